Background: an optimization exercise with open tools, aiming at small area. Do not read the settings as production practice. Only simulation tests tie the RTL to the original design; equivalence was not proved. The runs stand in the order in which they began. Some may have run side by side, so a run need not build on the results above it, and the first need not be the original design. The series may have gaps, and a smaller design here may also do less where the tests do not look. Power and IR drop assume default switching activity.

<file path="flow/constraint.sdc">
create_clock -name core_clock -period 6.0 [get_ports {clock}]
set_input_delay 1.2000 -clock core_clock [delete_from_list [all_inputs] [get_ports {clock}]]
set_output_delay 1.2000 -clock core_clock [all_outputs]
set_load 0.01 [all_outputs]
</file>
<file path="flow/design.v">
module ssd1306_spi_responder #(
  parameter int  PAGES   = 4,
  parameter int  COLS    = 128,
  parameter int  TIMEOUT = 64,
  localparam int PW      = $clog2(PAGES),
  localparam int CW      = $clog2(COLS),
  localparam int AW      = PW + CW
) (
  input  logic          clock,
  input  logic          reset,
  input  logic          oled_spi_clk,
  input  logic          oled_spi_data,
  input  logic          oled_dc_n,
  input  logic          oled_reset_n,
  input  logic          oled_vdd,
  input  logic          oled_vbat,
  input  logic [AW-1:0] rd_addr,
  output logic [7:0]    rd_data,
  output logic          byte_strobe,
  output logic [7:0]    rx_byte,
  output logic          rx_dc,
  output logic          display_on,
  output logic          charge_pump,
  output logic          seg_remap,
  output logic          com_scan,
  output logic [7:0]    contrast,
  output logic [7:0]    precharge,
  output logic [7:0]    com_pins,
  output logic [PW-1:0] cur_page,
  output logic [CW-1:0] cur_col,
  output logic          panel_active,
  output logic          err_timeout
);
  typedef enum logic [1:0] {ST_OPCODE, ST_ARG1, ST_ARG2} state_t;
  logic [2:0] sclk_q;
  logic [1:0] sdat_q, sdc_q, srst_q, svdd_q, svbat_q;
  always_ff @(posedge clock) begin
    if (reset) begin
      sclk_q  <= '0;
      sdat_q  <= '0;
      sdc_q   <= '0;
      srst_q  <= '0;
      svdd_q  <= 2'b11;
      svbat_q <= 2'b11;
    end else begin
      sclk_q  <= {sclk_q[1:0], oled_spi_clk};
      sdat_q  <= {sdat_q[0], oled_spi_data};
      sdc_q   <= {sdc_q[0], oled_dc_n};
      srst_q  <= {srst_q[0], oled_reset_n};
      svdd_q  <= {svdd_q[0], oled_vdd};
      svbat_q <= {svbat_q[0], oled_vbat};
    end
  end
  logic spi_rise, dat_s, dc_s, rstn_s, vdd_s, vbat_s;
  assign spi_rise = sclk_q[1] & ~sclk_q[2];
  assign dat_s    = sdat_q[1];
  assign dc_s     = sdc_q[1];
  assign rstn_s   = srst_q[1];
  assign vdd_s    = svdd_q[1];
  assign vbat_s   = svbat_q[1];
  logic [2:0] bit_cnt_q;
  logic [6:0] shift_q;
  logic [7:0] shift_d;
  logic       done_q;
  logic [7:0] done_byte_q;
  logic       done_dc_q;
  assign shift_d = {shift_q, dat_s};
  assign err_timeout = 1'b0;
  always_ff @(posedge clock) begin
    if (reset || !rstn_s) begin
      bit_cnt_q     <= '0;
      shift_q       <= '0;
      done_q        <= 1'b0;
      done_byte_q   <= '0;
      done_dc_q     <= 1'b0;
    end else begin
      done_q <= 1'b0;
      if (spi_rise) begin
        shift_q <= shift_d[6:0];
        if (bit_cnt_q == 3'd7) begin
          bit_cnt_q   <= '0;
          done_q      <= 1'b1;
          done_byte_q <= shift_d;
          done_dc_q   <= dc_s;
        end else begin
          bit_cnt_q <= bit_cnt_q + 3'd1;
        end
      end
    end
  end
  logic acc;
  assign acc = done_q & ~vdd_s & rstn_s;
  logic       byte_strobe_q;
  logic [7:0] rx_byte_q;
  logic       rx_dc_q;
  always_ff @(posedge clock) begin
    if (reset) begin
      byte_strobe_q <= 1'b0;
      rx_byte_q     <= '0;
      rx_dc_q       <= 1'b0;
    end else begin
      byte_strobe_q <= acc;
      if (acc) begin
        rx_byte_q <= done_byte_q;
        rx_dc_q   <= done_dc_q;
      end
    end
  end
  state_t        state_q;
  logic [7:0]    op_q;
  logic [CW-1:0] pend_col_q;
  logic [PW-1:0] pend_page_q;
  logic          display_on_q, charge_pump_q, seg_remap_q, com_scan_q;
  logic [7:0]    contrast_q, precharge_q, com_pins_q;
  logic [1:0]    addr_mode_q;
  logic [PW-1:0] cur_page_q, page_start_q, page_end_q;
  logic [CW-1:0] cur_col_q, col_start_q, col_end_q;
  always_ff @(posedge clock) begin
    if (reset || !rstn_s) begin
      state_q       <= ST_OPCODE;
      op_q          <= '0;
      pend_col_q    <= '0;
      pend_page_q   <= '0;
      display_on_q  <= 1'b0;
      charge_pump_q <= 1'b0;
      seg_remap_q   <= 1'b0;
      com_scan_q    <= 1'b0;
      contrast_q    <= 8'h7F;
      precharge_q   <= 8'h22;
      com_pins_q    <= 8'h12;
      addr_mode_q   <= 2'b00;
      cur_page_q    <= '0;
      cur_col_q     <= '0;
      page_start_q  <= '0;
      page_end_q    <= PW'(PAGES - 1);
      col_start_q   <= '0;
      col_end_q     <= CW'(COLS - 1);
    end else if (acc) begin
      if (done_dc_q) begin
        state_q <= ST_OPCODE;
        if (addr_mode_q == 2'b10) begin
          cur_col_q <= cur_col_q + 1'b1;
        end else if (cur_col_q == col_end_q) begin
          cur_col_q  <= col_start_q;
          cur_page_q <= (cur_page_q == page_end_q) ? page_start_q : cur_page_q + 1'b1;
        end else begin
          cur_col_q <= cur_col_q + 1'b1;
        end
      end else begin
        unique case (state_q)
          ST_OPCODE: begin
            op_q <= done_byte_q;
            casez (done_byte_q)
              8'hAE:        display_on_q <= 1'b0;
              8'hAF:        display_on_q <= 1'b1;
              8'hA0:        seg_remap_q  <= 1'b0;
              8'hA1:        seg_remap_q  <= 1'b1;
              8'hC0:        com_scan_q   <= 1'b0;
              8'hC8:        com_scan_q   <= 1'b1;
              8'b0000_????: cur_col_q[3:0] <= done_byte_q[3:0];
              8'b0001_????: cur_col_q  <= CW'({done_byte_q[3:0], cur_col_q[3:0]});
              8'b1011_0???: cur_page_q <= done_byte_q[PW-1:0];
              8'h81, 8'h8D, 8'hD9, 8'hDA,
              8'h20, 8'h21, 8'h22: state_q <= ST_ARG1;
              default: ;
            endcase
          end
          ST_ARG1: begin
            state_q <= ST_OPCODE;
            case (op_q)
              8'h81: contrast_q    <= done_byte_q;
              8'h8D: charge_pump_q <= done_byte_q[2];
              8'hD9: precharge_q   <= done_byte_q;
              8'hDA: com_pins_q    <= done_byte_q;
              8'h20: addr_mode_q   <= done_byte_q[1:0];
              8'h21: begin
                pend_col_q <= done_byte_q[CW-1:0];
                state_q    <= ST_ARG2;
              end
              8'h22: begin
                pend_page_q <= done_byte_q[PW-1:0];
                state_q     <= ST_ARG2;
              end
              default: ;
            endcase
          end
          default: begin
            state_q <= ST_OPCODE;
            if (op_q == 8'h21) begin
              col_start_q <= pend_col_q;
              col_end_q   <= done_byte_q[CW-1:0];
              cur_col_q   <= pend_col_q;
            end else begin
              page_start_q <= pend_page_q;
              page_end_q   <= done_byte_q[PW-1:0];
              cur_page_q   <= pend_page_q;
            end
          end
        endcase
      end
    end
  end
  logic [7:0] gddram [PAGES*COLS];
  logic [7:0] rd_data_q;
  logic       wr_en;
  assign wr_en = acc & done_dc_q;
  always_ff @(posedge clock) begin
    if (wr_en) gddram[{cur_page_q, cur_col_q}] <= done_byte_q;
  end
  always_ff @(posedge clock) begin
    if (reset) rd_data_q <= '0;
    else       rd_data_q <= gddram[rd_addr];
  end
  assign rd_data      = rd_data_q;
  assign byte_strobe  = byte_strobe_q;
  assign rx_byte      = rx_byte_q;
  assign rx_dc        = rx_dc_q;
  assign display_on   = display_on_q;
  assign charge_pump  = charge_pump_q;
  assign seg_remap    = seg_remap_q;
  assign com_scan     = com_scan_q;
  assign contrast     = contrast_q;
  assign precharge    = precharge_q;
  assign com_pins     = com_pins_q;
  assign cur_page     = cur_page_q;
  assign cur_col      = cur_col_q;
  assign panel_active = display_on_q & charge_pump_q & ~vbat_s & ~vdd_s;
endmodule
</file>
<file path="flow/run.sh">
#!/bin/bash
# synth_recipe.tcl (not shown) runs the flow's synth.tcl, then flattens the netlist and writes it again
# the make line also repeats each setting of config.mk as NAME=value (left out here)
make -C /OpenROAD-flow-scripts/flow DESIGN_CONFIG=/design/flow/config.mk WORK_HOME=/design/flow/orfs CLKGATE_MAP_FILE= SYNTH_SCRIPT=/design/flow/synth_recipe.tcl finish
</file>
<file path="flow/config.mk">
export PLATFORM = sky130hd
export DESIGN_NAME = ssd1306_spi_responder
export DESIGN_NICKNAME = ssd1306_spi_responder
export VERILOG_FILES = /design/flow/design.v
export SDC_FILE = /design/flow/constraint.sdc
export NUM_CORES = 4
export LEC_CHECK = 0
export CAP_MARGIN = 20
export CORE_MARGIN = 2
export CORE_UTILIZATION = 35
export SLEW_MARGIN = 20
</file>
==> results of run 1 <==
[how the worst min path moves through the flow]
stage	end	slack [ns]	depth (start not counted)
floorplan	svbat_q[1]	0.39	1
global placement	svbat_q[1]	0.42	1
detailed placement	svbat_q[1]	0.44	1
CTS	svbat_q[1]	0.45	1
global route	sdat_q[1]	0.47	1
finish	sdat_q[1]	0.45	1
[cells in the final DEF, fill, tap and decap left out, types with 10 or more instances in the layout]
master / instances
a211o_1: 19
nand2_4: 16
buf_4: 214
clkinv_2: 74
ha_1: 10
nor3_1: 45
a2111oi_0: 20
a311oi_1: 12
a22oi_1: 88
mux4_1: 10
bufinv_16: 53
a21oi_1: 130
mux2i_1: 391
nand3_1: 92
mux2_2: 50
buf_12: 48
nor2_1: 674
inv_1: 11
nor2b_1: 26
a221oi_1: 18
edfxtp_1: 4096
and2_1: 19
and3_1: 11
o221ai_1: 72
clkbuf_1: 75
clkinvlp_4: 21
o21ai_0: 65
nand2_1: 224
dfxtp_1: 118
nand2b_1: 11
clkinv_1: 93
o211ai_1: 12
o22ai_1: 108
mux4_2: 914
clkbuf_16: 414
a211oi_1: 67
clkdlybuf4s50_1: 64
nand4_1: 15
nor4_1: 27
[cells in the mapped netlist (7+ instances only)]
library cell | n | share of area (%)
nand4_1 | 15 | 0.057
a211o_1 | 19 | 0.10
and2_1 | 21 | 0.080
nor3_1 | 45 | 0.14
buf_1 | 25 | 0.057
nor2b_1 | 31 | 0.12
or4_1 | 9 | 0.041
inv_1 | 13 | 0.030
ha_1 | 10 | 0.076
nor2_1 | 679 | 1.5
xor2_1 | 8 | 0.043
and3_1 | 11 | 0.042
a22oi_1 | 88 | 0.40
edfxtp_1 | 4096 | 75
or2_2 | 10 | 0.038
a221oi_1 | 18 | 0.096
buf_6 | 66 | 0.45
mux2_2 | 50 | 0.34
clkbuf_1 | 225 | 0.51
buf_8 | 12 | 0.11
dfxtp_1 | 127 | 1.5
a21oi_1 | 130 | 0.40
o32ai_1 | 9 | 0.048
nand3_1 | 93 | 0.28
o21ai_0 | 65 | 0.20
o211ai_1 | 12 | 0.055
o221ai_1 | 72 | 0.38
a211oi_1 | 67 | 0.31
mux4_1 | 10 | 0.16
a22o_1 | 7 | 0.037
o311ai_0 | 8 | 0.043
a311oi_1 | 12 | 0.064
o22ai_1 | 108 | 0.41
buf_2 | 94 | 0.29
buf_4 | 71 | 0.32
nand2_1 | 240 | 0.55
o22a_1 | 7 | 0.037
nor4_1 | 29 | 0.11
mux4_2 | 914 | 12
buf_12 | 13 | 0.16
mux2i_1 | 391 | 2.4
a2111oi_0 | 21 | 0.11
nand2b_1 | 13 | 0.049
a31oi_1 | 9 | 0.034
[power groups by stage]
stage | clock, mW | combinational, mW | sequential [mW]
6_report | 26.3 | 1.52 | 31.9
5_1_grt | 27.8 | 1.58 | 31.8
4_1_cts | 26.7 | 1.52 | 31.9
3_5_place_dp | 0 | 1.52 | 32.5
3_3_place_gp | 0 | 1.51 | 32.5
2_1_floorplan | 0 | 0.989 | 32.5
[area by class of cell]
class	instances	area share, %
clock inverters	268	1.59
well taps	6198	4.16
clock buffers	495	5.75
inverters	15	0.0375
repair buffers	338	1.83
flip-flops and latches	4223	67.3
diodes	8	0.0107
multi-input cells	3332	19.3
[sequential cells by signal (all words and copies together) (netlist names), 3 cells and up]
| signal | count |
|---|---|
| col_start_q | 7 |
| precharge_q | 8 |
| pend_col_q | 7 |
| com_pins_q | 8 |
| rx_byte_q | 8 |
| rd_data_q | 8 |
| col_end_q | 7 |
| sclk_q | 3 |
| cur_col_q | 7 |
| shift_q | 7 |
| bit_cnt_q | 3 |
| contrast_q | 8 |
| op_q | 8 |
| done_byte_q | 8 |
| gddram | 4096 |
[layer usage]
layer,vias up,track usage (%),wire length [um]
li1,33900,-,-
met3,682,3.20,37300
met4,12,5.17,13500
met2,3792,29.3,211000
met1,44100,24.9,176000
met5,-,0,70
[logic make-up (layout without fill, tap and decap cells)]
group / after synthesis / in the layout / share of synthesized area, %
xor gates and xnor gates: 14 / 14 / 0.0745
AOI/OAI and AO/OA: 706 / 706 / 3.01
and+or+nand+nor: 1236 / 1236 / 3.25
other: 1 / 9 / 0.00228
buffers and inverters: 529 / 1116 / 1.98
muxes: 1365 / 1365 / 15.4
DFF: 4223 / 4223 / 76.2
adders and majority gates: 10 / 10 / 0.0760
[stage by stage]
stage | setup TNS, ns | instances | setup slack, ns | utilization, % | area (um^2)
floorplan | -1091.03 | 8084 | -2.09 | - | 165000
global placement | -0.285 | 14100 | -0.285 | 36.9 | 173000
detailed placement | 0 | 14100 | 0.377 | 36.9 | 173000
CTS | 0 | 14900 | 1.42 | 39.9 | 187000
global route | 0 | 14900 | 1.37 | 39.9 | 187000
finish | 0 | 14900 | 1.32 | 39.9 | 187000
==> out/metrics.cfg, run 1 <==
[run_status]
status=finished clean

[cts]
cts_buffers=410
cts_buffer_depth=4
cts.htree.levels=5
cts_tree=built
cts_sinks=4223
path_clk_slew_ns=0.07
clk_latency_ns=1.01
cts-hold-fix-buffers=0
postCtsSetupBuffers=0
cts_root_buf=clkbuf_16
postCtsResizedCells=0

[pwr]
p_total_mw=59.7
p_int_mw=47.4
power-per-cell-area_nw_per_um2=320
combPwrFrac_pct=2.5
p_clk_share_pct=44.1
ir_drop_mv=0.270
swShare_pct=20.5
switchingPower_mw=12.3
sequentialPowerShare_pct=53.4
power.static_leakage_nw=49.9

[synth]
ys_types=86
synth_seq_cells=4223
synth_warnings=1
synth.avg_cell_area_um2=20.4
synthArstFlopShare_pct=0
syn_inst=8084
synth_area_um2=165000
synth_edf_count=4096
yosysSeqAreaShare_pct=76.2
synth_ff_type=edfxtp_1

[routing]
firstDrtPassIters=6
drcViolationCount=0
num_vias=82500
wire_per_inst_um=29.4
routed_via_density=5.54
drt_iter0_markers=10900
ant_nets=0
wl_mm=438

[placed_design]
io_buffers=72
gp_congestion=0.831
dpl.hpwl_mm=269

[worst_setup_path]
path_depth=9
r2r_end=gddram[231][5]
r2r_start=cur_page_q[0]
rr_worst_depth=3
crit_family=simple AND/OR/NAND/NOR gates
reg2reg_slack_ns=2.01
end_kind=register
critical-path-max-stage-delay_ns=0.89
cp-endpoint=rd_data_q[6]
crit_start=rd_addr[6]
worst-setup-path-type=primary input to register
crit_chain=clkdlybuf4s50_1 -> buf_4 -> nand2b_1 -> a211oi_1 -> o211ai_1 -> o311ai_0 -> nor4_2 -> a22oi_1 -> o221ai_1
crit_buf_inv=2
required_ns=6.89
cp.arrival_ns=5.58
cpMaxStageDelayCell=nor4_2
startpoint_type=primary input
cp_max_fo=16

[timing]
fmax_mhz=214
slew_violations=0
setup_viol=0
hold_violations=0
slew_headroom_pct=14.4
fin_crit_sh_pct=78.0
tightestPinTransition_ns=1.28
min_period_ns=4.68
timing.hold.ws_ns=0.446
finClkSkew_ns=0.0629
rsz0062_at_grt=false

[floorplanning]
die_h_um=690
start_util_pct=35.2
core-area_um2=468000
die_w_um=690
die_area_um2=476000
io_pins=74
fp-row-count=251

[grt]
overflow=0
grt_pass1_vias=82600
track_usage_pct=18.0
antenna_found_initial=28
grt_max_degree=216
grt_pass1_wl_mm=619

[final_layout]
nets=8347
drive_above_1_share_pct=22.0
n_fill_cell=41000
seq_area_um2=126000
syn2layout_area_growth_pct=13.3
multi_input_area_um2=36100

[job]
cap_violations=0

[min_path]
min_from=sdat_q[0]
hold_class=register to register

==> run 2, diff against run 1 <==
==> flow/design.v (replaced) <==
module ssd1306_spi_responder #(
  parameter int  PAGES   = 4,
  parameter int  COLS    = 128,
  parameter int  TIMEOUT = 64,
  localparam int PW      = $clog2(PAGES),
  localparam int CW      = $clog2(COLS),
  localparam int AW      = PW + CW
) (
  input  logic          clock,
  input  logic          reset,
  input  logic          oled_spi_clk,
  input  logic          oled_spi_data,
  input  logic          oled_dc_n,
  input  logic          oled_reset_n,
  input  logic          oled_vdd,
  input  logic          oled_vbat,
  input  logic [AW-1:0] rd_addr,
  output logic [7:0]    rd_data,
  output logic          byte_strobe,
  output logic [7:0]    rx_byte,
  output logic          rx_dc,
  output logic          display_on,
  output logic          charge_pump,
  output logic          seg_remap,
  output logic          com_scan,
  output logic [7:0]    contrast,
  output logic [7:0]    precharge,
  output logic [7:0]    com_pins,
  output logic [PW-1:0] cur_page,
  output logic [CW-1:0] cur_col,
  output logic          panel_active,
  output logic          err_timeout
);
  logic [2:0] sclk_q;
  logic [1:0] sdat_q, sdc_q, srst_q, svdd_q, svbat_q;
  always_ff @(posedge clock) begin
    sclk_q[2] <= sclk_q[1];
    sdat_q    <= {sdat_q[0], oled_spi_data};
    sdc_q     <= {sdc_q[0], oled_dc_n};
    srst_q    <= {srst_q[0], oled_reset_n};
  end
  always_ff @(posedge clock) begin
    if (reset) begin
      sclk_q[1:0] <= '0;
      svdd_q      <= 2'b11;
      svbat_q     <= 2'b11;
    end else begin
      sclk_q[1:0] <= {sclk_q[0], oled_spi_clk};
      svdd_q      <= {svdd_q[0], oled_vdd};
      svbat_q     <= {svbat_q[0], oled_vbat};
    end
  end
  logic spi_rise, dat_s, dc_s, rstn_s, vdd_s, vbat_s;
  assign spi_rise = sclk_q[1] & ~sclk_q[2];
  assign dat_s    = sdat_q[1];
  assign dc_s     = sdc_q[1];
  assign rstn_s   = srst_q[1];
  assign vdd_s    = svdd_q[1];
  assign vbat_s   = svbat_q[1];
  logic [2:0] bit_cnt_q;
  logic [7:0] shift_q;
  logic       done_q;
  logic       done_dc_q;
  assign err_timeout = 1'b0;
  always_ff @(posedge clock) begin
    if (spi_rise) shift_q <= {shift_q[6:0], dat_s};
    if (spi_rise && bit_cnt_q == 3'd7) done_dc_q <= dc_s;
  end
  always_ff @(posedge clock) begin
    if (reset || !rstn_s) begin
      bit_cnt_q <= '0;
      done_q    <= 1'b0;
    end else begin
      done_q <= spi_rise && bit_cnt_q == 3'd7;
      if (spi_rise) bit_cnt_q <= bit_cnt_q + 3'd1;
    end
  end
  logic [7:0] done_byte;
  assign done_byte = shift_q;
  logic acc;
  assign acc = done_q & ~vdd_s & rstn_s;
  logic       byte_strobe_q;
  logic [7:0] rx_byte_q;
  logic       rx_zero_q;
  logic       rx_dc_q;
  always_ff @(posedge clock) begin
    if (acc) rx_byte_q <= done_byte;
  end
  always_ff @(posedge clock) begin
    if (reset) begin
      byte_strobe_q <= 1'b0;
      rx_zero_q     <= 1'b1;
      rx_dc_q       <= 1'b0;
    end else begin
      byte_strobe_q <= acc;
      if (acc) begin
        rx_zero_q <= 1'b0;
        rx_dc_q   <= done_dc_q;
      end
    end
  end
  typedef enum logic [1:0] {ST_OPCODE, ST_ARG1, ST_ARG2_COL, ST_ARG2_PAGE} state_t;
  state_t        state_q;
  logic          display_on_q, charge_pump_q, seg_remap_q, com_scan_q;
  logic [7:0]    contrast_q, precharge_q, com_pins_q;
  logic [1:0]    addr_mode_q;
  logic [PW-1:0] cur_page_q, page_start_q, page_end_q;
  logic [CW-1:0] cur_col_q, col_start_q, col_end_q;
  always_ff @(posedge clock) begin
    if (reset || !rstn_s) begin
      state_q       <= ST_OPCODE;
      display_on_q  <= 1'b0;
      charge_pump_q <= 1'b0;
      seg_remap_q   <= 1'b0;
      com_scan_q    <= 1'b0;
      contrast_q    <= 8'h7F;
      precharge_q   <= 8'h22;
      com_pins_q    <= 8'h12;
      addr_mode_q   <= 2'b00;
      cur_page_q    <= '0;
      cur_col_q     <= '0;
      page_start_q  <= '0;
      page_end_q    <= PW'(PAGES - 1);
      col_start_q   <= '0;
      col_end_q     <= CW'(COLS - 1);
    end else if (acc) begin
      if (done_dc_q) begin
        state_q <= ST_OPCODE;
        if (addr_mode_q == 2'b10) begin
          cur_col_q <= cur_col_q + 1'b1;
        end else if (cur_col_q == col_end_q) begin
          cur_col_q  <= col_start_q;
          cur_page_q <= (cur_page_q == page_end_q) ? page_start_q : cur_page_q + 1'b1;
        end else begin
          cur_col_q <= cur_col_q + 1'b1;
        end
      end else begin
        unique case (state_q)
          ST_OPCODE: begin
            casez (done_byte)
              8'hAE:        display_on_q <= 1'b0;
              8'hAF:        display_on_q <= 1'b1;
              8'hA0:        seg_remap_q  <= 1'b0;
              8'hA1:        seg_remap_q  <= 1'b1;
              8'hC0:        com_scan_q   <= 1'b0;
              8'hC8:        com_scan_q   <= 1'b1;
              8'b0000_????: cur_col_q[3:0] <= done_byte[3:0];
              8'b0001_????: cur_col_q  <= CW'({done_byte[3:0], cur_col_q[3:0]});
              8'b1011_0???: cur_page_q <= done_byte[PW-1:0];
              8'h81, 8'h8D, 8'hD9, 8'hDA,
              8'h20, 8'h21, 8'h22: state_q <= ST_ARG1;
              default: ;
            endcase
          end
          ST_ARG1: begin
            state_q <= ST_OPCODE;
            if (rx_byte_q[7]) begin
              if (!rx_byte_q[6]) begin
                if (!rx_byte_q[2]) contrast_q    <= done_byte;
                else               charge_pump_q <= done_byte[2];
              end else begin
                if (!rx_byte_q[1]) precharge_q   <= done_byte;
                else               com_pins_q    <= done_byte;
              end
            end else begin
              if (rx_byte_q[1])      state_q     <= ST_ARG2_PAGE;
              else if (rx_byte_q[0]) state_q     <= ST_ARG2_COL;
              else                   addr_mode_q <= done_byte[1:0];
            end
          end
          ST_ARG2_COL: begin
            state_q     <= ST_OPCODE;
            col_start_q <= rx_byte_q[CW-1:0];
            col_end_q   <= done_byte[CW-1:0];
            cur_col_q   <= rx_byte_q[CW-1:0];
          end
          default: begin
            state_q      <= ST_OPCODE;
            page_start_q <= rx_byte_q[PW-1:0];
            page_end_q   <= done_byte[PW-1:0];
            cur_page_q   <= rx_byte_q[PW-1:0];
          end
        endcase
      end
    end
  end
  localparam int RL = 16;                  
  localparam int NR = PAGES * COLS / RL;   
  localparam int LW = $clog2(RL);
  localparam int NE = PAGES * COLS;
  localparam int NL = (NE + 2) / 3;        
  logic          wr_en;
  assign wr_en = acc & done_dc_q;
  logic [LW:0]     rot_q;
  logic            pend_v_q;
  logic [AW-1:0]   pend_a_q;
  logic [8*NE-1:0] mem_q;
  logic        hit;
  logic [7:0]  ins_data;
  logic [LW:0] ins_lap;
  logic        ins_pol;
  assign hit      = pend_v_q & (pend_a_q[LW-1:0] == ~rot_q[LW-1:0]);
  assign ins_lap  = rot_q - (LW+1)'(RL - 1);
  assign ins_pol  = ins_lap[LW];
  assign ins_data = rx_byte_q ^ {8{ins_pol}};
  always_ff @(posedge clock) begin
    rot_q    <= rot_q + 1'b1;
    pend_v_q <= wr_en | (pend_v_q & ~hit);
    if (wr_en) pend_a_q <= {cur_page_q, cur_col_q};
  end
  logic [NR-1:0]   ins;
  logic [8*NR-1:0] ins_sel, ins_in, tail, head_n;
  always_comb begin
    for (int r = 0; r < NR; r++) ins[r] = hit & (pend_a_q[AW-1:LW] == r);
    for (int b = 0; b < 8; b++) begin
      for (int r = 0; r < NR; r++) begin
        ins_sel[b*NR + r] = ins[r];
        ins_in[b*NR + r]  = ins_data[b];
        tail[b*NR + r]    = mem_q[b*NE + r*RL + RL-1];
      end
    end
  end
  ssd1306_muxi #(.N(8*NR)) u_ins (.s(ins_sel), .a(ins_in), .b(tail), .y(head_n));
  always_ff @(posedge clock) begin
    for (int b = 0; b < 8; b++) begin
      for (int r = 0; r < NR; r++) begin
        mem_q[b*NE + r*RL +: RL] <= {mem_q[b*NE + r*RL +: RL-1], head_n[b*NR + r]};
      end
    end
  end
  logic [LW-1:0]     rd_pos;
  logic [LW:0]       rd_lap;
  logic              rd_pol;
  logic [RL-1:0]     pos_n;
  logic [NR-1:0]     ring_n;
  logic [NE-1:0]     sel_rn, sel_pn, sel;
  logic [3*NL-1:0]   sel_x, dat_x;
  logic [8*NL-1:0]   la1, la2, lb1, lb2, lc1, lc2;
  logic [8*NL-1:0]   leaf_n;
  logic              rd_byp;
  logic [7:0]        rd_tree;
  ssd1306_rd_dec #(.AW(AW), .LW(LW)) u_dec (
    .rd_addr(rd_addr), .rot(rot_q[LW-1:0]), .ring_n(ring_n), .pos_n(pos_n)
  );
  always_comb begin
    for (int r = 0; r < NR; r++)
      for (int p = 0; p < RL; p++) begin
        sel_rn[r*RL + p] = ring_n[r];
        sel_pn[r*RL + p] = pos_n[p];
      end
  end
  ssd1306_nor2 #(.N(NE)) u_sel (.a(sel_rn), .b(sel_pn), .y(sel));
  always_comb begin
    sel_x = '0;
    sel_x[NE-1:0] = sel;
    for (int b = 0; b < 8; b++) begin
      dat_x = '0;
      dat_x[NE-1:0] = mem_q[b*NE +: NE];
      for (int k = 0; k < NL; k++) begin
        la1[b*NL + k] = sel_x[3*k];
        la2[b*NL + k] = dat_x[3*k];
        lb1[b*NL + k] = sel_x[3*k+1];
        lb2[b*NL + k] = dat_x[3*k+1];
        lc1[b*NL + k] = sel_x[3*k+2];
        lc2[b*NL + k] = dat_x[3*k+2];
      end
    end
  end
  ssd1306_aoi222 #(.N(8*NL)) u_leaf (
    .a1(la1), .a2(la2), .b1(lb1), .b2(lb2), .c1(lc1), .c2(lc2),
    .y (leaf_n)
  );
  always_comb begin
    for (int b = 0; b < 8; b++) rd_tree[b] = ~&leaf_n[b*NL +: NL];
  end
  assign rd_pos = rd_addr[LW-1:0] + rot_q[LW-1:0];
  assign rd_lap = rot_q - {1'b0, rd_pos};
  assign rd_pol = rd_lap[LW];
  assign rd_byp = pend_v_q & (rd_addr == pend_a_q);
  logic [7:0] rd_raw_q, rd_bdat_q;
  logic       rd_pol_q, rd_byp_q, rd_zero_q;
  always_ff @(posedge clock) begin
    rd_raw_q  <= rd_tree;
    rd_pol_q  <= rd_pol;
    rd_byp_q  <= rd_byp;
    rd_bdat_q <= rx_byte_q;
    rd_zero_q <= reset;
  end
  assign rd_data      = rd_zero_q ? 8'h00 :
                        rd_byp_q  ? rd_bdat_q : rd_raw_q ^ {8{rd_pol_q}};
  assign byte_strobe  = byte_strobe_q;
  assign rx_byte      = rx_zero_q ? 8'h00 : rx_byte_q;
  assign rx_dc        = rx_dc_q;
  assign display_on   = display_on_q;
  assign charge_pump  = charge_pump_q;
  assign seg_remap    = seg_remap_q;
  assign com_scan     = com_scan_q;
  assign contrast     = contrast_q;
  assign precharge    = precharge_q;
  assign com_pins     = com_pins_q;
  assign cur_page     = cur_page_q;
  assign cur_col      = cur_col_q;
  assign panel_active = display_on_q & charge_pump_q & ~vbat_s & ~vdd_s;
endmodule
module ssd1306_aoi222 #(
  parameter int N = 1
) (
  input  logic [N-1:0] a1, a2, b1, b2, c1, c2,
  output logic [N-1:0] y
);
  assign y = ~((a1 & a2) | (b1 & b2) | (c1 & c2));
endmodule
module ssd1306_muxi #(
  parameter int N = 1
) (
  input  logic [N-1:0] s, a, b,
  output logic [N-1:0] y
);
  assign y = ~((s & a) | (~s & b));
endmodule
module ssd1306_rd_dec #(
  parameter int AW = 9,
  parameter int LW = 4
) (
  input  logic [AW-1:0]         rd_addr,
  input  logic [LW-1:0]         rot,
  output logic [2**(AW-LW)-1:0] ring_n,
  output logic [2**LW-1:0]      pos_n
);
  logic [LW-1:0] pos;
  assign pos = rd_addr[LW-1:0] + rot;
  always_comb begin
    for (int r = 0; r < 2**(AW-LW); r++) ring_n[r] = (rd_addr[AW-1:LW] != r);
    for (int p = 0; p < 2**LW; p++)      pos_n[p]  = (pos != p);
  end
endmodule
module ssd1306_nor2 #(
  parameter int N = 1
) (
  input  logic [N-1:0] a, b,
  output logic [N-1:0] y
);
  assign y = ~(a | b);
endmodule
--- a/flow/config.mk
+++ b/flow/config.mk
@@ -7,5 +7,10 @@
 export LEC_CHECK = 0
 export CAP_MARGIN = 20
 export CORE_MARGIN = 2
-export CORE_UTILIZATION = 35
+export CORE_UTILIZATION = 50
+export CTS_BUF_LIST = sky130_fd_sc_hd__clkbuf_8
+export CTS_CLUSTER_DIAMETER = 60
+export CTS_CLUSTER_SIZE = 16
+export GPL_TIMING_DRIVEN = 0
 export SLEW_MARGIN = 20
+export SYNTH_HIERARCHICAL = 1
==> out/metrics.cfg, run 2 <==
[grt]
overflow=0  ; unchanged
grtUsageMet3_pct=6.33  ; +3.1 points
grt_pass1_vias=67500  ; -18%
grt_pass1_wl_mm=495  ; -20%
antenna_found_initial=33  ; +18%
track_usage_pct=30.8  ; +13 points
grtUsageMet1_pct=44.5  ; +20 points
grtUsageMet2_pct=44.6  ; +15 points
grt_max_degree=21  ; -90%
top_usage_layer=met2

[pwr]
p_clk_share_pct=32.0  ; -12 points
power.static_leakage_nw=45.8  ; -8.2%
power-per-cell-area_nw_per_um2=349  ; +9.2%
sequentialPowerShare_pct=66.2  ; +13 points
p_int_mw=33.3  ; -30%
combPwrFrac_pct=1.8  ; -0.7 points
ir_drop_mv=0.236  ; -12%
p_total_mw=42.4  ; -29%
swShare_pct=21.5  ; +0.94 points
switchingPower_mw=9.10  ; -26%

[synth]
synth_comb_area_leader=compound AO/OA/AOI/OAI gates
synthXorXnorAreaFrac_pct=0.433  ; +0.36 points
synth_most_common_cell=dfxtp_1
synth_edf_count=26  ; -99%
syn_inst=7390  ; -8.6%
synth_area_leader_cell=dfxtp_1
ys_types=63  ; -27%
synth_seq_cells=4226  ; +0.071%
synthMuxAreaShare_pct=2.71  ; -13 points
yosysSeqAreaShare_pct=77.6  ; +1.4 points
synthTopCellsByArea=dfxtp_1 77%, a222oi_1 13%, mux2i_1 2.7%, nor2_1 2.1%, nand4_1 2.0%
synth_fa_ha_area_share_pct=0.220  ; +0.14 points
synth_compound_area_share_pct=13.0  ; +10 points
synthArstFlopShare_pct=0  ; unchanged
synth_warnings=8  ; +7
synth_common_cells=4,200 x dfxtp_1, 1,368 x a222oi_1, 602 x nor2_1
synth.avg_cell_area_um2=14.8  ; -27%
synth_top_area_share_pct=76.9  ; +2.2 points
synthSimpleGateAreaFrac_pct=5.77  ; +2.5 points
synth_ff_type=dfxtp_1
synth_area_um2=109000  ; -34%

[floorplanning]
die_area_um2=222000  ; -53%
die_w_um=472  ; -32%
die_h_um=472  ; -32%
start_util_pct=50.4  ; +15 points
fp-row-count=171  ; -32%
core-area_um2=217000  ; -54%
io_pins=74  ; unchanged

[worst_setup_path]
worst-setup-path-type=primary input to register
startpoint_type=primary input
crit_buf_inv=1  ; -1
crit_family=simple AND/OR/NAND/NOR gates
cp_max_fo=16  ; unchanged
cp_common_cell=nand4_1
critical-path-max-stage-delay_ns=1.29  ; +0.40 ns
crit_chain=clkdlybuf4s50_1 -> nor3_1 -> nand2_1 -> nor2_1 -> a222oi_1 -> nand4_1 -> nor4_2 -> nand4_1 -> or3_1
cp.arrival_ns=7.32  ; +1.74 ns
cpMaxStageDelayCell=clkdlybuf4s50_1
required_ns=6.96  ; +0.07 ns
end_kind=register

[cts]
cts_tree=built
cts_sinks=4226  ; +0.071%
cts_buffer_depth=4  ; unchanged
cts_buffers=319  ; -22%
path_clk_slew_ns=0.10  ; +0.03 ns
cts-hold-fix-buffers=0  ; unchanged
clk_latency_ns=1.10  ; +0.09 ns
cts_root_buf=clkbuf_8
cts.htree.levels=5  ; unchanged

[final_layout]
final_cell_mix=4,200 x dfxtp_1, 1,368 x a222oi_1, 595 x nor2_1
largest_register_ffs=4096  ; unchanged
layout_commonest_cell=dfxtp_1
syn2layout_area_growth_pct=11.0
regMostFlops=mem_q
drive_above_1_share_pct=7.31  ; -15 points
nets=7945  ; -4.8%
instances_no_fill=10800  ; -27%
n_fill_cell=17300  ; -58%
reg.largest.list=mem_q x4096, pend_a_q x9

[routing]
drcViolationCount=0  ; unchanged
firstDrtPassIters=13  ; +7
routed_via_density=6.58  ; +19%
drt_iter0_markers=16200  ; +49%
ant_nets=0  ; unchanged
wl_mm=354  ; -19%
num_vias=71100  ; -14%
wire_per_inst_um=32.8  ; +11%

[timing]
slew_violations=0  ; unchanged
min_period_ns=6.36  ; +1.67 ns
setup_ws_ns=-0.357  ; -1.67 ns
fmax_mhz=157  ; -26%
fin_setup_tns_ns=-0.747  ; -0.747 ns
fin_crit_sh_pct=106  ; +28 points
finClkSkew_ns=0.0500  ; -0.0129 ns
slew_headroom_pct=13.7  ; -0.71 points
tightestPinTransition_ns=1.29  ; +0.0183 ns
setup_viol=6  ; +6
rsz0062_at_grt=false
hold_violations=0  ; unchanged

[run_status]
status=failed layout checks
failed_checks=negative setup slack

[placed_design]
dpl.hpwl_mm=257  ; -4.4%
gp_congestion=0.953  ; +15%
place_inst=10400  ; -26%
io_buffers=72  ; unchanged

[min_path]
hold_class=register to register

[job]
cap_violations=0  ; unchanged

run 2: cell types whose count changed after synthesis, sizes merged, moves of 88 or more:
cell    before   now
a22oi       88     0
clkbuf     230    27
mux4       924     0
nand2      240    78
a21oi      130    32
edfxtp    4096    26
mux2i      391   296
o22ai      109     0
nand4       15   357
dfxtp      127  4200
buf        281    15
a222oi       0  1368
run 2: per-stage QoR:
step | area (um^2) | hold WS [ns] | setup WS, ns | utilization, %
after floorplan | 109000 | 0.310 | 1.28 | -
after global placement | 114000 | 0.312 | -8.15 | 52.4
final | 121000 | 0.326 | -0.357 | 55.9
after global routing | 121000 | 0.322 | 0.00493 | 55.9
after CTS | 121000 | 0.319 | 0.0596 | 55.9
after detailed placement | 116000 | 0.312 | -1.88 | 53.6
run 2: logic make-up (layout without fill, tap and decap cells):
kind of cell	after synthesis	after routing
simple gates	1284	1284
mux	296	296
other cells	1	29
flops	4226	4226
compound gates	1452	1452
buf+inv	59	589
xor+xnor	54	54
fa+ha+maj	18	18
run 2: final timing paths:
path / startpoint / end / slack, ns / depth (start not counted)
max reg2reg: rot_q[2] / rd_raw_q[4] / 0.01 / 12
max: rd_addr[6] / rd_raw_q[1] / -0.36 / 9
min: mem_q[3984] / mem_q[3985] / 0.33 / 0
min reg2reg: mem_q[3984] / mem_q[3985] / 0.33 / 0
run 2: final cells by class:
cell class / instances / area [um^2] / area share [%]
inverter: 17 / 63.8 / 0.0526
buffer: 42 / 188 / 0.155
clock buffer: 328 / 4510 / 3.72
sequential: 4226 / 84900 / 69.9
antenna: 12 / 30.0 / 0.0247
multi-input combinational: 3121 / 25100 / 20.7
clock inverter: 19 / 193 / 0.159
tap: 2854 / 3570 / 2.94
timing repair buffer: 183 / 2920 / 2.41
run 2: metal layers:
layer  up-vias  wire length [um]
met4        18             16800
met2      4578            149000
met1     35300            152000
met3       737             36700
li1      30500                 -
met5         -               131
run 2: what timing repair did:
| action | CTS | global route |
|---|---|---|
| pin swaps | 7 | 5 |
| resized for setup | 34 | 2 |
| endpoints found under the setup margin | 8 | 2 |
| setup buffers | 8 | 2 |
run 2: worst reg2reg max path: cells and delay by family, from the launching register on:
kind	cells	cell delay (ns)
compound gates	4	1.92
buf+inv	2	0.46
flops	1	0.53
fa+ha+maj	1	0.37
simple gates	5	2.60
run 2: power groups by stage:
stage                     clock network (mW)  logic (mW)  registers (mW)
after floorplan                            0       0.235            28.7
after global placement                     0       0.624            28.7
after detailed placement                   0       0.697            28.7
after CTS                               13.7       0.716            28.1
after global routing                    14.8       0.734            28.1
final                                   13.6       0.744            28.1
==> run 3, diff against run 2 <==
--- a/flow/design.v
+++ b/flow/design.v
@@ -208,19 +208,25 @@
     pend_v_q <= wr_en | (pend_v_q & ~hit);
     if (wr_en) pend_a_q <= {cur_page_q, cur_col_q};
   end
-  logic [NR-1:0]   ins;
-  logic [8*NR-1:0] ins_sel, ins_in, tail, head_n;
+  logic [NR-1:0]   ins, ins_n;
+  logic [8*NR-1:0] ins_sel, ins_sel_n, ins_in, tail, head_n;
   always_comb begin
-    for (int r = 0; r < NR; r++) ins[r] = hit & (pend_a_q[AW-1:LW] == r);
+    for (int r = 0; r < NR; r++) begin
+      ins[r]   = hit & (pend_a_q[AW-1:LW] == r);
+      ins_n[r] = ~ins[r];
+    end
     for (int b = 0; b < 8; b++) begin
       for (int r = 0; r < NR; r++) begin
-        ins_sel[b*NR + r] = ins[r];
-        ins_in[b*NR + r]  = ins_data[b];
-        tail[b*NR + r]    = mem_q[b*NE + r*RL + RL-1];
+        ins_sel[b*NR + r]   = ins[r];
+        ins_sel_n[b*NR + r] = ins_n[r];
+        ins_in[b*NR + r]    = ins_data[b];
+        tail[b*NR + r]      = mem_q[b*NE + r*RL + RL-1];
       end
     end
   end
-  ssd1306_muxi #(.N(8*NR)) u_ins (.s(ins_sel), .a(ins_in), .b(tail), .y(head_n));
+  ssd1306_oai22 #(.N(8*NR)) u_ins (
+    .a1(ins_sel), .a2(tail), .b1(ins_sel_n), .b2(ins_in), .y(head_n)
+  );
   always_ff @(posedge clock) begin
     for (int b = 0; b < 8; b++) begin
       for (int r = 0; r < NR; r++) begin
@@ -231,7 +237,6 @@
   logic [LW-1:0]     rd_pos;
   logic [LW:0]       rd_lap;
   logic              rd_pol;
-  logic [RL-1:0]     pos_n;
   logic [NR-1:0]     ring_n;
   logic [NE-1:0]     sel_rn, sel_pn, sel;
   logic [3*NL-1:0]   sel_x, dat_x;
@@ -239,15 +244,25 @@
   logic [8*NL-1:0]   leaf_n;
   logic              rd_byp;
   logic [7:0]        rd_tree;
+  localparam int NG  = 4;
+  localparam int NRG = NR / NG;
+  logic [3:0] sl_oh, sh_oh;
   ssd1306_rd_dec #(.AW(AW), .LW(LW)) u_dec (
-    .rd_addr(rd_addr), .rot(rot_q[LW-1:0]), .ring_n(ring_n), .pos_n(pos_n)
+    .rd_addr(rd_addr), .rot(rot_q[LW-1:0]), .ring_n(ring_n), .sl_oh(sl_oh), .sh_oh(sh_oh)
   );
-  always_comb begin
-    for (int r = 0; r < NR; r++)
-      for (int p = 0; p < RL; p++) begin
-        sel_rn[r*RL + p] = ring_n[r];
-        sel_pn[r*RL + p] = pos_n[p];
+  for (genvar g = 0; g < NG; g++) begin : g_pos
+    logic [RL-1:0] pa, pb, pos_g_n;
+    for (genvar p = 0; p < RL; p++) begin : g_p
+      assign pa[p] = sl_oh[p % 4];
+      assign pb[p] = sh_oh[p / 4];
+    end
+    ssd1306_nand2 #(.N(RL)) u_pos (.a(pa), .b(pb), .y(pos_g_n));
+    for (genvar r = 0; r < NRG; r++) begin : g_r
+      for (genvar p = 0; p < RL; p++) begin : g_p2
+        assign sel_rn[(g*NRG + r)*RL + p] = ring_n[g*NRG + r];
+        assign sel_pn[(g*NRG + r)*RL + p] = pos_g_n[p];
       end
+    end
   end
   ssd1306_nor2 #(.N(NE)) u_sel (.a(sel_rn), .b(sel_pn), .y(sel));
   always_comb begin
@@ -270,24 +285,36 @@
     .a1(la1), .a2(la2), .b1(lb1), .b2(lb2), .c1(lc1), .c2(lc2),
     .y (leaf_n)
   );
+  localparam int NP  = 4;
+  localparam int NLP = (NL + NP - 1) / NP;
+  logic [8*NP-1:0] rd_part;
   always_comb begin
-    for (int b = 0; b < 8; b++) rd_tree[b] = ~&leaf_n[b*NL +: NL];
+    for (int b = 0; b < 8; b++)
+      for (int q = 0; q < NP; q++) begin
+        rd_part[b*NP + q] = 1'b0;
+        for (int k = q * NLP; k < (q + 1) * NLP && k < NL; k++)
+          rd_part[b*NP + q] = rd_part[b*NP + q] | ~leaf_n[b*NL + k];
+      end
   end
   assign rd_pos = rd_addr[LW-1:0] + rot_q[LW-1:0];
   assign rd_lap = rot_q - {1'b0, rd_pos};
   assign rd_pol = rd_lap[LW];
   assign rd_byp = pend_v_q & (rd_addr == pend_a_q);
-  logic [7:0] rd_raw_q, rd_bdat_q;
-  logic       rd_pol_q, rd_byp_q, rd_zero_q;
+  logic [8*NP-1:0] rd_part_q;
+  logic [7:0]      rd_bdat_q;
+  logic            rd_pol_q, rd_byp_q, rd_zero_q;
   always_ff @(posedge clock) begin
-    rd_raw_q  <= rd_tree;
+    rd_part_q   <= rd_part;
     rd_pol_q  <= rd_pol;
     rd_byp_q  <= rd_byp;
     rd_bdat_q <= rx_byte_q;
     rd_zero_q <= reset;
   end
+  always_comb begin
+    for (int b = 0; b < 8; b++) rd_tree[b] = |rd_part_q[b*NP +: NP];
+  end
   assign rd_data      = rd_zero_q ? 8'h00 :
-                        rd_byp_q  ? rd_bdat_q : rd_raw_q ^ {8{rd_pol_q}};
+                        rd_byp_q  ? rd_bdat_q : rd_tree ^ {8{rd_pol_q}};
   assign byte_strobe  = byte_strobe_q;
   assign rx_byte      = rx_zero_q ? 8'h00 : rx_byte_q;
   assign rx_dc        = rx_dc_q;
@@ -310,13 +337,13 @@
 );
   assign y = ~((a1 & a2) | (b1 & b2) | (c1 & c2));
 endmodule
-module ssd1306_muxi #(
+module ssd1306_oai22 #(
   parameter int N = 1
 ) (
-  input  logic [N-1:0] s, a, b,
+  input  logic [N-1:0] a1, a2, b1, b2,
   output logic [N-1:0] y
 );
-  assign y = ~((s & a) | (~s & b));
+  assign y = ~((a1 | a2) & (b1 | b2));
 endmodule
 module ssd1306_rd_dec #(
   parameter int AW = 9,
@@ -325,13 +352,34 @@
   input  logic [AW-1:0]         rd_addr,
   input  logic [LW-1:0]         rot,
   output logic [2**(AW-LW)-1:0] ring_n,
-  output logic [2**LW-1:0]      pos_n
+  output logic [3:0]            sl_oh,
+  output logic [3:0]            sh_oh
 );
-  logic [LW-1:0] pos;
-  assign pos = rd_addr[LW-1:0] + rot;
+  logic [3:0] lo_l_oh, lo_h_oh, rot_l_oh, rot_h_oh;
+  logic [3:0] sh0_oh, sh1_oh;
+  logic       cl;
   always_comb begin
     for (int r = 0; r < 2**(AW-LW); r++) ring_n[r] = (rd_addr[AW-1:LW] != r);
-    for (int p = 0; p < 2**LW; p++)      pos_n[p]  = (pos != p);
+    for (int i = 0; i < 4; i++) begin
+      lo_l_oh[i]  = (rd_addr[1:0] == i);
+      lo_h_oh[i]  = (rd_addr[3:2] == i);
+      rot_l_oh[i] = (rot[1:0] == i);
+      rot_h_oh[i] = (rot[3:2] == i);
+    end
+    cl = 1'b0;
+    for (int x = 0; x < 4; x++) begin
+      sl_oh[x]  = 1'b0;
+      sh0_oh[x] = 1'b0;
+      sh1_oh[x] = 1'b0;
+      for (int k = 0; k < 4; k++) begin
+        sl_oh[x]  = sl_oh[x]  | (lo_l_oh[k] & rot_l_oh[(x - k) & 3]);
+        sh0_oh[x] = sh0_oh[x] | (lo_h_oh[k] & rot_h_oh[(x - k) & 3]);
+        sh1_oh[x] = sh1_oh[x] | (lo_h_oh[k] & rot_h_oh[(x - k - 1) & 3]);
+      end
+      for (int k = 0; k < 4; k++)
+        if (x + k >= 4) cl = cl | (lo_l_oh[k] & rot_l_oh[x]);
+    end
+    sh_oh = cl ? sh1_oh : sh0_oh;
   end
 endmodule
 module ssd1306_nor2 #(
@@ -342,3 +390,11 @@
 );
   assign y = ~(a | b);
 endmodule
+module ssd1306_nand2 #(
+  parameter int N = 1
+) (
+  input  logic [N-1:0] a, b,
+  output logic [N-1:0] y
+);
+  assign y = ~(a & b);
+endmodule
--- a/flow/config.mk
+++ b/flow/config.mk
@@ -7,10 +7,11 @@
 export LEC_CHECK = 0
 export CAP_MARGIN = 20
 export CORE_MARGIN = 2
-export CORE_UTILIZATION = 50
+export CORE_UTILIZATION = 65
 export CTS_BUF_LIST = sky130_fd_sc_hd__clkbuf_8
 export CTS_CLUSTER_DIAMETER = 60
 export CTS_CLUSTER_SIZE = 16
 export GPL_TIMING_DRIVEN = 0
+export SETUP_SLACK_MARGIN = 0.2
 export SLEW_MARGIN = 20
 export SYNTH_HIERARCHICAL = 1
==> out/metrics.cfg, run 3 <==
[run_status]
status=finished clean

[timing]
setup_viol=0  ; -6
fin_setup_tns_ns=0  ; +0.747 ns
tightestPinTransition_ns=1.16  ; -0.139 ns
slew_headroom_pct=22.3  ; +8.6 points
min_period_ns=5.69  ; -0.672 ns
rsz0062_at_grt=false
hold_violations=0  ; unchanged
fin_crit_sh_pct=94.8  ; -11 points
finClkSkew_ns=0.0539  ; +0.00394 ns
fmax_mhz=176  ; +12%
slew_violations=0  ; unchanged
setup_ws_ns=0.314  ; +0.672 ns

[final_layout]
largest_register_ffs=4096  ; unchanged
regMostFlops=mem_q
n_fill_cell=11500  ; -33%
nets=8024  ; +0.99%
multi_input_area_um2=24000  ; -4.2%
final_cell_mix=4,224 x dfxtp_1, 1,368 x a222oi_1, 605 x nor2_1
final_util_pct=71.0  ; +15 points
drive_above_1_share_pct=5.69  ; -1.6 points
syn2layout_area_growth_pct=8.51
seq_area_um2=85300  ; +0.57%
reg.largest.list=mem_q x4096, rd_part_q x32, pend_a_q x9
layout_commonest_cell=dfxtp_1

[synth]
synthSimpleGateAreaFrac_pct=6.16  ; +0.39 points
synth_warnings=8  ; unchanged
synthArstFlopShare_pct=0  ; unchanged
ys_types=65  ; +3.2%
synth_fa_ha_area_share_pct=0.167  ; -0.053 points
synth_comb_area_leader=compound AO/OA/AOI/OAI gates
synth_compound_area_share_pct=14.6  ; +1.5 points
synth_area_leader_cell=dfxtp_1
syn_inst=7548  ; +2.1%
synth.avg_cell_area_um2=14.5  ; -2.2%
yosysSeqAreaShare_pct=78.1  ; +0.50 points
synthTopCellsByArea=dfxtp_1 77%, a222oi_1 13%, nor2_1 2.1%, nand4_1 1.9%, o22ai_1 1.5%
synth_top_area_share_pct=77.4  ; +0.50 points
synthXorXnorAreaFrac_pct=0.449  ; +0.016 points
synth_seq_cells=4250  ; +0.57%
synth_ff_type=dfxtp_1
synth_most_common_cell=dfxtp_1
synth_common_cells=4,224 x dfxtp_1, 1,368 x a222oi_1, 609 x nor2_1
synthMuxAreaShare_pct=0.330  ; -2.4 points
synth_area_um2=109000  ; about the same
synth_edf_count=26  ; unchanged

[placed_design]
io_buffers=72  ; unchanged
gp_congestion=0.926  ; -2.9%
post-place-ws_ns=-1.09  ; +0.784 ns
dpl.hpwl_mm=212  ; -18%

[cts]
cts-hold-fix-buffers=0  ; unchanged
clk_latency_ns=1.10  ; about the same
cts_root_buf=clkbuf_8
cts_sinks=4250  ; +0.57%
cts_tree=built
cts_buffers=316  ; -0.94%
cts.htree.levels=5  ; unchanged
path_clk_slew_ns=0.10  ; about the same
cts_buffer_depth=4  ; unchanged

[worst_setup_path]
cpMaxStageDelayCell=a222oi_1
cp.arrival_ns=6.50  ; -0.82 ns
critical-path-max-stage-delay_ns=0.89  ; -0.40 ns
crit_buf_inv=2  ; +1
worst-setup-path-type=primary input to register
r2r_start=rot_q[3]
end_kind=register
required_ns=6.82  ; -0.14 ns
crit_chain=clkdlybuf4s50_1 -> xor2_1 -> mux2i_1 -> o22ai_2 -> buf_6 -> nand2_1 -> nor2_1 -> a222oi_1 -> nand4_1 -> nor4_1 -> nand3_1
rr_worst_depth=10  ; -2
r2r_end=rd_part_q[8]
reg2reg_slack_ns=0.53  ; +0.52 ns
startpoint_type=primary input
cp_max_fo=9  ; -7
crit_family=simple AND/OR/NAND/NOR gates

[floorplanning]
die_area_um2=171000  ; -23%
io_pins=74  ; unchanged
fp-row-count=150  ; -12%
start_util_pct=65.4  ; +15 points
die_h_um=414  ; -12%
core-area_um2=167000  ; -23%
die_w_um=414  ; -12%

[routing]
num_vias=71800  ; +0.95%
routed_via_density=7.02  ; +6.6%
wl_mm=311  ; -12%
drt_iter0_markers=16000  ; -1.2%
firstDrtPassIters=13  ; unchanged
drcViolationCount=0  ; unchanged
ant_nets=0  ; unchanged
wire_per_inst_um=30.4  ; -7.2%

[pwr]
power.static_leakage_nw=45.2  ; -1.3%
sequentialPowerShare_pct=67.1  ; +0.9 points
ir_drop_mv=0.304  ; +29%
switchingPower_mw=8.84  ; -2.9%
p_int_mw=33.3  ; +0.11%
p_clk_share_pct=31.5  ; -0.5 points
power-per-cell-area_nw_per_um2=356  ; +1.9%
p_total_mw=42.2  ; -0.52%
combPwrFrac_pct=1.4  ; -0.4 points
swShare_pct=21.0  ; -0.50 points

[min_path]
min_from=mem_q[3474]
hold_class=register to register
hold_end=mem_q[3475]
whs_path_depth=0  ; unchanged

[grt]
track_usage_pct=35.1  ; +4.4 points
grt_pass1_vias=68400  ; +1.4%
antenna_found_initial=21  ; -36%
overflow=0  ; unchanged
grt_pass1_wl_mm=448  ; -9.3%
grt_max_degree=18  ; -14%

[job]
cap_violations=0  ; unchanged

-- run 3: cell count changes in the layout (fill, tap and decap cells not counted), sizes merged, moves of 8 or more --
cell	change
nand2	+124
nor2	+8
nand4	-32
buf	-64
o22ai	+259
mux2i	-260
o211ai	+8
nor3	+16
nor4	-9
nand3	+11
dfxtp	+24
-- run 3: worst max-delay path by stage --
stage               startpoint            end  slack (ns)  depth (start not counted)
floorplan           rd_addr[0]  rd_part_q[10]        2.50                         10
global placement      rot_q[1]    mem_q[4032]       -2.35                          5
detailed placement  rd_addr[0]   rd_part_q[0]       -1.09                         11
CTS                 rd_addr[0]  rd_part_q[21]        0.21                         11
global route        rd_addr[3]  rd_part_q[16]        0.36                         11
finish              rd_addr[3]   rd_part_q[8]        0.31                         11
-- run 3: metrics by stage --
step                      cell area (um^2)  hold WS, ns  instances
after floorplan                     109000        0.310       7564
after global placement              113000        0.313       9840
after detailed placement            114000        0.322       9879
after CTS                           119000        0.313      10200
after global routing                119000        0.317      10200
final                               119000        0.311      10200
-- run 3: power by group through the flow --
| stage | logic (mW) | clock network [mW] | registers (mW) |
|---|---|---|---|
| after global placement | 0.561 | 0 | 28.9 |
| final | 0.608 | 13.3 | 28.3 |
| after floorplan | 0.241 | 0 | 28.9 |
| after CTS | 0.576 | 13.4 | 28.3 |
| after global routing | 0.609 | 14.4 | 28.3 |
| after detailed placement | 0.571 | 0 | 28.9 |
-- run 3: cell families after synthesis --
kind of cell | count (synthesis)
buf+inv | 57
other cells | 1
xor+xnor | 56
simple gates | 1413
flops | 4250
compound gates | 1721
mux | 36
fa+ha+maj | 14
-- run 3: area by class of cell --
type                       instances  area share, %
tap                             2204           2.33
antenna                           10         0.0211
clock inverter                    14         0.0876
clock buffer                     325           3.77
sequential                      4250           72.0
buffer                            44          0.170
timing repair buffer             111           1.33
multi-input combinational       3257           20.3
inverter                          13         0.0412
-- run 3: per-layer routing --
layer	track usage (%)	vias to the layer above	routed length, um	share of wire (%)
li1	-	31000	-	-
met1	49.7	35200	127000	41
met2	51.3	4654	134000	43
met3	9.06	838	35800	11
met4	15.0	34	14200	4.5
met5	0.362	-	312	0.10
-- run 3: timing repair --
item,in CTS,in global routing
gates resized for setup,5,10
setup buffers,0,0
pin swaps,0,0
setup endpoints to repair,3,18
==> run 4, diff against run 3 <==
==> flow/design.v (replaced) <==
module ssd1306_spi_responder #(
  parameter int  PAGES   = 4,
  parameter int  COLS    = 128,
  parameter int  TIMEOUT = 64,
  localparam int PW      = $clog2(PAGES),
  localparam int CW      = $clog2(COLS),
  localparam int AW      = PW + CW
) (
  input  logic          clock,
  input  logic          reset,
  input  logic          oled_spi_clk,
  input  logic          oled_spi_data,
  input  logic          oled_dc_n,
  input  logic          oled_reset_n,
  input  logic          oled_vdd,
  input  logic          oled_vbat,
  input  logic [AW-1:0] rd_addr,
  output logic [7:0]    rd_data,
  output logic          byte_strobe,
  output logic [7:0]    rx_byte,
  output logic          rx_dc,
  output logic          display_on,
  output logic          charge_pump,
  output logic          seg_remap,
  output logic          com_scan,
  output logic [7:0]    contrast,
  output logic [7:0]    precharge,
  output logic [7:0]    com_pins,
  output logic [PW-1:0] cur_page,
  output logic [CW-1:0] cur_col,
  output logic          panel_active,
  output logic          err_timeout
);
  typedef enum logic [1:0] {ST_OPCODE, ST_ARG1, ST_ARG2} state_t;
  logic [2:0] sclk_q;
  logic [1:0] sdat_q, sdc_q, srst_q, svdd_q, svbat_q;
  always_ff @(posedge clock) begin
    if (reset) begin
      sclk_q  <= '0;
      sdat_q  <= '0;
      sdc_q   <= '0;
      srst_q  <= '0;
      svdd_q  <= 2'b11;
      svbat_q <= 2'b11;
    end else begin
      sclk_q  <= {sclk_q[1:0], oled_spi_clk};
      sdat_q  <= {sdat_q[0], oled_spi_data};
      sdc_q   <= {sdc_q[0], oled_dc_n};
      srst_q  <= {srst_q[0], oled_reset_n};
      svdd_q  <= {svdd_q[0], oled_vdd};
      svbat_q <= {svbat_q[0], oled_vbat};
    end
  end
  logic spi_rise, dat_s, dc_s, rstn_s, vdd_s, vbat_s;
  assign spi_rise = sclk_q[1] & ~sclk_q[2];
  assign dat_s    = sdat_q[1];
  assign dc_s     = sdc_q[1];
  assign rstn_s   = srst_q[1];
  assign vdd_s    = svdd_q[1];
  assign vbat_s   = svbat_q[1];
  logic [2:0] bit_cnt_q;
  logic [7:0] shift_q;
  logic       done_q;
  logic       done_dc_q;
  assign err_timeout = 1'b0;
  always_ff @(posedge clock) begin
    if (spi_rise) shift_q <= {shift_q[6:0], dat_s};
  end
  always_ff @(posedge clock) begin
    if (reset || !rstn_s) begin
      bit_cnt_q <= '0;
      done_q    <= 1'b0;
      done_dc_q <= 1'b0;
    end else begin
      done_q <= 1'b0;
      if (spi_rise) begin
        bit_cnt_q <= bit_cnt_q + 3'd1;
        if (bit_cnt_q == 3'd7) begin
          done_q    <= 1'b1;
          done_dc_q <= dc_s;
        end
      end
    end
  end
  logic [7:0] done_byte;
  assign done_byte = shift_q;
  logic acc;
  assign acc = done_q & ~vdd_s & rstn_s;
  logic       byte_strobe_q;
  logic [7:0] rx_byte_q;
  logic       rx_zero_q;
  logic       rx_dc_q;
  always_ff @(posedge clock) begin
    if (acc) rx_byte_q <= done_byte;
  end
  always_ff @(posedge clock) begin
    if (reset) begin
      byte_strobe_q <= 1'b0;
      rx_zero_q     <= 1'b1;
      rx_dc_q       <= 1'b0;
    end else begin
      byte_strobe_q <= acc;
      if (acc) begin
        rx_zero_q <= 1'b0;
        rx_dc_q   <= done_dc_q;
      end
    end
  end
  state_t        state_q;
  logic [7:0]    op_q;
  logic [CW-1:0] pend_col_q;
  logic [PW-1:0] pend_page_q;
  logic          display_on_q, charge_pump_q, seg_remap_q, com_scan_q;
  logic [7:0]    contrast_q, precharge_q, com_pins_q;
  logic [1:0]    addr_mode_q;
  logic [PW-1:0] cur_page_q, page_start_q, page_end_q;
  logic [CW-1:0] cur_col_q, col_start_q, col_end_q;
  always_ff @(posedge clock) begin
    if (reset || !rstn_s) begin
      state_q       <= ST_OPCODE;
      op_q          <= '0;
      pend_col_q    <= '0;
      pend_page_q   <= '0;
      display_on_q  <= 1'b0;
      charge_pump_q <= 1'b0;
      seg_remap_q   <= 1'b0;
      com_scan_q    <= 1'b0;
      contrast_q    <= 8'h7F;
      precharge_q   <= 8'h22;
      com_pins_q    <= 8'h12;
      addr_mode_q   <= 2'b00;
      cur_page_q    <= '0;
      cur_col_q     <= '0;
      page_start_q  <= '0;
      page_end_q    <= PW'(PAGES - 1);
      col_start_q   <= '0;
      col_end_q     <= CW'(COLS - 1);
    end else if (acc) begin
      if (done_dc_q) begin
        state_q <= ST_OPCODE;
        if (addr_mode_q == 2'b10) begin
          cur_col_q <= cur_col_q + 1'b1;
        end else if (cur_col_q == col_end_q) begin
          cur_col_q  <= col_start_q;
          cur_page_q <= (cur_page_q == page_end_q) ? page_start_q : cur_page_q + 1'b1;
        end else begin
          cur_col_q <= cur_col_q + 1'b1;
        end
      end else begin
        unique case (state_q)
          ST_OPCODE: begin
            op_q <= done_byte;
            casez (done_byte)
              8'hAE:        display_on_q <= 1'b0;
              8'hAF:        display_on_q <= 1'b1;
              8'hA0:        seg_remap_q  <= 1'b0;
              8'hA1:        seg_remap_q  <= 1'b1;
              8'hC0:        com_scan_q   <= 1'b0;
              8'hC8:        com_scan_q   <= 1'b1;
              8'b0000_????: cur_col_q[3:0] <= done_byte[3:0];
              8'b0001_????: cur_col_q  <= CW'({done_byte[3:0], cur_col_q[3:0]});
              8'b1011_0???: cur_page_q <= done_byte[PW-1:0];
              8'h81, 8'h8D, 8'hD9, 8'hDA,
              8'h20, 8'h21, 8'h22: state_q <= ST_ARG1;
              default: ;
            endcase
          end
          ST_ARG1: begin
            state_q <= ST_OPCODE;
            case (op_q)
              8'h81: contrast_q    <= done_byte;
              8'h8D: charge_pump_q <= done_byte[2];
              8'hD9: precharge_q   <= done_byte;
              8'hDA: com_pins_q    <= done_byte;
              8'h20: addr_mode_q   <= done_byte[1:0];
              8'h21: begin
                pend_col_q <= done_byte[CW-1:0];
                state_q    <= ST_ARG2;
              end
              8'h22: begin
                pend_page_q <= done_byte[PW-1:0];
                state_q     <= ST_ARG2;
              end
              default: ;
            endcase
          end
          default: begin
            state_q <= ST_OPCODE;
            if (op_q == 8'h21) begin
              col_start_q <= pend_col_q;
              col_end_q   <= done_byte[CW-1:0];
              cur_col_q   <= pend_col_q;
            end else begin
              page_start_q <= pend_page_q;
              page_end_q   <= done_byte[PW-1:0];
              cur_page_q   <= pend_page_q;
            end
          end
        endcase
      end
    end
  end
  localparam int RL = 16;                  
  localparam int NR = PAGES * COLS / RL;   
  localparam int LW = $clog2(RL);
  logic             wr_en;
  assign wr_en = acc & done_dc_q;
  logic [LW-1:0]    rot_q;
  logic             pend_v_q;
  logic [AW-1:0]    pend_a_q;
  logic [8*RL-1:0]  ring_q [NR];
  logic hit;
  assign hit = pend_v_q & (pend_a_q[LW-1:0] == ~rot_q);
  always_ff @(posedge clock) begin
    rot_q    <= rot_q + 1'b1;
    pend_v_q <= wr_en | (pend_v_q & ~hit);
    if (wr_en) pend_a_q <= {cur_page_q, cur_col_q};
  end
  for (genvar r = 0; r < NR; r++) begin : g_ring
    logic ins;
    assign ins = hit & (pend_a_q[AW-1:LW] == r);
    always_ff @(posedge clock) begin
      ring_q[r] <= {ring_q[r][8*RL-9:0], ins ? rx_byte_q : ring_q[r][8*RL-1 -: 8]};
    end
  end
  logic [LW-1:0] rd_pos;
  logic [7:0]    rd_ring;
  logic          rd_byp;
  logic [7:0]    rd_data_q;
  assign rd_pos  = rd_addr[LW-1:0] + rot_q;
  assign rd_ring = ring_q[rd_addr[AW-1:LW]][8*rd_pos +: 8];
  assign rd_byp  = pend_v_q & (rd_addr == pend_a_q);
  always_ff @(posedge clock) begin
    if (reset)       rd_data_q <= '0;
    else if (rd_byp) rd_data_q <= rx_byte_q;
    else             rd_data_q <= rd_ring;
  end
  assign rd_data      = rd_data_q;
  assign byte_strobe  = byte_strobe_q;
  assign rx_byte      = rx_zero_q ? 8'h00 : rx_byte_q;
  assign rx_dc        = rx_dc_q;
  assign display_on   = display_on_q;
  assign charge_pump  = charge_pump_q;
  assign seg_remap    = seg_remap_q;
  assign com_scan     = com_scan_q;
  assign contrast     = contrast_q;
  assign precharge    = precharge_q;
  assign com_pins     = com_pins_q;
  assign cur_page     = cur_page_q;
  assign cur_col      = cur_col_q;
  assign panel_active = display_on_q & charge_pump_q & ~vbat_s & ~vdd_s;
endmodule
--- a/flow/config.mk
+++ b/flow/config.mk
@@ -7,11 +7,10 @@
 export LEC_CHECK = 0
 export CAP_MARGIN = 20
 export CORE_MARGIN = 2
-export CORE_UTILIZATION = 65
+export CORE_UTILIZATION = 50
 export CTS_BUF_LIST = sky130_fd_sc_hd__clkbuf_8
 export CTS_CLUSTER_DIAMETER = 60
 export CTS_CLUSTER_SIZE = 16
 export GPL_TIMING_DRIVEN = 0
-export SETUP_SLACK_MARGIN = 0.2
+export SETUP_SLACK_MARGIN = 0.3
 export SLEW_MARGIN = 20
-export SYNTH_HIERARCHICAL = 1
==> out/metrics.cfg, run 4 <==
[run_status]
stop_stage=5_1_grt
status=did not finish
firstError=[ERROR GRT-0232] Routing congestion too high. Check the congestion heatmap in the GUI.

[synth]
synthXorXnorAreaFrac_pct=0.274  ; -0.17 points
synth.avg_cell_area_um2=12.8  ; -12%
synthMuxAreaShare_pct=3.83  ; +3.5 points
synth_fa_ha_area_share_pct=0.0910  ; -0.076 points
ys_types=89  ; +37%
synth_seq_cells=4231  ; -0.45%
synthSimpleGateAreaFrac_pct=7.99  ; +1.8 points
synth_comb_area_leader=compound AO/OA/AOI/OAI gates
synthArstFlopShare_pct=0  ; unchanged
synth_compound_area_share_pct=13.6  ; -0.92 points
synth_edf_count=25  ; -3.8%
synth_top_area_share_pct=71.2  ; -6.2 points
yosysSeqAreaShare_pct=71.8  ; -6.3 points
synth_most_common_cell=dfxtp_1
synth_area_leader_cell=dfxtp_1
synth_common_cells=4,206 x dfxtp_1, 1,200 x a22oi_1, 383 x nand2_1
synthTopCellsByArea=dfxtp_1 71%, a22oi_1 7.6%, mux2_2 2.5%, and3_1 1.8%, mux2i_1 1.3%
syn_inst=9237  ; +22%
synth_ff_type=dfxtp_1
synth_area_um2=118000  ; +8.2%
synth_warnings=2  ; -6

[floorplanning]
die_w_um=490  ; +18%
io_pins=74  ; unchanged
start_util_pct=50.3  ; -15 points
fp-row-count=178  ; +19%
die_h_um=490  ; +18%

[placed_design]
io_buffers=71  ; -1.4%
place_inst=12700  ; +29%
gp_congestion=1.31  ; +41%
dpl.hpwl_mm=655  ; +210%

[cts]
cts_buffer_depth=4  ; unchanged
cts_root_buf=clkbuf_8
cts_sinks=4231  ; -0.45%
cts_buffers=319  ; +0.95%
cts.htree.levels=5  ; unchanged
cts-hold-fix-buffers=0  ; unchanged

[grt]
overflow=6
track_usage_pct=77.8
antenna_found_initial=406
grt_max_degree=18

[timing]
crit_endpoint=rd_data_q[3]$_SDFF_PP0_/D
worstEpCategory=register data pin

[run 4: cell families after synthesis]
group	count (synthesis)
buf+inv	625
compound gates	2135
flops	4231
xor+xnor	37
simple gates	1785
fa+ha+maj	8
other cells	1
mux	415
[run 4: routing by layer]
metal / track usage, % / overflow
met1: 79.4 / 0
met2: 86.6 / 1
met3: 70.9 / 0
met4: 71.4 / 5
met5: 54.2 / 0
[run 4: worst min-delay path by stage]
stage	to	slack, ns
floorplan	ring_q[16][80]	0.32
CTS	ring_q[7][46]	0.30
global placement	ring_q[4][78]	0.33
detailed placement	ring_q[9][92]	0.33
[run 4: power by group through the flow]
stage | logic, mW | clock network (mW) | registers (mW)
floorplan | 0.425 | 0 | 28.8
detailed placement | 2.13 | 0 | 28.8
CTS | 2.15 | 14.1 | 28.1
global placement | 1.87 | 0 | 28.8
[run 4: metrics by stage]
step / utilization, % / worst slack, ns / hold slack, ns / cell area, um^2
4_1_cts: 57.3 / 0.249 / 0.298 / 135000
3_5_place_dp: 55.0 / -2.51 / 0.329 / 129000
3_3_place_gp: 52.3 / -3.74 / 0.328 / 123000
2_1_floorplan: - / 2.44 / 0.323 / 118000
[run 4: what timing repair did]
item	4_1_cts
gates resized for setup	158
pin swaps	3
setup endpoints to repair	8
setup buffers	8
endpoints found under the hold margin	0
==> run 5, diff against run 4 <==
==> flow/design.v: back to that of run 3 <==
--- a/flow/config.mk
+++ b/flow/config.mk
@@ -7,10 +7,11 @@
 export LEC_CHECK = 0
 export CAP_MARGIN = 20
 export CORE_MARGIN = 2
-export CORE_UTILIZATION = 50
+export CORE_UTILIZATION = 65
 export CTS_BUF_LIST = sky130_fd_sc_hd__clkbuf_8
 export CTS_CLUSTER_DIAMETER = 60
-export CTS_CLUSTER_SIZE = 16
+export CTS_CLUSTER_SIZE = 20
 export GPL_TIMING_DRIVEN = 0
-export SETUP_SLACK_MARGIN = 0.3
+export SETUP_SLACK_MARGIN = 0.2
 export SLEW_MARGIN = 20
+export SYNTH_HIERARCHICAL = 1
==> out/metrics.cfg, run 5 <==
[worst_setup_path]
cpMaxStageDelayCell=nor4_1
required_ns=6.81
crit_chain=clkdlybuf4s50_1 -> xor2_1 -> mux2i_1 -> o22ai_2 -> buf_6 -> nand2_1 -> nor2_1 -> a222oi_1 -> nand4_1 -> nor4_1 -> nand3_1
startpoint_type=primary input
worst-setup-path-type=primary input to register
cp.arrival_ns=6.64
critical-path-max-stage-delay_ns=0.96
end_kind=register
cp_max_fo=9

[floorplanning]
fp-row-count=150  ; -16%
die_w_um=414  ; -16%
start_util_pct=65.4  ; +15 points
die_h_um=414  ; -16%
die_area_um2=171000
core-area_um2=167000
io_pins=74  ; unchanged

[routing]
drcViolationCount=0
firstDrtPassIters=12
wl_mm=310
drt_iter0_markers=16100
routed_via_density=7.01
num_vias=71200
ant_nets=0
wire_per_inst_um=30.5

[grt]
track_usage_pct=34.9
overflow=0
antenna_found_initial=22
grt_max_degree=22
grt_pass1_wl_mm=445
grt_pass1_vias=68000

[timing]
tightestPinTransition_ns=1.12
rsz0062_at_grt=false
slew_headroom_pct=24.3
min_period_ns=5.84
setup_viol=0
fmax_mhz=171
timing.hold.ws_ns=0.320
fin_crit_sh_pct=97.3
finClkSkew_ns=0.0494
fin_setup_tns_ns=0
slew_violations=0
hold_violations=0

[final_layout]
n_fill_cell=11600
fin_area_um2=118000
layout_commonest_cell=dfxtp_1
seq_area_um2=85300
final_util_pct=70.4
nets=7941
largest_register_ffs=4096
final_cell_mix=4,224 x dfxtp_1, 1,368 x a222oi_1, 605 x nor2_1
syn2layout_area_growth_pct=7.57
drive_above_1_share_pct=4.89
multi_input_area_um2=24100
regMostFlops=mem_q
reg.largest.list=mem_q x4096, rd_part_q x32, pend_a_q x9

[job]
cap_violations=0

[cts]
postCtsResizedCells=5  ; -97%
clk_latency_ns=1.05
postCtsSetupBuffers=0  ; -8
cts-hold-fix-buffers=0  ; unchanged
cts.htree.levels=4  ; -1
cts_buffer_depth=3  ; -1
cts_sinks=4250  ; +0.45%
path_clk_slew_ns=0.12
cts_tree=built
cts_root_buf=clkbuf_8
cts_buffers=233  ; -27%

[synth]
synth_warnings=8  ; +6
synth_top_area_share_pct=77.4  ; +6.2 points
synth_common_cells=4,224 x dfxtp_1, 1,368 x a222oi_1, 609 x nor2_1
synth_most_common_cell=dfxtp_1
synth_area_um2=109000  ; -7.6%
synthTopCellsByArea=dfxtp_1 77%, a222oi_1 13%, nor2_1 2.1%, nand4_1 1.9%, o22ai_1 1.5%
synth.avg_cell_area_um2=14.5  ; +13%
ys_types=65  ; -27%
yosysSeqAreaShare_pct=78.1  ; +6.3 points
synth_seq_cells=4250  ; +0.45%
synth_ff_type=dfxtp_1
synth_area_leader_cell=dfxtp_1
syn_inst=7548  ; -18%
synth_edf_count=26  ; +4.0%
synthArstFlopShare_pct=0  ; unchanged

[pwr]
swShare_pct=20.9
switchingPower_mw=8.51
power.static_leakage_nw=44.6
combPwrFrac_pct=1.5
p_int_mw=32.2
ir_drop_mv=0.283
power-per-cell-area_nw_per_um2=346
sequentialPowerShare_pct=69.6
p_clk_share_pct=28.9

[placed_design]
dpl.hpwl_mm=212  ; -68%
dpl_cell_area_um2=114000  ; -12%
gp_congestion=0.926  ; -29%
io_buffers=72  ; +1.4%

[min_path]
hold_class=register to register

[run_status]
status=finished clean

run 5: per-layer routing:
layer,vias to the layer above,share of wire (%),GRT usage [%]
li1,30900,-,-
met1,35000,41,49.4
met2,4523,43,50.7
met3,800,11,9.03
met4,37,4.6,15.6
met5,-,0.12,0.362
run 5: logic make-up (layout without fill, tap and decap cells):
kind of cell,count (synthesis),in the layout,synth area share [%]
compound gates,1721,1721,14.6
xor+xnor,56,56,0.449
fa+ha+maj,14,14,0.167
buf+inv,57,432,0.219
flops,4250,4250,78.1
mux,36,36,0.330
other cells,1,32,0.00343
simple gates,1413,1413,6.16
run 5: final cells by class:
class / instances / share of cell area, %
Tap cell: 2204 / 2.35
Timing Repair Buffer: 111 / 1.34
Multi-Input combinational cell: 3257 / 20.5
Clock inverter: 20 / 0.139
Buffer: 44 / 0.171
Clock buffer: 244 / 2.86
Inverter: 13 / 0.0415
Antenna cell: 15 / 0.0319
Sequential cell: 4250 / 72.6
run 5: critical path: cells and delay by family:
| family | cells | cell delay, ns |
|---|---|---|
| multiplexers | 1 | 0.28 |
| AO/OA/AOI/OAI | 2 | 1.05 |
| buffers and inverters | 2 | 0.93 |
| XOR/XNOR | 1 | 0.46 |
| AND/OR/NAND/NOR | 5 | 2.68 |
run 5: power by group through the flow:
stage / combinational [mW] / sequential [mW] / clock (mW)
after detailed placement: 0.571 / 28.9 / 0
after floorplan: 0.241 / 28.9 / 0
final: 0.612 / 28.3 / 11.8
after global placement: 0.561 / 28.9 / 0
after global routing: 0.612 / 28.3 / 12.9
after CTS: 0.576 / 28.3 / 11.9
run 5: through the flow:
stage                     total power, mW  setup WS (ns)  cells
after floorplan                      29.2           2.50   7564
after global placement               29.5          -2.35   9840
after detailed placement             29.5          -1.09   9879
after CTS                            40.8          0.219  10100
after global routing                 41.8          0.237  10100
final                                40.7          0.163  10200
run 5: worst paths after layout:
path / from / end / slack [ns] / cells past startpoint
worst max-delay path: rd_addr[3] / rd_part_q[16] / 0.16 / 11
worst min-delay path: mem_q[651] / mem_q[652] / 0.32 / 0
worst max register to register: rot_q[3] / rd_part_q[16] / 0.42 / 10
worst min register to register: mem_q[651] / mem_q[652] / 0.32 / 0

[what the ideal ports hide]
No port has a modelled driver above. Below, the same layouts with a new extraction and two added sets of constraints.
Step 1 (the two cells are an assumption about what drives the block):
set clk [get_ports {clock}]
set_driving_cell -lib_cell sky130_fd_sc_hd__clkbuf_16 $clk
set_driving_cell -lib_cell sky130_fd_sc_hd__buf_2 [delete_from_list [all_inputs] $clk]
Step 2, shift: input delay + t, output delay - t, t = (earliest + latest rising clock arrival at the registers) / 2. This alone moves slack from input paths to output paths.
Slacks: ideal ports / drivers / drivers and shift; pairs: ideal ports / drivers.
run	t (ns)	slack for setup (ns)	latest minus earliest clock arrival (ns)	worst slew at a driven data input, ns
run 1	1.078	1.317 / 1.357 / 0.279	0.073 / 0.074	0.17
run 2	1.170	-0.357 / -0.377 / -1.547	0.071 / 0.070	0.11
run 3	1.153	0.314 / 0.290 / -0.862	0.065 / 0.065	0.10
run 5	1.115	0.163 / 0.138 / -0.977	0.065 / 0.065	0.11
Met with ideal ports but missed after step 2: setup timing in run 3 and run 5. For run 2, which loses most, drivers alone change the setup slack by -0.020 ns; drivers and shift together by -1.190 ns.
